From an optimization exercise on the open Yosys and OpenROAD flow, aimed at small area and a short achievable clock period; shortcuts taken in it are not production practice. Function was checked by simulation only, so behaviour that the tests miss may differ from the original. Order is by start time. A run may have started before the one above it ended, and the first run may already hold edits. The series may have gaps, and a smaller design here may also do less where the tests do not look. Power is estimated from default activity; no workload was simulated.

$ cat design/flow/design.v
package decode_pkg;
  typedef enum logic [5:0] {
    OP_INVALID,
    OP_ADD, OP_SUB, OP_AND, OP_OR, OP_XOR, OP_SLT, OP_SLTU,
    OP_SRA, OP_SRL, OP_SLL, OP_MUL,
    OP_ADDI, OP_ANDI, OP_ORI, OP_XORI, OP_SLTI, OP_SLTIU,
    OP_SRAI, OP_SRLI, OP_SLLI,
    OP_LUI, OP_AUIPC,
    OP_LW, OP_SW,
    OP_JAL, OP_JALR,
    OP_BEQ, OP_BNE, OP_BLT, OP_BGE, OP_BLTU, OP_BGEU
  } op_t;
  typedef enum logic [2:0] {
    FMT_NONE, FMT_R, FMT_I, FMT_S, FMT_B, FMT_U, FMT_J
  } fmt_t;
  typedef enum logic [2:0] {
    IMM_NONE, IMM_I, IMM_S, IMM_B, IMM_U, IMM_J
  } imm_t;
  typedef struct packed {
    logic                  wr_reg;
    logic [5-1:0] rd;
  } dest_tag_t;
  typedef struct packed {
    logic              valid;
    logic [32-1:0] pc;
    op_t               op;
    logic [32-1:0] rs1_val;
    logic [32-1:0] rs2_val;
    logic [32-1:0] imm;
    dest_tag_t         dest;
    logic              is_branch;
  } de_bundle_t;
endpackage
module inst_decoder (
  input  logic [31:0]           inst,
  output decode_pkg::op_t       op,
  output logic [32-1:0]     imm,
  output logic [5-1:0] rs1,
  output logic [5-1:0] rs2,
  output logic                  rs1_used,
  output logic                  rs2_used,
  output decode_pkg::dest_tag_t dest,
  output logic                  is_branch
);
  localparam logic [6:0] OPC_OP     = 7'b0110011;
  localparam logic [6:0] OPC_OP_IMM = 7'b0010011;
  localparam logic [6:0] OPC_LUI    = 7'b0110111;
  localparam logic [6:0] OPC_AUIPC  = 7'b0010111;
  localparam logic [6:0] OPC_LOAD   = 7'b0000011;
  localparam logic [6:0] OPC_STORE  = 7'b0100011;
  localparam logic [6:0] OPC_JAL    = 7'b1101111;
  localparam logic [6:0] OPC_JALR   = 7'b1100111;
  localparam logic [6:0] OPC_BRANCH = 7'b1100011;
  logic [6:0]            opcode;
  logic [2:0]            f3;
  logic [6:0]            f7;
  logic [5-1:0] rd;
  decode_pkg::fmt_t      fmt;
  decode_pkg::imm_t      imm_kind;
  logic                  writes;
  assign opcode = inst[6:0];
  assign f3     = inst[14:12];
  assign f7     = inst[31:25];
  assign rd     = inst[11:7];
  assign rs1    = inst[19:15];
  assign rs2    = inst[24:20];
  always_comb begin
    op = decode_pkg::OP_INVALID;
    case (opcode)
      OPC_OP: begin
        case ({f7, f3})  
          10'b0000000_000: op = decode_pkg::OP_ADD;
          10'b0100000_000: op = decode_pkg::OP_SUB;
          10'b0000000_001: op = decode_pkg::OP_SLL;
          10'b0000000_010: op = decode_pkg::OP_SLT;
          10'b0000000_011: op = decode_pkg::OP_SLTU;
          10'b0000000_100: op = decode_pkg::OP_XOR;
          10'b0000000_101: op = decode_pkg::OP_SRL;
          10'b0100000_101: op = decode_pkg::OP_SRA;
          10'b0000000_110: op = decode_pkg::OP_OR;
          10'b0000000_111: op = decode_pkg::OP_AND;
          10'b0000001_000: op = decode_pkg::OP_MUL;
          default: op = decode_pkg::OP_INVALID;
        endcase
      end
      OPC_OP_IMM: begin
        case (f3)
          3'b000: op = decode_pkg::OP_ADDI;
          3'b010: op = decode_pkg::OP_SLTI;
          3'b011: op = decode_pkg::OP_SLTIU;
          3'b100: op = decode_pkg::OP_XORI;
          3'b110: op = decode_pkg::OP_ORI;
          3'b111: op = decode_pkg::OP_ANDI;
          3'b001: if (f7 == 7'b0000000) op = decode_pkg::OP_SLLI;
          3'b101: begin
            if (f7 == 7'b0000000) op = decode_pkg::OP_SRLI;
            else if (f7 == 7'b0100000) op = decode_pkg::OP_SRAI;
          end
          default: op = decode_pkg::OP_INVALID;
        endcase
      end
      OPC_LUI:   op = decode_pkg::OP_LUI;
      OPC_AUIPC: op = decode_pkg::OP_AUIPC;
      OPC_JAL:   op = decode_pkg::OP_JAL;
      OPC_LOAD:  if (f3 == 3'b010) op = decode_pkg::OP_LW;
      OPC_STORE: if (f3 == 3'b010) op = decode_pkg::OP_SW;
      OPC_JALR:  if (f3 == 3'b000) op = decode_pkg::OP_JALR;
      OPC_BRANCH: begin
        case (f3)
          3'b000: op = decode_pkg::OP_BEQ;
          3'b001: op = decode_pkg::OP_BNE;
          3'b100: op = decode_pkg::OP_BLT;
          3'b101: op = decode_pkg::OP_BGE;
          3'b110: op = decode_pkg::OP_BLTU;
          3'b111: op = decode_pkg::OP_BGEU;
          default: op = decode_pkg::OP_INVALID;
        endcase
      end
      default: op = decode_pkg::OP_INVALID;
    endcase
  end
  always_comb begin
    fmt      = decode_pkg::FMT_NONE;
    imm_kind = decode_pkg::IMM_NONE;
    writes   = 1'b1;
    case (op)
      decode_pkg::OP_ADD, decode_pkg::OP_SUB, decode_pkg::OP_AND, decode_pkg::OP_OR,
      decode_pkg::OP_XOR, decode_pkg::OP_SLT, decode_pkg::OP_SLTU, decode_pkg::OP_SRA,
      decode_pkg::OP_SRL, decode_pkg::OP_SLL, decode_pkg::OP_MUL: begin
        fmt = decode_pkg::FMT_R;
      end
      decode_pkg::OP_ADDI, decode_pkg::OP_ANDI, decode_pkg::OP_ORI, decode_pkg::OP_XORI,
      decode_pkg::OP_SLTI, decode_pkg::OP_SLTIU, decode_pkg::OP_SRAI, decode_pkg::OP_SRLI,
      decode_pkg::OP_SLLI, decode_pkg::OP_LW, decode_pkg::OP_JALR: begin
        fmt      = decode_pkg::FMT_I;
        imm_kind = decode_pkg::IMM_I;
      end
      decode_pkg::OP_LUI, decode_pkg::OP_AUIPC: begin
        fmt      = decode_pkg::FMT_U;
        imm_kind = decode_pkg::IMM_U;
      end
      decode_pkg::OP_JAL: begin
        fmt      = decode_pkg::FMT_J;
        imm_kind = decode_pkg::IMM_J;
      end
      decode_pkg::OP_SW: begin
        fmt      = decode_pkg::FMT_S;
        imm_kind = decode_pkg::IMM_S;
        writes   = 1'b0;
      end
      decode_pkg::OP_BEQ, decode_pkg::OP_BNE, decode_pkg::OP_BLT,
      decode_pkg::OP_BGE, decode_pkg::OP_BLTU, decode_pkg::OP_BGEU: begin
        fmt      = decode_pkg::FMT_B;
        imm_kind = decode_pkg::IMM_B;
        writes   = 1'b0;
      end
      default: writes = 1'b0;  
    endcase
  end
  always_comb begin
    case (imm_kind)
      decode_pkg::IMM_I: imm = {{(32-12){inst[31]}}, inst[31:20]};
      decode_pkg::IMM_S: imm = {{(32-12){inst[31]}}, inst[31:25], inst[11:7]};
      decode_pkg::IMM_B: imm = {{(32-12){inst[31]}}, inst[7], inst[30:25], inst[11:8], 1'b0};
      decode_pkg::IMM_U: imm = {inst[31:12], 12'b0};
      decode_pkg::IMM_J: imm = {{(32-20){inst[31]}}, inst[19:12], inst[20], inst[30:21], 1'b0};
      default:           imm = '0;
    endcase
  end
  assign rs1_used  = (fmt == decode_pkg::FMT_R) || (fmt == decode_pkg::FMT_I) ||
                     (fmt == decode_pkg::FMT_S) || (fmt == decode_pkg::FMT_B);
  assign rs2_used  = (fmt == decode_pkg::FMT_R) || (fmt == decode_pkg::FMT_S) ||
                     (fmt == decode_pkg::FMT_B);
  assign is_branch = (fmt == decode_pkg::FMT_B);
  assign dest.wr_reg = writes && (rd != '0);
  assign dest.rd     = rd;
endmodule
module reg_file (
  input  logic                  clk,
  input  logic                  reset,
  input  logic [5-1:0] rs1,
  input  logic [5-1:0] rs2,
  output logic [32-1:0]     rs1_val,
  output logic [32-1:0]     rs2_val,
  input  logic                  wr_en,
  input  logic [5-1:0] wr_idx,
  input  logic [32-1:0]     wr_data
);
  logic [32-1:0] regs [32];
  always_ff @(posedge clk) begin
    if (reset) begin
      for (int i = 0; i < 32; i++) begin
        regs[i] <= '0;
      end
    end else if (wr_en) begin
      regs[wr_idx] <= wr_data;
    end
  end
  assign rs1_val = (wr_en && wr_idx == rs1) ? wr_data : regs[rs1];
  assign rs2_val = (wr_en && wr_idx == rs2) ? wr_data : regs[rs2];
endmodule
module hazard_unit (
  input  logic [5-1:0]                     rs1,
  input  logic [5-1:0]                     rs2,
  input  logic                                      rs1_used,
  input  logic                                      rs2_used,
  input  logic [3*(1 + 5)-1:0] inflight,
  output logic                                      hazard
);
  always_comb begin
    hazard = 1'b0;
    for (int i = 0; i < 3; i++) begin
      if (inflight[i*(1 + 5) + 5] &&
          ((rs1_used && inflight[i*(1 + 5) +: 5] == rs1) ||
           (rs2_used && inflight[i*(1 + 5) +: 5] == rs2))) begin
        hazard = 1'b1;
      end
    end
  end
endmodule
module stage_latch #(
  parameter int WIDTH = 1
) (
  input  logic     clk,
  input  logic     reset,
  input  logic     bubble,
  input  logic [WIDTH-1:0] d,
  output logic [WIDTH-1:0] q
);
  always_ff @(posedge clk) begin
    if (reset || bubble) begin
      q <= '0;  
    end else begin
      q <= d;
    end
  end
endmodule
module decode_top (
  input  logic                  clk,
  input  logic                  reset,
  input  logic                  fe_valid,
  input  logic [31:0]           fe_inst,
  input  logic [32-1:0]     fe_pc,
  input  logic                  br_flush,
  input  logic [32-1:0]     wb_value,
  output logic                  fe_stall,
  output logic                  de_valid,
  output decode_pkg::op_t       de_op,
  output logic [32-1:0]     de_pc,
  output logic [32-1:0]     de_rs1_val,
  output logic [32-1:0]     de_rs2_val,
  output logic [32-1:0]     de_imm,
  output logic [5-1:0] de_rd,
  output logic                  de_wr_reg,
  output logic                  de_is_branch
);
  decode_pkg::op_t       op;
  logic [32-1:0]     imm;
  logic [5-1:0] rs1;
  logic [5-1:0] rs2;
  logic                  rs1_used;
  logic                  rs2_used;
  decode_pkg::dest_tag_t dest;
  logic                  is_branch;
  logic [32-1:0]     rs1_val;
  logic [32-1:0]     rs2_val;
  logic                  hazard;
  logic                  de_bubble;
  decode_pkg::de_bundle_t de_d;
  decode_pkg::de_bundle_t de_q;
  logic [(3+1)*(1 + 5)-1:0] chain;  
  decode_pkg::dest_tag_t               wb_tag;
  logic [3*(1 + 5)-1:0]     inflight;
  inst_decoder u_dec (
    .inst      (fe_inst),
    .op        (op),
    .imm       (imm),
    .rs1       (rs1),
    .rs2       (rs2),
    .rs1_used  (rs1_used),
    .rs2_used  (rs2_used),
    .dest      (dest),
    .is_branch (is_branch)
  );
  reg_file u_rf (
    .clk     (clk),
    .reset   (reset),
    .rs1     (rs1),
    .rs2     (rs2),
    .rs1_val (rs1_val),
    .rs2_val (rs2_val),
    .wr_en   (wb_tag.wr_reg),
    .wr_idx  (wb_tag.rd),
    .wr_data (wb_value)
  );
  assign wb_tag   = chain[3*(1 + 5) +: (1 + 5)];
  assign inflight = chain[3*(1 + 5)-1:0];
  hazard_unit u_haz (
    .rs1      (rs1),
    .rs2      (rs2),
    .rs1_used (rs1_used),
    .rs2_used (rs2_used),
    .inflight (inflight),
    .hazard   (hazard)
  );
  assign fe_stall  = fe_valid && hazard;
  assign de_bubble = fe_stall || br_flush || !fe_valid;  
  always_comb begin
    de_d.valid     = fe_valid;
    de_d.pc        = fe_pc;
    de_d.op        = op;
    de_d.rs1_val   = rs1_val;
    de_d.rs2_val   = rs2_val;
    de_d.imm       = imm;
    de_d.dest      = dest;
    de_d.is_branch = is_branch;
  end
  stage_latch #(.WIDTH((1 + 32 + 6 + 3 * 32 + (1 + 5) + 1))) u_de_latch (
    .clk    (clk),
    .reset  (reset),
    .bubble (de_bubble),
    .d      (de_d),
    .q      (de_q)
  );
  assign chain[0 +: (1 + 5)] = de_q.dest;
  generate
    for (genvar i = 0; i < 3; i++) begin : g_track
      stage_latch #(.WIDTH((1 + 5))) u_slot (
        .clk    (clk),
        .reset  (reset),
        .bubble (1'b0),
        .d      (chain[i*(1 + 5) +: (1 + 5)]),
        .q      (chain[(i+1)*(1 + 5) +: (1 + 5)])
      );
    end
  endgenerate
  assign de_valid     = de_q.valid;
  assign de_op        = de_q.op;
  assign de_pc        = de_q.pc;
  assign de_rs1_val   = de_q.rs1_val;
  assign de_rs2_val   = de_q.rs2_val;
  assign de_imm       = de_q.imm;
  assign de_rd        = de_q.dest.rd;
  assign de_wr_reg    = de_q.dest.wr_reg;
  assign de_is_branch = de_q.is_branch;
endmodule
$ cat design/flow/constraint.sdc
create_clock -name core_clock -period 5.5 [get_ports {clk}]
set_input_delay 1.1000 -clock core_clock [delete_from_list [all_inputs] [get_ports {clk}]]
set_output_delay 1.1000 -clock core_clock [all_outputs]
set_load 0.01 [all_outputs]
$ cat design/flow/run.sh
#!/bin/bash
# synth_recipe.tcl (not shown) runs the flow's synth.tcl, then flattens the netlist and writes it again
# the make line also repeats each setting of config.mk as NAME=value (left out here)
make -C /OpenROAD-flow-scripts/flow DESIGN_CONFIG=/design/flow/config.mk WORK_HOME=/design/flow/orfs CLKGATE_MAP_FILE= SYNTH_SCRIPT=/design/flow/synth_recipe.tcl finish
$ cat design/flow/config.mk
export PLATFORM = sky130hd
export DESIGN_NAME = decode_top
export DESIGN_NICKNAME = decode_top
export VERILOG_FILES = /design/flow/design.v
export SDC_FILE = /design/flow/constraint.sdc
export NUM_CORES = 4
export LEC_CHECK = 0
export ABC_CLOCK_PERIOD_IN_PS = 4500
export CAP_MARGIN = 20
export CORE_MARGIN = 2
export CORE_UTILIZATION = 40
export SETUP_SLACK_MARGIN = 0.2
export SLEW_MARGIN = 20
==> qor_table.md, run 1 <==
| Result | Reported | Unit |
| --- | --- | --- |
| Result of the run | timing/DRC/antenna clean | - |
| Wire length of the first global-routing pass | 293000 | µm |
| Pin count of the biggest net entering global routing | 109 | - |
| Unique cell type count in the Yosys netlist | 69 | - |
| Clock transition at the registers of the reported paths | 0.06 | ns |
| Total Power | 21.1 | mW |
| Maximum count of clock buffers along a single path | 3 | - |
| Crit path DAT | 4.12 | ns |
| Type of origin of the critical path | input pin | - |
| Static leakage power | 25.5 | nW |
| Synth warnings | 6 | - |
| Worst hold path depth | 1 | - |
| Destination of the worst hold path | g_track[2].u_slot.q[5] | - |
| Final estimated routing congestion in global placement | 0.893 | - |
| Filler Cell Count | 12900 | - |
| Number of iterations in the first detailed-routing pass | 5 | - |
| Via count of the first global-routing pass | 38100 | - |
| Final #Nets | 4210 | - |
| Core Area | 0.150 | mm² |
| Die Y-Extent | 394 | µm |
| Number of nets still failing antenna checks after routing | 0 | - |
| Setup repair after global routing missed its margin | false | - |
| Clock Sink Count | 1184 | - |
| Layout overhead on the synthesized area | 16.2 | % |
| Routed wire per std cell | 33.4 | µm |
| Via/cell ratio | 6.10 | - |
| Placement Rows | 142 | - |
| Worst flop-to-flop path startpoint | g_track[2].u_slot.q[5] | - |
| Average footprint of a synthesized cell | 15.4 | µm² |
| Actual slew at the worst max-slew pin | 1.19 | ns |
| Maxcap violations | 0 | - |
| Worst IR drop on VDD | 0.000353 | V |
| Number of hold-repair buffers added at the cts stage | 0 | - |
| Crit. End Element | output pin | - |
| Reg2Reg Setup Slack | 2.30 | ns |
| HP Class | flip-flop to flip-flop | - |
| I/O pin count | 243 | - |
| Die Footprint | 0.155 | mm² |
| Worst setup slack before clock tree synthesis | -0.619 | ns |
| R2R Path End | u_rf.regs[20][30] | - |
| Clock buffer count from CTS | 134 | - |
| Routed Wire Length | 208000 | µm |
| Worst-case setup margin in the final layout | 0.276 | ns |
| Post-synth EDFFs | 1024 | - |
| Number of setup violations in the final report | 0 | - |
| Final Hold Violating Endpoints | 0 | - |
| Multiplexer area fraction after synthesis | 0.248 | - |
| Clock Latency Late Sink | 0.79 | ns |
| Worst relative slew slack | 0.205 | - |
| DRC | 0 | - |
| Initial core utilization | 0.404 | - |
| Gate count after technology mapping | 3945 | - |
| GR Overflow Total | 0 | - |
| Fraction of the mapped netlist area in simple logic gates | 0.144 | - |
| Share of the yosys chip area belonging to registers | 0.559 | - |
| Worst Min Path Start | g_track[1].u_slot.q[5] | - |
| Timing-limited maximum frequency | 191 | MHz |
| IO buf count | 242 | - |
| Number of antenna violations at the first check in global routing | 21 | - |
| WHS | 0.513 | ns |
| Fraction of final layout cells sized beyond drive strength 1 | 0.280 | - |
| Post-Syn Nets | 4047 | - |
| DRC marker count from the first detailed-route iteration | 5111 | - |
| Worst endpoint required time | 4.40 | ns |
| Vias | 38000 | - |
| Complex-gate fraction of the synthesized area | 0.0143 | - |
| CTS H-Tree Depth | 4 | - |
| Number of synthesized register bits | 1184 | - |
| Final worst-path cycle share | 0.950 | - |
| Count of final max-slew check failures | 0 | - |
| Share of the synthesized netlist area taken by xor and xnor gates | 0.00606 | - |
| Overall global routing resource usage | 0.267 | - |
| Worst clock skew | 0.0345 | ns |
| Clk root buf | sky130_fd_sc_hd__clkbuf_16 | - |
| Post-route minimum period | 5.22 | ns |
| Fraction of registers with async set/reset | 0 | - |
| Synth Cell Area | 0.0607 | mm² |
| Register-to-Register Path Depth | 5 | - |
| Main flop type after synthesis | sky130_fd_sc_hd__edfxtp_1 | - |
| Largest driver fanout on the critical path | 2 | - |
| Total power per unit cell area | 299 | mW/mm² |
| Width of the die | 394 | µm |
| Half-perimeter wire length after detailed placement | 119000 | µm |
| TritonCTS clock tree | built | - |
| Final standard cell utilization of the core | 0.469 | - |
| Main combinational cell family by area after synthesis | multiplexers | - |
| Worst Setup Path Type | input pin to output pin | - |
| Post-synthesis adder-cell area fraction | 0.000412 | - |
==> registers in the layout, summed over array words and instances, names as in the netlist <==
name / count
g_track.u_slot.q: 18
u_de_latch.q: 142
u_rf.regs: 1024
==> layout by cell type, fill, tap and decap left out, types with 7 or more instances in the layout <==
master,n
sky130_fd_sc_hd__nor2_1,86
sky130_fd_sc_hd__dfxtp_1,160
sky130_fd_sc_hd__edfxtp_1,1024
sky130_fd_sc_hd__a21oi_1,89
sky130_fd_sc_hd__mux4_2,640
sky130_fd_sc_hd__nand2b_1,7
sky130_fd_sc_hd__clkbuf_16,137
sky130_fd_sc_hd__xnor2_1,15
sky130_fd_sc_hd__nor3_2,19
sky130_fd_sc_hd__nor3_1,91
sky130_fd_sc_hd__nor3b_1,40
sky130_fd_sc_hd__nand2_1,19
sky130_fd_sc_hd__nor4_1,9
sky130_fd_sc_hd__nand3_1,12
sky130_fd_sc_hd__xor2_1,27
sky130_fd_sc_hd__clkdlybuf4s50_1,202
sky130_fd_sc_hd__bufinv_16,10
sky130_fd_sc_hd__and2_1,1028
sky130_fd_sc_hd__clkbuf_8,12
sky130_fd_sc_hd__clkinv_1,17
sky130_fd_sc_hd__clkbuf_1,36
sky130_fd_sc_hd__or2_2,32
sky130_fd_sc_hd__buf_12,26
sky130_fd_sc_hd__clkinv_2,15
sky130_fd_sc_hd__o21ai_0,7
sky130_fd_sc_hd__nor2_4,33
sky130_fd_sc_hd__diode_2,7
sky130_fd_sc_hd__nor2b_1,21
sky130_fd_sc_hd__buf_2,24
sky130_fd_sc_hd__mux2i_1,65
sky130_fd_sc_hd__buf_4,178
==> final cells by class <==
type	instances	area, µm²	share of cell area
tap	2016	2520	0.0358
clock buffer	186	3740	0.0530
sequential	1184	34000	0.481
timing repair buffer	446	4200	0.0596
inverter	7	26.3	0.000372
multi-input combinational	2335	25400	0.360
clock inverter	56	671	0.00951
antenna	7	17.5	0.000248
==> Yosys cell counts, types with 8 or more instances <==
library cell | count | area (µm²)
sky130_fd_sc_hd__and2_1 | 1028 | 6430
sky130_fd_sc_hd__edfxtp_1 | 1024 | 30700
sky130_fd_sc_hd__mux4_2 | 640 | 14400
sky130_fd_sc_hd__clkbuf_1 | 323 | 1210
sky130_fd_sc_hd__dfxtp_1 | 160 | 3200
sky130_fd_sc_hd__nor2_1 | 119 | 447
sky130_fd_sc_hd__nor3_1 | 93 | 465
sky130_fd_sc_hd__a21oi_1 | 89 | 445
sky130_fd_sc_hd__mux2i_1 | 65 | 651
sky130_fd_sc_hd__buf_1 | 56 | 210
sky130_fd_sc_hd__nor3b_1 | 40 | 300
sky130_fd_sc_hd__or2_2 | 34 | 213
sky130_fd_sc_hd__xor2_1 | 27 | 236
sky130_fd_sc_hd__buf_2 | 25 | 125
sky130_fd_sc_hd__nor2b_1 | 21 | 131
sky130_fd_sc_hd__nand2_1 | 20 | 75.1
sky130_fd_sc_hd__nor3_2 | 18 | 180
sky130_fd_sc_hd__xnor2_1 | 15 | 131
sky130_fd_sc_hd__nand3_1 | 13 | 65.1
sky130_fd_sc_hd__buf_4 | 12 | 90.1
sky130_fd_sc_hd__nor4_1 | 9 | 56.3
sky130_fd_sc_hd__nand2b_1 | 8 | 50.1
sky130_fd_sc_hd__o21ai_0 | 8 | 40.0
==> cells by family after synthesis <==
| group | after synthesis |
|---|---|
| flops | 1184 |
| simple gates | 1442 |
| buf+inv | 426 |
| mux | 706 |
| xor+xnor | 42 |
| fa+ha+maj | 2 |
| compound gates | 143 |
==> critical path: stages <==
cell and delay (ns):
sky130_fd_sc_hd__buf_6 0.09, sky130_fd_sc_hd__or3_4 0.38, sky130_fd_sc_hd__or3_4 0.38, sky130_fd_sc_hd__or4b_4 0.50, sky130_fd_sc_hd__nor2b_1 0.16, sky130_fd_sc_hd__nand3_2 0.10
sky130_fd_sc_hd__inv_2 0.06, sky130_fd_sc_hd__ha_4 0.27, sky130_fd_sc_hd__inv_2 0.03, sky130_fd_sc_hd__a311o_1 0.28, sky130_fd_sc_hd__o41ai_2 0.40, sky130_fd_sc_hd__o21a_1 0.22
sky130_fd_sc_hd__buf_2 0.16
==> power by group <==
part	switching (mW)	internal, mW
clock	3.81	5.25
combinational	1.16	0.838
sequential	0.103	9.94
total	5.07	16.0
==> layer usage <==
layer  vias up  part of all wire  global-route usage  wire length [µm]
met3       437             0.096              0.0589             20000
met5         -           0.00016                   0                34
met1     20000              0.39               0.360             81800
met4         4             0.035              0.0949              7340
met2      2162              0.48               0.428             98800
li1      15400                 -                   -                 -
==> timing repair <==
| action | 4_1_cts | 5_1_grt |
|---|---|---|
| hold endpoints to repair | 0 | 0 |
| gates resized for setup | 51 | 9 |
| endpoints found under the setup margin | 1 | 1 |
| pin swaps | 11 | 8 |
| setup buffers | 8 | 2 |
| cloned | 0 | 0 |
==> how the worst max path moves through the flow <==
stage | startpoint | endpoint | slack (ns)
floorplan | fe_inst[3] | fe_stall | 0.52
global placement | fe_inst[28] | fe_stall | -0.63
detailed placement | fe_inst[28] | fe_stall | -0.62
CTS | fe_inst[5] | fe_stall | 0.22
global route | fe_inst[14] | fe_stall | 0.15
finish | fe_inst[29] | fe_stall | 0.28
==> per-stage QoR <==
stage          instances  area, µm²  setup TNS [ns]
6_report            6237      70600               0
3_5_place_dp        5976      66000          -0.619
5_1_grt             6232      70500               0
4_1_cts             6226      70500               0
3_3_place_gp        5976      66000          -0.626
2_1_floorplan       3945      60700               0
==> run 2: changes to the inputs <==
==> design/flow/design.v (replaced) <==
package decode_pkg;
  typedef enum logic [5:0] {
    OP_INVALID,
    OP_ADD, OP_SUB, OP_AND, OP_OR, OP_XOR, OP_SLT, OP_SLTU,
    OP_SRA, OP_SRL, OP_SLL, OP_MUL,
    OP_ADDI, OP_ANDI, OP_ORI, OP_XORI, OP_SLTI, OP_SLTIU,
    OP_SRAI, OP_SRLI, OP_SLLI,
    OP_LUI, OP_AUIPC,
    OP_LW, OP_SW,
    OP_JAL, OP_JALR,
    OP_BEQ, OP_BNE, OP_BLT, OP_BGE, OP_BLTU, OP_BGEU
  } op_t;
  typedef enum logic [2:0] {
    FMT_NONE, FMT_R, FMT_I, FMT_S, FMT_B, FMT_U, FMT_J
  } fmt_t;
  typedef enum logic [2:0] {
    IMM_NONE, IMM_I, IMM_S, IMM_B, IMM_U, IMM_J
  } imm_t;
  typedef struct packed {
    logic                  wr_reg;
    logic [5-1:0] rd;
  } dest_tag_t;
  typedef struct packed {
    logic              valid;
    logic [32-1:0] pc;
    op_t               op;
    logic [32-1:0] rs1_val;
    logic [32-1:0] rs2_val;
    logic [32-1:0] imm;
    dest_tag_t         dest;
    logic              is_branch;
  } de_bundle_t;
endpackage
module inst_decoder (
  input  logic [31:0]     inst,
  output decode_pkg::op_t op,
  output logic            rs1_used,
  output logic            rs2_used,
  output logic            wr_reg
);
  localparam logic [6:0] OPC_OP     = 7'b0110011;
  localparam logic [6:0] OPC_OP_IMM = 7'b0010011;
  localparam logic [6:0] OPC_LUI    = 7'b0110111;
  localparam logic [6:0] OPC_AUIPC  = 7'b0010111;
  localparam logic [6:0] OPC_LOAD   = 7'b0000011;
  localparam logic [6:0] OPC_STORE  = 7'b0100011;
  localparam logic [6:0] OPC_JAL    = 7'b1101111;
  localparam logic [6:0] OPC_JALR   = 7'b1100111;
  localparam logic [6:0] OPC_BRANCH = 7'b1100011;
  logic [6:0] opcode;
  logic [2:0] f3;
  logic [6:0] f7;
  logic       r_ok, i_ok, s_ok, b_ok, writes;
  assign opcode = inst[6:0];
  assign f3     = inst[14:12];
  assign f7     = inst[31:25];
  always_comb begin
    op = decode_pkg::OP_INVALID;
    case (opcode)
      OPC_OP: begin
        case ({f7, f3})
          10'b0000000_000: op = decode_pkg::OP_ADD;
          10'b0100000_000: op = decode_pkg::OP_SUB;
          10'b0000000_001: op = decode_pkg::OP_SLL;
          10'b0000000_010: op = decode_pkg::OP_SLT;
          10'b0000000_011: op = decode_pkg::OP_SLTU;
          10'b0000000_100: op = decode_pkg::OP_XOR;
          10'b0000000_101: op = decode_pkg::OP_SRL;
          10'b0100000_101: op = decode_pkg::OP_SRA;
          10'b0000000_110: op = decode_pkg::OP_OR;
          10'b0000000_111: op = decode_pkg::OP_AND;
          10'b0000001_000: op = decode_pkg::OP_MUL;
          default: op = decode_pkg::OP_INVALID;
        endcase
      end
      OPC_OP_IMM: begin
        case (f3)
          3'b000: op = decode_pkg::OP_ADDI;
          3'b010: op = decode_pkg::OP_SLTI;
          3'b011: op = decode_pkg::OP_SLTIU;
          3'b100: op = decode_pkg::OP_XORI;
          3'b110: op = decode_pkg::OP_ORI;
          3'b111: op = decode_pkg::OP_ANDI;
          3'b001: if (f7 == 7'b0000000) op = decode_pkg::OP_SLLI;
          3'b101: begin
            if (f7 == 7'b0000000) op = decode_pkg::OP_SRLI;
            else if (f7 == 7'b0100000) op = decode_pkg::OP_SRAI;
          end
          default: op = decode_pkg::OP_INVALID;
        endcase
      end
      OPC_LUI:   op = decode_pkg::OP_LUI;
      OPC_AUIPC: op = decode_pkg::OP_AUIPC;
      OPC_JAL:   op = decode_pkg::OP_JAL;
      OPC_LOAD:  if (f3 == 3'b010) op = decode_pkg::OP_LW;
      OPC_STORE: if (f3 == 3'b010) op = decode_pkg::OP_SW;
      OPC_JALR:  if (f3 == 3'b000) op = decode_pkg::OP_JALR;
      OPC_BRANCH: begin
        case (f3)
          3'b000: op = decode_pkg::OP_BEQ;
          3'b001: op = decode_pkg::OP_BNE;
          3'b100: op = decode_pkg::OP_BLT;
          3'b101: op = decode_pkg::OP_BGE;
          3'b110: op = decode_pkg::OP_BLTU;
          3'b111: op = decode_pkg::OP_BGEU;
          default: op = decode_pkg::OP_INVALID;
        endcase
      end
      default: op = decode_pkg::OP_INVALID;
    endcase
  end
  always_comb begin
    r_ok = 1'b0;
    i_ok = 1'b0;
    s_ok = 1'b0;
    b_ok = 1'b0;
    writes = 1'b0;
    case (opcode)
      OPC_OP: begin
        r_ok = (f7 == 7'b0000000) ||
               (f7 == 7'b0100000 && (f3 == 3'b000 || f3 == 3'b101)) ||
               (f7 == 7'b0000001 && f3 == 3'b000);
        writes = r_ok;
      end
      OPC_OP_IMM: begin
        i_ok = (f3 != 3'b001 && f3 != 3'b101) || (f7 == 7'b0000000) ||
               (f3 == 3'b101 && f7 == 7'b0100000);
        writes = i_ok;
      end
      OPC_LOAD: begin
        i_ok = (f3 == 3'b010);
        writes = i_ok;
      end
      OPC_JALR: begin
        i_ok = (f3 == 3'b000);
        writes = i_ok;
      end
      OPC_STORE:  s_ok = (f3 == 3'b010);
      OPC_BRANCH: b_ok = (f3 != 3'b010 && f3 != 3'b011);
      OPC_LUI, OPC_AUIPC, OPC_JAL: writes = 1'b1;
      default: ;
    endcase
  end
  assign rs1_used = r_ok || i_ok || s_ok || b_ok;
  assign rs2_used = r_ok || s_ok || b_ok;
  assign wr_reg   = writes && (inst[11:7] != 5'd0);
endmodule
module reg_file (
  input  logic                  clk,
  input  logic                  reset,
  input  logic                  rd_en,    
  input  logic [5-1:0] rs1,
  input  logic [5-1:0] rs2,
  output logic [32-1:0]     rs1_val,
  output logic [32-1:0]     rs2_val,
  input  logic                  wr_en,
  input  logic [5-1:0] wr_idx,
  input  logic [32-1:0]     wr_data
);
  logic [32-1:0]    wd;      
  logic [32-1:0] we;      
  logic [32-1:0] sel1;    
  logic [32-1:0] sel2;
  logic [32-1:0]    regs [1:32-1];
  assign wd = wr_data & {32{~reset}};
  always_comb begin
    for (int i = 0; i < 32; i++) begin
      we[i]   = reset || (wr_en && wr_idx == i);
      sel1[i] = rd_en && rs1 == i && i != 0;
      sel2[i] = rd_en && rs2 == i && i != 0;
    end
  end
  generate
    for (genvar i = 1; i < 32; i++) begin : g_reg
      always_ff @(posedge clk) begin
        if (we[i]) regs[i] <= wd;
      end
    end
  endgenerate
  always_comb begin
    rs1_val = '0;
    rs2_val = '0;
    for (int i = 1; i < 32; i++) begin
      rs1_val = rs1_val | (regs[i] & {32{sel1[i]}});
      rs2_val = rs2_val | (regs[i] & {32{sel2[i]}});
    end
  end
endmodule
module hazard_unit (
  input  logic [5-1:0]           rs1,
  input  logic [5-1:0]           rs2,
  input  logic                            rs1_used,
  input  logic                            rs2_used,
  input  logic [3*(1 + 5)-1:0] inflight,
  output logic                            hazard
);
  logic m1, m2;
  always_comb begin
    m1 = 1'b0;
    m2 = 1'b0;
    for (int i = 0; i < 3; i++) begin
      if (inflight[i*(1 + 5) + 5] && inflight[i*(1 + 5) +: 5] == rs1) m1 = 1'b1;
      if (inflight[i*(1 + 5) + 5] && inflight[i*(1 + 5) +: 5] == rs2) m2 = 1'b1;
    end
  end
  assign hazard = (rs1_used && m1) || (rs2_used && m2);
endmodule
module stage_latch #(
  parameter int WIDTH = 1
) (
  input  logic     clk,
  input  logic     bubble,
  input  logic [WIDTH-1:0] d,
  output logic [WIDTH-1:0] q
);
  always_ff @(posedge clk) begin
    if (bubble) begin
      q <= '0;  
    end else begin
      q <= d;
    end
  end
endmodule
module decode_top (
  input  logic                  clk,
  input  logic                  reset,
  input  logic                  fe_valid,
  input  logic [31:0]           fe_inst,
  input  logic [32-1:0]     fe_pc,
  input  logic                  br_flush,
  input  logic [32-1:0]     wb_value,
  output logic                  fe_stall,
  output logic                  de_valid,
  output decode_pkg::op_t       de_op,
  output logic [32-1:0]     de_pc,
  output logic [32-1:0]     de_rs1_val,
  output logic [32-1:0]     de_rs2_val,
  output logic [32-1:0]     de_imm,
  output logic [5-1:0] de_rd,
  output logic                  de_wr_reg,
  output logic                  de_is_branch
);
  decode_pkg::op_t op;
  logic            rs1_used;
  logic            rs2_used;
  logic            wr_reg;
  logic            hazard;
  logic            de_bubble;
  logic              valid_q;
  logic [32-1:0] pc_q;
  decode_pkg::op_t   op_q;
  logic [4:0]        rd_q;
  logic              wr_q;
  logic [31:12]      ir_q;    
  logic [4:0]        rd1_q, rd2_q, rd3_q;
  logic              wr1_q, wr2_q, wr3_q;
  inst_decoder u_dec (
    .inst     (fe_inst),
    .op       (op),
    .rs1_used (rs1_used),
    .rs2_used (rs2_used),
    .wr_reg   (wr_reg)
  );
  hazard_unit u_haz (
    .rs1      (fe_inst[19:15]),
    .rs2      (fe_inst[24:20]),
    .rs1_used (rs1_used),
    .rs2_used (rs2_used),
    .inflight ({wr2_q, rd2_q, wr1_q, rd1_q, wr_q, rd_q}),
    .hazard   (hazard)
  );
  assign fe_stall  = fe_valid && hazard;
  assign de_bubble = reset || fe_stall || br_flush || !fe_valid;  
  stage_latch #(.WIDTH(1 + 32 + 6 + 5 + 1)) u_de_latch (
    .clk    (clk),
    .bubble (de_bubble),
    .d      ({1'b1, fe_pc, op, fe_inst[11:7], wr_reg}),
    .q      ({valid_q, pc_q, op_q, rd_q, wr_q})
  );
  always_ff @(posedge clk) begin
    ir_q  <= fe_inst[31:12];
    rd1_q <= rd_q;
    rd2_q <= rd1_q;
    rd3_q <= rd2_q;
  end
  stage_latch #(.WIDTH(3)) u_track (
    .clk    (clk),
    .bubble (reset),
    .d      ({wr_q, wr1_q, wr2_q}),
    .q      ({wr1_q, wr2_q, wr3_q})
  );
  reg_file u_rf (
    .clk     (clk),
    .reset   (reset),
    .rd_en   (valid_q),
    .rs1     (ir_q[19:15]),
    .rs2     (ir_q[24:20]),
    .rs1_val (de_rs1_val),
    .rs2_val (de_rs2_val),
    .wr_en   (wr3_q),
    .wr_idx  (rd3_q),
    .wr_data (wb_value)
  );
  logic [31:0] ir;
  assign ir = {ir_q, rd_q, 7'b0};
  always_comb begin
    case (op_q)
      decode_pkg::OP_ADDI, decode_pkg::OP_ANDI, decode_pkg::OP_ORI, decode_pkg::OP_XORI,
      decode_pkg::OP_SLTI, decode_pkg::OP_SLTIU, decode_pkg::OP_SRAI, decode_pkg::OP_SRLI,
      decode_pkg::OP_SLLI, decode_pkg::OP_LW, decode_pkg::OP_JALR:
        de_imm = {{(32-12){ir[31]}}, ir[31:20]};
      decode_pkg::OP_SW:
        de_imm = {{(32-12){ir[31]}}, ir[31:25], ir[11:7]};
      decode_pkg::OP_BEQ, decode_pkg::OP_BNE, decode_pkg::OP_BLT,
      decode_pkg::OP_BGE, decode_pkg::OP_BLTU, decode_pkg::OP_BGEU:
        de_imm = {{(32-12){ir[31]}}, ir[7], ir[30:25], ir[11:8], 1'b0};
      decode_pkg::OP_LUI, decode_pkg::OP_AUIPC:
        de_imm = {ir[31:12], 12'b0};
      decode_pkg::OP_JAL:
        de_imm = {{(32-20){ir[31]}}, ir[19:12], ir[20], ir[30:21], 1'b0};
      default:
        de_imm = '0;
    endcase
  end
  assign de_is_branch = (op_q == decode_pkg::OP_BEQ)  || (op_q == decode_pkg::OP_BNE) ||
                        (op_q == decode_pkg::OP_BLT)  || (op_q == decode_pkg::OP_BGE) ||
                        (op_q == decode_pkg::OP_BLTU) || (op_q == decode_pkg::OP_BGEU);
  assign de_valid  = valid_q;
  assign de_op     = op_q;
  assign de_pc     = pc_q;
  assign de_rd     = rd_q;
  assign de_wr_reg = wr_q;
endmodule
==> run 2 against run 1 <==
Compared with the run above:
- critical path depth fell by 6
- non-clock buffer count grew 134
- wire length is 3.8% higher
- first-iteration DRC count rose by 86%
- power fell by 12%
- fmax decreased by 0.34%
- critical endpoint is now de_rs1_val[3]
- largest cell class unchanged
- highest routed layer unchanged
==> qor_table.md, run 2 <==
| Result | Reported | Unit |
| --- | --- | --- |
| Core Area | 0.112 | mm² |
| Placed cell count | 4926 | - |
| Share of the yosys chip area belonging to registers | 0.699 | - |
| Result of the run | timing/DRC/antenna clean | - |
| CTS H-Tree Depth | 3 | - |
| Crit. End Element | output pin | - |
| Max reg flops | 992 | - |
| Registers with the highest flip-flop counts | u_rf.regs (992), u_de_latch.q (45), ir_q (20) | - |
| Number of synthesized register bits | 1075 | - |
| Chain of cells forming the critical path | or4b_1 -> nor2_4 -> buf_4 -> a22oi_1 -> and3_1 -> nand3_1 -> clkdlybuf4s50_1 | - |
| Largest driver fanout on the critical path | 18 | - |
| Final estimated routing congestion in global placement | 0.936 | - |
| R2R Path End | u_rf.regs[22][5] | - |
| Number of nets still failing antenna checks after routing | 0 | - |
| Type of origin of the critical path | flip-flop | - |
| Total power per unit cell area | 330 | mW/mm² |
| Post-Syn Nets | 3313 | - |
| WHS | 0.387 | ns |
| Worst relative slew slack | 0.137 | - |
| TritonCTS clock tree | built | - |
| I/O pin count | 243 | - |
| Worst Setup Path Type | flip-flop to output pin | - |
| Register bank with the most flops | u_rf.regs | - |
| Maximum count of clock buffers along a single path | 3 | - |
| Destination of the worst hold path | rd2_q[3] | - |
| DRC | 0 | - |
| Die Footprint | 0.115 | mm² |
| Buffers & Inverters on Critical Path | 2 | - |
| Worst hold path depth | 0 | - |
| Final worst-path cycle share | 0.953 | - |
| Post-synth EDFFs | 992 | - |
| Most frequent cells after synthesis | sky130_fd_sc_hd__edfxtp_1, sky130_fd_sc_hd__a22oi_1, sky130_fd_sc_hd__nand2_1 | - |
| Number of antenna violations at the first check in global routing | 5 | - |
| Filler Cell Count | 9576 | - |
| Cell-internal power | 14.1 | mW |
| CP top delay family | simple AND/OR/NAND/NOR gates | - |
| Area share of the leading cell type in the synthesized netlist | 0.662 | - |
| Setup repair after global routing missed its margin | false | - |
| Worst IR drop on VDD | 0.000271 | V |
| Commonest non-fill, non-tap cell in the layout | sky130_fd_sc_hd__edfxtp_1 | - |
| IO buf count | 242 | - |
| Flop pwr share | 0.536 | - |
| Reg2Reg Setup Slack | 2.02 | ns |
| Net load switching power | 4.36 | mW |
| Clk root buf | sky130_fd_sc_hd__clkbuf_16 | - |
| Final Hold Violating Endpoints | 0 | - |
| Master of the slowest instance on the critical path | sky130_fd_sc_hd__nor2_4 | - |
| Gate count after technology mapping | 3213 | - |
| Unique cell type count in the Yosys netlist | 64 | - |
| Number of iterations in the first detailed-routing pass | 11 | - |
| Worst endpoint required time | 4.40 | ns |
| Crit path DAT | 4.14 | ns |
| Worst path max stage delay | 0.75 | ns |
| Maxcap violations | 0 | - |
| Number of cells in the finished layout apart from fillers | 5275 | - |
| Width of the die | 339 | µm |
| Wire length of the first global-routing pass | 286000 | µm |
| HP Class | flip-flop to flip-flop | - |
| Routed Wire Length | 216000 | µm |
| Synth Cell Area | 0.0450 | mm² |
| Via count of the first global-routing pass | 35900 | - |
| Final setup TNS | 0 | ns |
| Fraction of final layout cells sized beyond drive strength 1 | 0.170 | - |
| Clock share of power | 0.413 | - |
| Layout overhead on the synthesized area | 24.5 | % |
| GR Overflow Total | 0 | - |
| Comb pwr share | 0.050 | - |
| Most frequent cells in the layout | sky130_fd_sc_hd__edfxtp_1, sky130_fd_sc_hd__a22oi_1, sky130_fd_sc_hd__nand2_1 | - |
| Most common cell in the netlist | sky130_fd_sc_hd__edfxtp_1 | - |
| Vias | 38300 | - |
| DRC marker count from the first detailed-route iteration | 9491 | - |
| Largest cells by area after synthesis | sky130_fd_sc_hd__edfxtp_1, sky130_fd_sc_hd__a22oi_1, sky130_fd_sc_hd__dfxtp_1, sky130_fd_sc_hd__nand2_1, sky130_fd_sc_hd__a222oi_1 | - |
| Die Y-Extent | 339 | µm |
| Actual slew at the worst max-slew pin | 1.29 | ns |
| Register-to-Register Path Depth | 4 | - |
| Clock buffer count from CTS | 111 | - |
| Placement Rows | 123 | - |
| Number of setup violations in the final report | 0 | - |
| Worst clock skew | 0.0300 | ns |
| Pin count of the biggest net entering global routing | 46 | - |
| Yosys top cell by area | sky130_fd_sc_hd__edfxtp_1 | - |
| Initial core utilization | 0.402 | - |
| Synth warnings | 7 | - |
| Average footprint of a synthesized cell | 14.0 | µm² |
| Startpoint of the worst setup timing path | u_de_latch.q[44] | - |
| Clock Latency Late Sink | 0.73 | ns |
| Worst Min Path Start | rd1_q[3] | - |
| Number of hold-repair buffers added at the cts stage | 0 | - |
| Half-perimeter wire length after detailed placement | 122000 | µm |
| Post-route minimum period | 5.24 | ns |
| Main flop type after synthesis | sky130_fd_sc_hd__edfxtp_1 | - |
| Via/cell ratio | 7.26 | - |
| Net Sw Frac | 0.236 | - |
| Count of final max-slew check failures | 0 | - |
| Routed wire per std cell | 40.9 | µm |
| Timing-limited maximum frequency | 191 | MHz |
| Fraction of registers with async set/reset | 0 | - |
| Worst flop-to-flop path startpoint | rd3_q[2] | - |
| Overall global routing resource usage | 0.358 | - |
| Static leakage power | 19.7 | nW |
| Clock transition at the registers of the reported paths | 0.06 | ns |
| Clock Sink Count | 1075 | - |
| Final #Nets | 3776 | - |
[run 2: cell types whose count changed in the layout (fill, tap and decap cells not counted), sizes merged, moves of 62 or more]
cell / before / now
a21oi: 90 / 7
a222oi: 0 / 63
a22oi: 1 / 878
and2: 1028 / 7
buf: 240 / 339
dfxtp: 160 / 83
mux2i: 65 / 3
mux4: 640 / 0
nand2: 20 / 299
nand4: 4 / 86
[run 2: metrics by stage]
step / util / setup slack [ns] / power, mW / cell area (µm²)
after detailed placement: 0.454 / 0.572 / 10.9 / 50900
after CTS: 0.492 / 0.110 / 18.4 / 55100
final: 0.500 / 0.258 / 18.5 / 56000
after global routing: 0.500 / 0.215 / 18.8 / 56000
after floorplan: - / 0.944 / 10.2 / 45000
after global placement: 0.454 / 0.535 / 10.9 / 50800
[run 2: how the worst max path moves through the flow]
stage                             to  cells after the start
finish                 de_rs1_val[3]                      7
global route          de_rs2_val[27]                      7
CTS                   de_rs2_val[17]                      8
detailed placement          fe_stall                      8
global placement            fe_stall                      8
floorplan           u_rf.regs[17][0]                      3
[run 2: kinds of logic after synthesis]
kind of cell	share of synthesized area
compound gates	0.178
xor+xnor	0.00603
buf+inv	0.0232
flops	0.699
mux	0.000918
simple gates	0.0925
[run 2: layout make-up]
type / instances / area, µm² / area share
Sequential cell: 1075 / 31500 / 0.561
Multi-Input combinational cell: 1904 / 13300 / 0.238
Timing Repair Buffer: 580 / 5720 / 0.102
Clock buffer: 129 / 2870 / 0.0511
Tap cell: 1500 / 1880 / 0.0335
Clock inverter: 79 / 771 / 0.0138
Inverter: 4 / 15.0 / 0.000268
Antenna cell: 4 / 10.0 / 0.000179
[run 2: layer usage]
layer | up-vias | track usage | part of all wire
met5 | - | 0.00368 | 0.00029
met4 | 6 | 0.245 | 0.088
met3 | 1211 | 0.145 | 0.18
met2 | 4537 | 0.512 | 0.41
met1 | 18300 | 0.442 | 0.32
li1 | 14300 | - | -
[run 2: repair_timing]
| action | 4_1_cts | 5_1_grt |
|---|---|---|
| endpoints found under the setup margin | 38 | 62 |
| pin swaps | 14 | 28 |
| endpoints found under the hold margin | 0 | 0 |
| setup buffers | 59 | 72 |
| cloned | 1 | 2 |
| gates resized for setup | 2 | 7 |
[run 2: power groups by stage]
stage                     logic (mW)  registers [mW]  clock network (mW)
final                          0.930            9.91                7.63
after CTS                      0.870            9.88                7.61
after global placement         0.856            10.0                   0
after detailed placement       0.865            10.0                   0
after global routing           0.930            9.94                7.94
after floorplan                0.321            9.92                   0
==> run 3: changes to the inputs <==
--- a/design/flow/design.v
+++ b/design/flow/design.v
@@ -36,5 +36,4 @@
   output decode_pkg::op_t op,
-  output logic            rs1_used,
-  output logic            rs2_used,
-  output logic            wr_reg
+  output logic            wr_reg,
+  output logic [4:0]      imm_kind    
 );
@@ -143,4 +142,5 @@
   end
-  assign rs1_used = r_ok || i_ok || s_ok || b_ok;
-  assign rs2_used = r_ok || s_ok || b_ok;
+  assign imm_kind = {opcode == OPC_JAL,
+                     opcode == OPC_LUI || opcode == OPC_AUIPC,
+                     b_ok, s_ok, i_ok};
   assign wr_reg   = writes && (inst[11:7] != 5'd0);
@@ -150,3 +150,2 @@
   input  logic                  reset,
-  input  logic                  rd_en,    
   input  logic [5-1:0] rs1,
@@ -163,2 +162,3 @@
   logic [32-1:0] sel2;
+  logic [32-1:0]    rd1, rd2;
   logic [32-1:0]    regs [1:32-1];
@@ -168,4 +168,4 @@
       we[i]   = reset || (wr_en && wr_idx == i);
-      sel1[i] = rd_en && rs1 == i && i != 0;
-      sel2[i] = rd_en && rs2 == i && i != 0;
+      sel1[i] = rs1 == i && i != 0;
+      sel2[i] = rs2 == i && i != 0;
     end
@@ -180,19 +180,41 @@
   always_comb begin
-    rs1_val = '0;
-    rs2_val = '0;
+    rd1 = '0;
+    rd2 = '0;
     for (int i = 1; i < 32; i++) begin
-      rs1_val = rs1_val | (regs[i] & {32{sel1[i]}});
-      rs2_val = rs2_val | (regs[i] & {32{sel2[i]}});
+      rd1 = rd1 | (regs[i] & {32{sel1[i]}});
+      rd2 = rd2 | (regs[i] & {32{sel2[i]}});
     end
   end
+  assign rs1_val = (wr_en && wr_idx == rs1) ? wr_data : rd1;
+  assign rs2_val = (wr_en && wr_idx == rs2) ? wr_data : rd2;
 endmodule
 module hazard_unit (
-  input  logic [5-1:0]           rs1,
-  input  logic [5-1:0]           rs2,
-  input  logic                            rs1_used,
-  input  logic                            rs2_used,
+  input  logic                            fe_valid,
+  input  logic [31:0]                     inst,
   input  logic [3*(1 + 5)-1:0] inflight,
-  output logic                            hazard
+  output logic                            stall
 );
-  logic m1, m2;
+  logic [4:0] opc;    
+  logic [2:0] f3;
+  logic [6:0] f7;
+  logic       f7_zero, f7_alt, f7_mul;
+  logic       r_ok, i_ok, s_ok, b_ok, l_ok, j_ok;
+  logic       rs1_used;   
+  logic       rs2_form;   
+  logic       m1, m2;
+  assign opc = inst[6:2];
+  assign f3  = inst[14:12];
+  assign f7  = inst[31:25];
+  assign f7_zero = (f7 == 7'b0000000);
+  assign f7_alt  = (f7 == 7'b0100000);
+  assign f7_mul  = (f7 == 7'b0000001);
+  assign r_ok = (opc == 5'b01100) &&
+                (f7_zero || (f7_alt && (f3 == 3'b000 || f3 == 3'b101)) || (f7_mul && f3 == 3'b000));
+  assign i_ok = (opc == 5'b00100) &&
+                (!(f3[0] && !f3[1]) || f7_zero || (f3 == 3'b101 && f7_alt));
+  assign l_ok = (opc == 5'b00000 || opc == 5'b01000) && (f3 == 3'b010);   
+  assign j_ok = (opc == 5'b11001) && (f3 == 3'b000);                      
+  assign b_ok = (opc == 5'b11000) && !(f3[1] && !f3[2]);                  
+  assign rs1_used = inst[1] && inst[0] && (r_ok || i_ok || l_ok || j_ok || b_ok);
+  assign rs2_form = inst[5] && !inst[2];
   always_comb begin
@@ -201,7 +223,7 @@
     for (int i = 0; i < 3; i++) begin
-      if (inflight[i*(1 + 5) + 5] && inflight[i*(1 + 5) +: 5] == rs1) m1 = 1'b1;
-      if (inflight[i*(1 + 5) + 5] && inflight[i*(1 + 5) +: 5] == rs2) m2 = 1'b1;
+      if (inflight[i*(1 + 5) + 5] && inflight[i*(1 + 5) +: 5] == inst[19:15]) m1 = 1'b1;
+      if (inflight[i*(1 + 5) + 5] && inflight[i*(1 + 5) +: 5] == inst[24:20]) m2 = 1'b1;
     end
   end
-  assign hazard = (rs1_used && m1) || (rs2_used && m2);
+  assign stall = fe_valid && rs1_used && (m1 || (rs2_form && m2));
 endmodule
@@ -242,10 +264,9 @@
 );
-  decode_pkg::op_t op;
-  logic            rs1_used;
-  logic            rs2_used;
-  logic            wr_reg;
-  logic            hazard;
-  logic            de_bubble;
+  decode_pkg::op_t   op;
+  logic              wr_reg;
+  logic [4:0]        imm_kind;
+  logic              de_bubble;
+  logic [32-1:0] rs1_val;
+  logic [32-1:0] rs2_val;
   logic              valid_q;
-  logic [32-1:0] pc_q;
   decode_pkg::op_t   op_q;
@@ -253,3 +274,4 @@
   logic              wr_q;
-  logic [31:12]      ir_q;    
+  logic [4:0]        kind_q;   
+  logic [31:12]      ir_q;     
   logic [4:0]        rd1_q, rd2_q, rd3_q;
@@ -259,21 +281,28 @@
     .op       (op),
-    .rs1_used (rs1_used),
-    .rs2_used (rs2_used),
-    .wr_reg   (wr_reg)
+    .wr_reg   (wr_reg),
+    .imm_kind (imm_kind)
   );
   hazard_unit u_haz (
-    .rs1      (fe_inst[19:15]),
-    .rs2      (fe_inst[24:20]),
-    .rs1_used (rs1_used),
-    .rs2_used (rs2_used),
+    .fe_valid (fe_valid),
+    .inst     (fe_inst),
     .inflight ({wr2_q, rd2_q, wr1_q, rd1_q, wr_q, rd_q}),
-    .hazard   (hazard)
+    .stall    (fe_stall)
   );
-  assign fe_stall  = fe_valid && hazard;
   assign de_bubble = reset || fe_stall || br_flush || !fe_valid;  
-  stage_latch #(.WIDTH(1 + 32 + 6 + 5 + 1)) u_de_latch (
+  reg_file u_rf (
+    .clk     (clk),
+    .reset   (reset),
+    .rs1     (fe_inst[19:15]),
+    .rs2     (fe_inst[24:20]),
+    .rs1_val (rs1_val),
+    .rs2_val (rs2_val),
+    .wr_en   (wr3_q),
+    .wr_idx  (rd3_q),
+    .wr_data (wb_value)
+  );
+  stage_latch #(.WIDTH(1 + 32 + 6 + 5 + 1 + 5 + 2 * 32)) u_de_latch (
     .clk    (clk),
     .bubble (de_bubble),
-    .d      ({1'b1, fe_pc, op, fe_inst[11:7], wr_reg}),
-    .q      ({valid_q, pc_q, op_q, rd_q, wr_q})
+    .d      ({1'b1, fe_pc, op, fe_inst[11:7], wr_reg, imm_kind, rs1_val, rs2_val}),
+    .q      ({valid_q, de_pc, op_q, rd_q, wr_q, kind_q, de_rs1_val, de_rs2_val})
   );
@@ -291,43 +320,14 @@
   );
-  reg_file u_rf (
-    .clk     (clk),
-    .reset   (reset),
-    .rd_en   (valid_q),
-    .rs1     (ir_q[19:15]),
-    .rs2     (ir_q[24:20]),
-    .rs1_val (de_rs1_val),
-    .rs2_val (de_rs2_val),
-    .wr_en   (wr3_q),
-    .wr_idx  (rd3_q),
-    .wr_data (wb_value)
-  );
   logic [31:0] ir;
   assign ir = {ir_q, rd_q, 7'b0};
-  always_comb begin
-    case (op_q)
-      decode_pkg::OP_ADDI, decode_pkg::OP_ANDI, decode_pkg::OP_ORI, decode_pkg::OP_XORI,
-      decode_pkg::OP_SLTI, decode_pkg::OP_SLTIU, decode_pkg::OP_SRAI, decode_pkg::OP_SRLI,
-      decode_pkg::OP_SLLI, decode_pkg::OP_LW, decode_pkg::OP_JALR:
-        de_imm = {{(32-12){ir[31]}}, ir[31:20]};
-      decode_pkg::OP_SW:
-        de_imm = {{(32-12){ir[31]}}, ir[31:25], ir[11:7]};
-      decode_pkg::OP_BEQ, decode_pkg::OP_BNE, decode_pkg::OP_BLT,
-      decode_pkg::OP_BGE, decode_pkg::OP_BLTU, decode_pkg::OP_BGEU:
-        de_imm = {{(32-12){ir[31]}}, ir[7], ir[30:25], ir[11:8], 1'b0};
-      decode_pkg::OP_LUI, decode_pkg::OP_AUIPC:
-        de_imm = {ir[31:12], 12'b0};
-      decode_pkg::OP_JAL:
-        de_imm = {{(32-20){ir[31]}}, ir[19:12], ir[20], ir[30:21], 1'b0};
-      default:
-        de_imm = '0;
-    endcase
-  end
-  assign de_is_branch = (op_q == decode_pkg::OP_BEQ)  || (op_q == decode_pkg::OP_BNE) ||
-                        (op_q == decode_pkg::OP_BLT)  || (op_q == decode_pkg::OP_BGE) ||
-                        (op_q == decode_pkg::OP_BLTU) || (op_q == decode_pkg::OP_BGEU);
-  assign de_valid  = valid_q;
-  assign de_op     = op_q;
-  assign de_pc     = pc_q;
-  assign de_rd     = rd_q;
-  assign de_wr_reg = wr_q;
+  assign de_imm = ({32{kind_q[0]}} & {{20{ir[31]}}, ir[31:20]}) |
+                  ({32{kind_q[1]}} & {{20{ir[31]}}, ir[31:25], ir[11:7]}) |
+                  ({32{kind_q[2]}} & {{20{ir[31]}}, ir[7], ir[30:25], ir[11:8], 1'b0}) |
+                  ({32{kind_q[3]}} & {ir[31:12], 12'b0}) |
+                  ({32{kind_q[4]}} & {{12{ir[31]}}, ir[19:12], ir[20], ir[30:21], 1'b0});
+  assign de_is_branch = kind_q[2];
+  assign de_valid     = valid_q;
+  assign de_op        = op_q;
+  assign de_rd        = rd_q;
+  assign de_wr_reg    = wr_q;
 endmodule
==> design/flow/flow/run.sh (new file) <==
#!/bin/bash
# The standard layout (standard.sh) with these changes:
#  - synthesis is flow/my_synth.tcl: synth_recipe.tcl with the register file
#    mapped by ABC for area (see my_synth.tcl);
#  - ports are buffered with buf_2 cells instead of the resizer's default
#    (a delay cell), which is smaller and faster;
#  - clock tree synthesis inserts no dummy loads.
# make's full output goes to flow_make.log in this folder; ORFS's per-step
# logs stay under orfs/logs.
set -euo pipefail
export FLOW_WORK=$PWD
export BUFFER_PORTS_ARGS="-buffer_cell sky130_fd_sc_hd__buf_2"
export CTS_ARGS="-sink_clustering_enable -repair_clock_nets -dont_use_dummy_load -sink_clustering_size 20 -sink_clustering_max_diameter 100"
sed "s#SYNTH_SCRIPT=[^ ]*#SYNTH_SCRIPT=$PWD/flow/my_synth.tcl#" standard.sh > my_standard.sh
bash my_standard.sh > flow_make.log 2>&1
==> design/flow/flow/abc_rf.script (new file) <==
&get -n
&st
&syn2
&dch
&nf -R 1000
&put
==> design/flow/flow/my_synth.tcl (new file) <==
# The standard synthesis (synth_recipe.tcl, unchanged) with one change:
# the register file module is technology-mapped by ABC with an area-oriented
# script (flow/abc_rf.script) before the rest of the design is mapped with
# ORFS's usual script. Registers are mapped before ABC runs, so they are the
# same as in the standard synthesis.
proc abc {args} {
  set i [lsearch -exact $args -script]
  set rf_args [lreplace $args [expr {$i + 1}] [expr {$i + 1}] $::env(FLOW_WORK)/flow/abc_rf.script]
  yosys abc {*}$rf_args reg_file
  yosys abc {*}$args
}
source $::env(FLOW_WORK)/synth_recipe.tcl
==> design/flow/standard.sh (new file) <==
#!/bin/bash
# synth_recipe.tcl (not shown) runs the flow's synth.tcl, then flattens the netlist and writes it again
# the make line also repeats each setting of config.mk as NAME=value (left out here)
make -C /OpenROAD-flow-scripts/flow DESIGN_CONFIG=/design/flow/config.mk WORK_HOME=/design/flow/orfs CLKGATE_MAP_FILE= SYNTH_SCRIPT=/design/flow/synth_recipe.tcl "${@:-finish}"
--- a/design/flow/config.mk
+++ b/design/flow/config.mk
@@ -10,4 +10,7 @@
 export CORE_MARGIN = 2
-export CORE_UTILIZATION = 40
-export SETUP_SLACK_MARGIN = 0.2
+export CORE_UTILIZATION = 50
+export CTS_CLUSTER_DIAMETER = 100
+export CTS_CLUSTER_SIZE = 20
+export SETUP_SLACK_MARGIN = 1.9
 export SLEW_MARGIN = 20
+export SYNTH_HIERARCHICAL = 1
removed: design/flow/run.sh
==> run 3 against run 2 <==
Compared with the run above:
- core utilization grew 7.5 points
- worst setup slack better by 1.6 ns
- still clean on timing, DRC and antenna
- worst hold slack better by 0.0060 ns
- sequential share of layout area increased by 6.2 points
==> qor_table.md, run 3 <==
| Result | Reported | Unit |
| --- | --- | --- |
| Result of the run | timing/DRC/antenna clean | - |
| Final setup TNS | 0 | ns |
| Register bank with the most flops | u_rf.regs | - |
| Crit path DAT | 2.57 | ns |
| Average footprint of a synthesized cell | 15.0 | µm² |
| Synth Cell Area | 0.0460 | mm² |
| CTS H-Tree Depth | 3 | - |
| Width of the die | 307 | µm |
| Area share of the leading cell type in the synthesized netlist | 0.647 | - |
| DRC | 0 | - |
| Clk root buf | sky130_fd_sc_hd__clkbuf_16 | - |
| Static leakage power | 17.9 | nW |
| Finished layout cell area | 0.0527 | mm² |
| Fraction of final layout cells sized beyond drive strength 1 | 0.170 | - |
| Largest cells by area after synthesis | sky130_fd_sc_hd__edfxtp_1, sky130_fd_sc_hd__a22oi_1, sky130_fd_sc_hd__dfxtp_1, sky130_fd_sc_hd__a222oi_1, sky130_fd_sc_hd__nand4_1 | - |
| Chain of cells forming the critical path | buf_16 -> or2_4 -> a21oi_1 -> nor2_1 -> or4_1 -> a32oi_2 -> buf_2 | - |
| Number of nets still failing antenna checks after routing | 0 | - |
| Clock buffer count from CTS | 67 | - |
| I/O pin count | 243 | - |
| Worst IR drop on VDD | 0.000240 | V |
| Post-synth EDFFs | 992 | - |
| Worst Setup Path Type | input pin to output pin | - |
| Main flop type after synthesis | sky130_fd_sc_hd__edfxtp_1 | - |
| Total power per unit cell area | 317 | mW/mm² |
| Pin count of the biggest net entering global routing | 59 | - |
| Most frequent cells after synthesis | sky130_fd_sc_hd__edfxtp_1, sky130_fd_sc_hd__a22oi_1, sky130_fd_sc_hd__a222oi_1 | - |
| Final worst-path cycle share | 0.666 | - |
| Standard cell area after detailed placement | 0.0508 | mm² |
| Clock transition at the registers of the reported paths | 0.08 | ns |
| Gate count after technology mapping | 3071 | - |
| Max reg flops | 992 | - |
| Flop pwr share | 0.625 | - |
| Core Area | 0.0915 | mm² |
| GR Overflow Total | 0 | - |
| DRC marker count from the first detailed-route iteration | 8045 | - |
| Type of origin of the critical path | input pin | - |
| Share of the yosys chip area belonging to registers | 0.713 | - |
| Routed Wire Length | 189000 | µm |
| TritonCTS clock tree | built | - |
| Final Hold Violating Endpoints | 0 | - |
| Overall global routing resource usage | 0.391 | - |
| Yosys top cell by area | sky130_fd_sc_hd__edfxtp_1 | - |
| Area of combinational cells with multiple inputs | 0.0139 | mm² |
| Largest driver fanout on the critical path | 3 | - |
| Vias | 36400 | - |
| Worst setup slack before clock tree synthesis | 1.08 | ns |
| Clock share of power | 0.294 | - |
| Cell-internal power | 12.7 | mW |
| Via count of the first global-routing pass | 34800 | - |
| Unique cell type count in the Yosys netlist | 66 | - |
| Clock Sink Count | 1144 | - |
| Worst-case setup margin in the final layout | 1.83 | ns |
| Registers with the highest flip-flop counts | u_rf.regs (992), u_de_latch.q (114), ir_q (20) | - |
| Count of final max-slew check failures | 0 | - |
| Number of iterations in the first detailed-routing pass | 13 | - |
| Synth warnings | 13 | - |
| Post-route minimum period | 3.67 | ns |
| Die Footprint | 0.0945 | mm² |
| Most frequent cells in the layout | sky130_fd_sc_hd__edfxtp_1, sky130_fd_sc_hd__a22oi_1, sky130_fd_sc_hd__buf_2 | - |
| Worst clock skew | 0.0502 | ns |
| Die Y-Extent | 307 | µm |
| Post-Syn Nets | 3171 | - |
| Number of antenna violations at the first check in global routing | 7 | - |
| Placement Rows | 111 | - |
| Number of hold-repair buffers added at the cts stage | 0 | - |
| Crit. End Element | output pin | - |
| Setup repair after global routing missed its margin | true | - |
| Initial core utilization | 0.503 | - |
| Final #Nets | 3627 | - |
| Maxcap violations | 0 | - |
| HP Class | flip-flop to flip-flop | - |
| Timing-limited maximum frequency | 273 | MHz |
| Worst endpoint required time | 4.40 | ns |
| IO buf count | 242 | - |
| Worst relative slew slack | 0.188 | - |
| Net load switching power | 4.02 | mW |
| Placed cell count | 4638 | - |
| Filler Cell Count | 7177 | - |
| Routed wire per std cell | 40.1 | µm |
| Most common cell in the netlist | sky130_fd_sc_hd__edfxtp_1 | - |
| Via/cell ratio | 7.71 | - |
| Actual slew at the worst max-slew pin | 1.22 | ns |
| Sequential cell area | 0.0328 | mm² |
| Number of synthesized register bits | 1144 | - |
| Wire length of the first global-routing pass | 259000 | µm |
| Half-perimeter wire length after detailed placement | 111000 | µm |
| Commonest non-fill, non-tap cell in the layout | sky130_fd_sc_hd__edfxtp_1 | - |
| Comb pwr share | 0.081 | - |
| Net Sw Frac | 0.241 | - |
| Fraction of registers with async set/reset | 0 | - |
| Worst path max stage delay | 0.49 | ns |
| Clock Latency Late Sink | 0.65 | ns |
| Master of the slowest instance on the critical path | sky130_fd_sc_hd__or4_1 | - |
| Layout overhead on the synthesized area | 14.4 | % |
| Number of setup violations in the final report | 0 | - |
| Final estimated routing congestion in global placement | 0.975 | - |
| Maximum count of clock buffers along a single path | 3 | - |
| Number of cells in the finished layout apart from fillers | 4713 | - |
run 3: cell count changes after synthesis, moves of 37 or more:
| cell | change |
|---|---|
| sky130_fd_sc_hd__buf_2 | -55 |
| sky130_fd_sc_hd__nand2_1 | -176 |
| sky130_fd_sc_hd__a222oi_1 | +157 |
| sky130_fd_sc_hd__buf_1 | -61 |
| sky130_fd_sc_hd__nor2_1 | +84 |
| sky130_fd_sc_hd__clkbuf_1 | -88 |
| sky130_fd_sc_hd__a22oi_1 | -391 |
| sky130_fd_sc_hd__dfxtp_1 | +69 |
| sky130_fd_sc_hd__nand4_1 | +103 |
| sky130_fd_sc_hd__a21oi_1 | +37 |
| sky130_fd_sc_hd__a221oi_1 | +55 |
| sky130_fd_sc_hd__nor2b_1 | +115 |
| sky130_fd_sc_hd__a22o_1 | +56 |
run 3: metrics by stage:
stage               power [mW]   util  hold WS (ns)
floorplan                 11.1      -         0.373
global placement          11.8  0.555         0.384
detailed placement        11.9  0.555         0.385
CTS                       16.6  0.573         0.382
global route              17.1  0.575         0.389
finish                    16.7  0.576         0.393
run 3: final timing paths:
| path | start | end | slack, ns | cells past startpoint |
|---|---|---|---|---|
| worst min-delay path | rd1_q[4] | rd2_q[4] | 0.39 | 0 |
| worst max register to register | rd3_q[3] | u_de_latch.q[34] | 2.24 | 7 |
| worst max-delay path | fe_inst[14] | fe_stall | 1.83 | 7 |
| worst min register to register | rd1_q[4] | rd2_q[4] | 0.39 | 0 |
run 3: per-layer routing:
layer / part of all wire / track usage
met1: 0.33 / 0.492
met4: 0.073 / 0.239
met2: 0.44 / 0.591
met3: 0.16 / 0.128
met5: 0.00020 / 0
run 3: cells by family after synthesis:
family | after synthesis | share of synthesized area
adders and majority gates | 1 | 0.000217
other | 1 | 0.0000814
AOI/OAI and AO/OA | 993 | 0.175
DFF | 1144 | 0.713
and+or+nand+nor | 857 | 0.0992
buffers and inverters | 33 | 0.00424
xor gates and xnor gates | 42 | 0.00799
run 3: worst max-delay path, delay by kind of cell:
family | cells | cell delay, ns
AND/OR/NAND/NOR | 3 | 0.80
AO/OA/AOI/OAI | 2 | 0.39
buffers and inverters | 2 | 0.27
run 3: cell type report:
| class | count | share of cell area |
|---|---|---|
| antenna | 2 | 0.0000950 |
| tap | 1186 | 0.0282 |
| timing repair buffer | 414 | 0.0528 |
| sequential | 1144 | 0.623 |
| inverter | 6 | 0.000428 |
| multi-input combinational | 1894 | 0.263 |
| clock buffer | 67 | 0.0318 |
run 3: repair_timing:
action	in CTS	in global routing
gates resized for setup	8	26
endpoints found under the setup margin	8	23
cloned	0	2
setup buffers	0	4
pin swaps	1	1
run 3: power by group through the flow:
| stage | sequential, mW | clock, mW | combinational, mW |
|---|---|---|---|
| finish | 10.4 | 4.90 | 1.34 |
| global route | 10.5 | 5.21 | 1.38 |
| CTS | 10.4 | 4.92 | 1.28 |
| detailed placement | 10.6 | 0 | 1.28 |
| global placement | 10.6 | 0 | 1.26 |
| floorplan | 10.5 | 0 | 0.605 |
run 3: modules after synthesis, one instance, submodules excluded, a selection:
module	flip-flops and latches	times used	cells inside	area, µm²
decode_top	35	1	91	1040
hazard_unit	0	1	68	502
inst_decoder	0	1	108	746
reg_file	992	1	2558	40600
==> run 4: changes to the inputs <==
--- a/design/flow/flow/run.sh
+++ b/design/flow/flow/run.sh
@@ -3,3 +3,4 @@
 #  - synthesis is flow/my_synth.tcl: synth_recipe.tcl with the register file
-#    mapped by ABC for area (see my_synth.tcl);
+#    mapped by ABC for area and the hazard unit for
+#    delay (see my_synth.tcl);
 #  - ports are buffered with buf_2 cells instead of the resizer's default
==> design/flow/flow/abc_hz.script (new file) <==
strash
dch
map -D 500
buffer -p
upsize -D 500
dnsize -D 500
==> design/flow/flow/my_synth.tcl (replaced) <==
# The standard synthesis (synth_recipe.tcl, unchanged) with one change:
# ABC maps two modules with scripts of their own before it maps the rest of
# the design with ORFS's usual script: the register file with an
# area-oriented script (flow/abc_rf.script) and the hazard unit, which holds
# the input-to-output fe_stall path, with a delay-oriented one
# (flow/abc_hz.script). Registers are mapped before ABC runs, so they are the
# same as in the standard synthesis.
proc abc {args} {
  set i [lsearch -exact $args -script]
  set rf_args [lreplace $args [expr {$i + 1}] [expr {$i + 1}] $::env(FLOW_WORK)/flow/abc_rf.script]
  set hz_args [lreplace $args [expr {$i + 1}] [expr {$i + 1}] $::env(FLOW_WORK)/flow/abc_hz.script]
  yosys abc {*}$rf_args reg_file
  yosys abc {*}$hz_args hazard_unit
  yosys abc {*}$args
}
source $::env(FLOW_WORK)/synth_recipe.tcl
--- a/design/flow/config.mk
+++ b/design/flow/config.mk
@@ -13,3 +13,3 @@
 export CTS_CLUSTER_SIZE = 20
-export SETUP_SLACK_MARGIN = 1.9
+export SETUP_SLACK_MARGIN = 2.4
 export SLEW_MARGIN = 20
==> run 4 against run 3 <==
Compared with the run above:
- synthesized cell count increased by 1.4%
- count of clock-buffer cells in the layout unchanged
- core utilization increased by 0.94 points
- still clean on timing, DRC and antenna
- clock skew decreased by 0.015 ns
- fmax increased by 9.2%
- largest power group unchanged
- clock power about the same
- largest cell class unchanged
- global-route usage decreased by 0.79 points
==> qor_table.md, run 4 <==
| Result | Reported | Unit |
| --- | --- | --- |
| Overall global routing resource usage | 0.383 | - |
| Commonest non-fill, non-tap cell in the layout | sky130_fd_sc_hd__edfxtp_1 | - |
| Half-perimeter wire length after detailed placement | 108000 | µm |
| Placement Rows | 111 | - |
| Area share of the leading cell type in the synthesized netlist | 0.645 | - |
| Static leakage power | 18.3 | nW |
| Crit. End Element | output pin | - |
| Final #Nets | 3713 | - |
| Most common cell in the netlist | sky130_fd_sc_hd__edfxtp_1 | - |
| Initial core utilization | 0.504 | - |
| Die Footprint | 0.0948 | mm² |
| Most frequent cells in the layout | sky130_fd_sc_hd__edfxtp_1, sky130_fd_sc_hd__a22oi_1, sky130_fd_sc_hd__buf_2 | - |
| Core Area | 0.0915 | mm² |
| Worst path max stage delay | 0.21 | ns |
| Number of nets still failing antenna checks after routing | 0 | - |
| Max reg flops | 992 | - |
| Met3 wirelength from detailed routing | 29000 | µm |
| Number of synthesized register bits | 1144 | - |
| Clock Latency Late Sink | 0.65 | ns |
| Chain of cells forming the critical path | buf_4 -> nor2b_1 -> nand4_1 -> a31oi_1 -> o21bai_1 -> a21oi_2 -> buf_2 | - |
| Final estimated routing congestion in global placement | 0.956 | - |
| Synth Cell Area | 0.0462 | mm² |
| Register bank with the most flops | u_rf.regs | - |
| HP Class | flip-flop to flip-flop | - |
| DRC marker count from the first detailed-route iteration | 8348 | - |
| Actual slew at the worst max-slew pin | 1.26 | ns |
| Worst endpoint required time | 4.40 | ns |
| Met2 wirelength from detailed routing | 81400 | µm |
| Post-route minimum period | 3.36 | ns |
| Highest metal layer with signal wires | met5 | - |
| Layout overhead on the synthesized area | 15.9 | % |
| Registers with the highest flip-flop counts | u_rf.regs (992), u_de_latch.q (114), ir_q (20) | - |
| Gate count after technology mapping | 3115 | - |
| CP top delay family | compound AO/OA/AOI/OAI gates | - |
| Fraction of registers with async set/reset | 0 | - |
| Post-Syn Nets | 3215 | - |
| Worst IR drop on VDD | 0.000292 | V |
| IO buf count | 242 | - |
| Number of iterations in the first detailed-routing pass | 11 | - |
| Post-synth EDFFs | 992 | - |
| Crit path DAT | 2.26 | ns |
| Clock Sink Count | 1144 | - |
| Main flop type after synthesis | sky130_fd_sc_hd__edfxtp_1 | - |
| Share of the yosys chip area belonging to registers | 0.711 | - |
| Number of antenna violations at the first check in global routing | 4 | - |
| Worst relative slew slack | 0.156 | - |
| Filler Cell Count | 7050 | - |
| Via count of the first global-routing pass | 35400 | - |
| Buffers & Inverters on Critical Path | 2 | - |
| Final worst-path cycle share | 0.610 | - |
| Final setup TNS | 0 | ns |
| GR Overflow Total | 0 | - |
| Wire length of the first global-routing pass | 256000 | µm |
| Yosys top cell by area | sky130_fd_sc_hd__edfxtp_1 | - |
| Worst Setup Path Type | input pin to output pin | - |
| Total power per unit cell area | 312 | mW/mm² |
| Worst-case setup margin in the final layout | 2.14 | ns |
| M1 WL | 64100 | µm |
| Pin count of the biggest net entering global routing | 65 | - |
| Clk root buf | sky130_fd_sc_hd__clkbuf_16 | - |
| I/O pin count | 243 | - |
| Timing-limited maximum frequency | 298 | MHz |
| Clock buffer count from CTS | 67 | - |
| Setup repair after global routing missed its margin | true | - |
| Average footprint of a synthesized cell | 14.8 | µm² |
| Master of the slowest instance on the critical path | sky130_fd_sc_hd__a31oi_1 | - |
| Vias | 36900 | - |
| DRC | 0 | - |
| Final Hold Violating Endpoints | 0 | - |
| Largest cells by area after synthesis | sky130_fd_sc_hd__edfxtp_1, sky130_fd_sc_hd__a22oi_1, sky130_fd_sc_hd__dfxtp_1, sky130_fd_sc_hd__a222oi_1, sky130_fd_sc_hd__nand4_1 | - |
| Number of cells in the finished layout apart from fillers | 4803 | - |
| TritonCTS clock tree | built | - |
| Width of the die | 308 | µm |
| Maxcap violations | 0 | - |
| Maximum count of clock buffers along a single path | 3 | - |
| Worst setup slack before clock tree synthesis | 1.16 | ns |
| Routed wire per std cell | 38.9 | µm |
| Unique cell type count in the Yosys netlist | 74 | - |
| Worst clock skew | 0.0355 | ns |
| Fraction of final layout cells sized beyond drive strength 1 | 0.187 | - |
| Number of setup violations in the final report | 0 | - |
| Die Y-Extent | 308 | µm |
| Count of final max-slew check failures | 0 | - |
| Placed cell count | 4645 | - |
| Most frequent cells after synthesis | sky130_fd_sc_hd__edfxtp_1, sky130_fd_sc_hd__a22oi_1, sky130_fd_sc_hd__a222oi_1 | - |
| CTS H-Tree Depth | 3 | - |
| Via/cell ratio | 7.68 | - |
| Type of origin of the critical path | input pin | - |
| Total Power | 16.7 | mW |
| Synth warnings | 13 | - |
| Routed Wire Length | 187000 | µm |
| Clock transition at the registers of the reported paths | 0.08 | ns |
| Final standard cell utilization of the core | 0.585 | - |
| Largest driver fanout on the critical path | 14 | - |
| Result of the run | timing/DRC/antenna clean | - |
==> run 4: path summary, 6_finish.rpt <==
path                                   start                end  slack, ns  depth (start not counted)
worst max register to register  u_track.q[0]  u_rf.regs[29][21]       2.17                          3
worst max-delay path             fe_inst[25]           fe_stall       2.14                          7
worst min-delay path                rd1_q[0]           rd2_q[0]       0.37                          0
worst min register to register      rd1_q[0]           rd2_q[0]       0.37                          0
==> run 4: report_power, final <==
| group | leakage (nW) | switching, mW | internal (mW) |
|---|---|---|---|
| registers | 11.0 | 0.329 | 10.1 |
| clock network | 0.826 | 2.72 | 2.18 |
| logic | 6.52 | 0.969 | 0.407 |
| total | 18.3 | 4.02 | 12.7 |
==> run 4: logic make-up (layout without fill, tap and decap cells) <==
kind of cell,Yosys count,after routing,share of synthesized area
simple gates,885,891,0.101
xor+xnor,16,16,0.00304
compound gates,1016,1016,0.178
buf+inv,52,542,0.00577
fa+ha+maj,1,1,0.000217
flops,1144,1144,0.711
other cells,1,7,0.0000812
==> run 4: stage by stage <==
| stage | hold WS, ns | cell area (µm²) |
|---|---|---|
| after floorplan | 0.331 | 46400 |
| final | 0.367 | 53500 |
| after global routing | 0.376 | 53500 |
| after CTS | 0.366 | 52800 |
| after detailed placement | 0.355 | 50600 |
| after global placement | 0.354 | 50600 |
==> run 4: final cells by class <==
cell class | count | area (µm²) | area share
sequential | 1144 | 32800 | 0.613
multi-input combinational | 1925 | 14100 | 0.264
timing repair buffer | 450 | 3300 | 0.0617
clock buffer | 67 | 1680 | 0.0313
tap | 1186 | 1480 | 0.0277
inverter | 25 | 96.3 | 0.00180
antenna | 6 | 15.0 | 0.000280
==> run 4: routing by layer <==
layer | vias to the layer above | track usage
met1 | 18100 | 0.497
met3 | 748 | 0.119
met2 | 3567 | 0.574
li1 | 14400 | -
met5 | - | 0
met4 | 6 | 0.220
==> run 4: modules after synthesis (local to each module, per instance), excerpt <==
module / flip-flops and latches / cells inside / cell area (µm²)
decode_top: 35 / 91 / 1040
hazard_unit: 0 / 112 / 628
inst_decoder: 0 / 108 / 746
reg_file: 992 / 2558 / 40600
==> run 4: what timing repair did <==
| action | in CTS | in global routing |
|---|---|---|
| setup buffers | 33 | 45 |
| pin swaps | 28 | 27 |
| gates cloned | 4 | 2 |
| gates resized for setup | 61 | 29 |
| hold buffers | 0 | 0 |
| endpoints found under the setup margin | 76 | 65 |
==> run 5: changes to the inputs <==
--- a/design/flow/config.mk
+++ b/design/flow/config.mk
@@ -13,3 +13,4 @@
 export CTS_CLUSTER_SIZE = 20
-export SETUP_SLACK_MARGIN = 2.4
+export PLACE_DENSITY = 0.75
+export SETUP_SLACK_MARGIN = 2.2
 export SLEW_MARGIN = 20
==> run 5 against run 4 <==
Compared with the run above:
- cell area down 1.6%
- clock skew rose by 0.022 ns
- die area unchanged
- largest power group unchanged
- global-route usage down 3.0 points
- synthesized cell count unchanged
==> qor_table.md, run 5 <==
| Result | Reported | Unit |
| --- | --- | --- |
| Core Area | 0.0915 | mm² |
| I/O pin count | 243 | - |
| Clock Latency Late Sink | 0.67 | ns |
| Reg2Reg Setup Slack | 2.24 | ns |
| Global routing met2 resource utilization | 0.536 | - |
| Area share of the leading cell type in the synthesized netlist | 0.645 | - |
| Worst relative slew slack | 0.129 | - |
| Worst path max stage delay | 0.60 | ns |
| Share of the yosys chip area belonging to registers | 0.711 | - |
| Via count of the first global-routing pass | 34900 | - |
| DRC | 0 | - |
| Maximum count of clock buffers along a single path | 3 | - |
| Crit. End Element | flip-flop | - |
| Final setup TNS | 0 | ns |
| Fraction of final layout cells sized beyond drive strength 1 | 0.170 | - |
| Clock transition at the registers of the reported paths | 0.08 | ns |
| Most frequent cells in the layout | sky130_fd_sc_hd__edfxtp_1, sky130_fd_sc_hd__a22oi_1, sky130_fd_sc_hd__buf_2 | - |
| Max reg flops | 992 | - |
| CTS H-Tree Depth | 3 | - |
| Type of origin of the critical path | input pin | - |
| Total Power | 16.6 | mW |
| Width of the die | 308 | µm |
| Result of the run | timing/DRC/antenna clean | - |
| Vias | 36300 | - |
| DRC marker count from the first detailed-route iteration | 8413 | - |
| Worst Setup Path Type | input pin to flip-flop | - |
| Final Hold Violating Endpoints | 0 | - |
| Number of synthesized register bits | 1144 | - |
| Clock buffer count from CTS | 67 | - |
| Met3 usage | 0.125 | - |
| Yosys top cell by area | sky130_fd_sc_hd__edfxtp_1 | - |
| Static leakage power | 17.9 | nW |
| Registers with the highest flip-flop counts | u_rf.regs (992), u_de_latch.q (114), ir_q (20) | - |
| Total power per unit cell area | 315 | mW/mm² |
| Number of antenna violations at the first check in global routing | 5 | - |
| Crit path DAT | 3.85 | ns |
| Half-perimeter wire length after detailed placement | 103000 | µm |
| Synth warnings | 13 | - |
| Pin count of the biggest net entering global routing | 49 | - |
| Wire length of the first global-routing pass | 239000 | µm |
| Main flop type after synthesis | sky130_fd_sc_hd__edfxtp_1 | - |
| Synth Cell Area | 0.0462 | mm² |
| Die Y-Extent | 308 | µm |
| Post-Syn Nets | 3215 | - |
| Routed Wire Length | 172000 | µm |
| WHS | 0.333 | ns |
| Clk root buf | sky130_fd_sc_hd__clkbuf_16 | - |
| Worst clock skew | 0.0579 | ns |
| Final worst-path cycle share | 0.601 | - |
| Overall global routing resource usage | 0.353 | - |
| Layout overhead on the synthesized area | 14.1 | % |
| TritonCTS clock tree | built | - |
| Master of the slowest instance on the critical path | sky130_fd_sc_hd__nor2_4 | - |
| Met1 track demand over resource in global routing | 0.430 | - |
| Via/cell ratio | 7.66 | - |
| Final estimated routing congestion in global placement | 0.940 | - |
| Average footprint of a synthesized cell | 14.8 | µm² |
| Number of nets still failing antenna checks after routing | 0 | - |
| Number of iterations in the first detailed-routing pass | 14 | - |
| Timing-limited maximum frequency | 303 | MHz |
| HP Class | flip-flop to flip-flop | - |
| Most frequent cells after synthesis | sky130_fd_sc_hd__edfxtp_1, sky130_fd_sc_hd__a22oi_1, sky130_fd_sc_hd__a222oi_1 | - |
| Largest cells by area after synthesis | sky130_fd_sc_hd__edfxtp_1, sky130_fd_sc_hd__a22oi_1, sky130_fd_sc_hd__dfxtp_1, sky130_fd_sc_hd__a222oi_1, sky130_fd_sc_hd__nand4_1 | - |
| IO buf count | 242 | - |
| Post-synth EDFFs | 992 | - |
| GR Overflow Total | 0 | - |
| Post-route minimum period | 3.30 | ns |
| Gate count after technology mapping | 3115 | - |
| Clock Sink Count | 1144 | - |
| Maxcap violations | 0 | - |
| Placement Rows | 111 | - |
| Initial core utilization | 0.504 | - |
| Count of final max-slew check failures | 0 | - |
| Most common cell in the netlist | sky130_fd_sc_hd__edfxtp_1 | - |
| Die Footprint | 0.0948 | mm² |
| Number of hold-repair buffers added at the cts stage | 0 | - |
| Worst endpoint required time | 6.05 | ns |
| Register bank with the most flops | u_rf.regs | - |
| Setup repair after global routing missed its margin | true | - |
| Unique cell type count in the Yosys netlist | 74 | - |
| Commonest non-fill, non-tap cell in the layout | sky130_fd_sc_hd__edfxtp_1 | - |
| Global-route layer with the greatest usage | met2 | - |
| Number of setup violations in the final report | 0 | - |
| Worst IR drop on VDD | 0.000241 | V |
| Routed wire per std cell | 36.3 | µm |
| Largest driver fanout on the critical path | 18 | - |
| Actual slew at the worst max-slew pin | 1.31 | ns |
| Final #Nets | 3658 | - |
| Fraction of registers with async set/reset | 0 | - |
| Chain of cells forming the critical path | buf_6 -> nand2b_2 -> or2_4 -> nor2_4 -> buf_4 -> a222oi_1 -> nand3_1 -> nor3_1 -> nand4_1 -> o21a_1 -> nor2b_1 | - |
==> run 5: cell counts after synthesis <==
No cell type changed its count.
==> run 5: per-layer routing <==
metal,wire length (µm),vias to the layer above
met3,28300,887
met2,75700,3748
li1,-,14300
met4,13000,4
met5,29,-
met1,54900,17400
==> run 5: logic make-up (layout without fill, tap and decap cells) <==
logic type / Yosys count / count (layout) / share of synthesized area
XOR/XNOR: 16 / 16 / 0.00304
AND/OR/NAND/NOR: 885 / 885 / 0.101
buffers and inverters: 52 / 493 / 0.00577
adder cells (fa/ha/maj): 1 / 1 / 0.000217
flip-flops: 1144 / 1144 / 0.711
AO/OA/AOI/OAI: 1016 / 1016 / 0.178
other: 1 / 3 / 0.0000812
==> run 5: metrics by stage <==
step                      instance area (µm²)  std cells   util  worst slack (ns)
after global routing                    52700       4743  0.575              2.12
after detailed placement                50700       4668  0.554              1.07
after global placement                  50600       4666  0.553              1.13
after CTS                               52500       4738  0.573              2.20
final                                   52700       4744  0.575              2.20
after floorplan                         46300       3115      -              2.21
==> run 5: final timing paths <==
path	cells after the start	to	from
setup reg to reg	9	u_de_latch.q[6]	rd3_q[3]
hold reg to reg	0	rd2_q[2]	rd1_q[2]
hold / removal	0	rd2_q[2]	rd1_q[2]
setup / recovery	11	u_de_latch.q[3]	fe_inst[20]
==> run 5: per-module statistics from Yosys, one instance, submodules excluded, a selection <==
module / flops+latches / area, µm²
hazard_unit: 0 / 628
inst_decoder: 0 / 746
reg_file: 992 / 40600
decode_top: 35 / 1040
==> run 5: cell type report <==
type	instances	area [µm²]
antenna	2	5.00
clock buffer	67	1680
tap	1186	1480
multi-input combinational	1919	13900
inverter	25	93.8
fill	6965	38900
timing repair buffer	401	2620
sequential	1144	32800
==> run 5: repair_timing <==
item | 4_1_cts | 5_1_grt
endpoints found under the setup margin | 71 | 30
resized for setup | 35 | 37
cloned | 0 | 0
pin swaps | 8 | 12
setup buffers | 3 | 4
==> run 5: critical path: cells and delay by family <==
kind / cells / cell delay, ns
buffers and inverters: 2 / 0.65
AO/OA/AOI/OAI: 2 / 0.30
AND/OR/NAND/NOR: 7 / 1.75
==> run 5: where the power goes <==
group          internal, mW  switching (mW)  total [mW]
sequential             10.1           0.324        10.4
combinational         0.387           0.918        1.30
clock                  2.17            2.68        4.85
==> run 6: changes to the inputs <==
--- a/design/flow/design.v
+++ b/design/flow/design.v
@@ -191,6 +191,9 @@
 module hazard_unit (
+  input  logic                            reset,
   input  logic                            fe_valid,
+  input  logic                            br_flush,
   input  logic [31:0]                     inst,
   input  logic [3*(1 + 5)-1:0] inflight,
-  output logic                            stall
+  output logic                            stall,
+  output logic                            bubble   
 );
@@ -200,3 +203,2 @@
   logic       f7_zero, f7_alt, f7_mul;
-  logic       r_ok, i_ok, s_ok, b_ok, l_ok, j_ok;
   logic       rs1_used;   
@@ -210,10 +212,15 @@
   assign f7_mul  = (f7 == 7'b0000001);
-  assign r_ok = (opc == 5'b01100) &&
-                (f7_zero || (f7_alt && (f3 == 3'b000 || f3 == 3'b101)) || (f7_mul && f3 == 3'b000));
-  assign i_ok = (opc == 5'b00100) &&
-                (!(f3[0] && !f3[1]) || f7_zero || (f3 == 3'b101 && f7_alt));
-  assign l_ok = (opc == 5'b00000 || opc == 5'b01000) && (f3 == 3'b010);   
-  assign j_ok = (opc == 5'b11001) && (f3 == 3'b000);                      
-  assign b_ok = (opc == 5'b11000) && !(f3[1] && !f3[2]);                  
-  assign rs1_used = inst[1] && inst[0] && (r_ok || i_ok || l_ok || j_ok || b_ok);
+  logic is_op, is_imm, is_ls, is_jalr, is_br;
+  logic a, b, c, d;
+  assign is_op   = inst[1:0] == 2'b11 && opc == 5'b01100;
+  assign is_imm  = inst[1:0] == 2'b11 && opc == 5'b00100;
+  assign is_ls   = inst[1:0] == 2'b11 && (opc == 5'b00000 || opc == 5'b01000);
+  assign is_jalr = inst[1:0] == 2'b11 && opc == 5'b11001;
+  assign is_br   = inst[1:0] == 2'b11 && opc == 5'b11000;
+  assign a = (is_imm && !(f3[0] && !f3[1])) || (is_ls && f3 == 3'b010) ||
+             (is_jalr && f3 == 3'b000) || (is_br && !(f3[1] && !f3[2]));
+  assign b = is_op || is_imm;
+  assign c = (is_op && (f3 == 3'b000 || f3 == 3'b101)) || (is_imm && f3 == 3'b101);
+  assign d = is_op && f3 == 3'b000;
+  assign rs1_used = a || (b && f7_zero) || (c && f7_alt) || (d && f7_mul);
   assign rs2_form = inst[5] && !inst[2];
@@ -227,3 +234,4 @@
   end
-  assign stall = fe_valid && rs1_used && (m1 || (rs2_form && m2));
+  assign stall  = fe_valid && rs1_used && (m1 || (rs2_form && m2));
+  assign bubble = reset || br_flush || !fe_valid || (rs1_used && (m1 || (rs2_form && m2)));
 endmodule
@@ -285,8 +293,10 @@
   hazard_unit u_haz (
+    .reset    (reset),
     .fe_valid (fe_valid),
+    .br_flush (br_flush),
     .inst     (fe_inst),
     .inflight ({wr2_q, rd2_q, wr1_q, rd1_q, wr_q, rd_q}),
-    .stall    (fe_stall)
+    .stall    (fe_stall),
+    .bubble   (de_bubble)
   );
-  assign de_bubble = reset || fe_stall || br_flush || !fe_valid;  
   reg_file u_rf (
==> run 6 against run 5 <==
Compared with the run above:
- synthesized cell count decreased by 0.19%
- global-route usage down 0.061 points
- wire length increased by 0.50%
- core utilization rose by 0.14 points
- cell count rose by 0.13%
- die area about the same
- sequential share of layout area is 0.15 points lower
- via count is 0.49% higher
==> qor_table.md, run 6 <==
| Result | Reported | Unit |
| --- | --- | --- |
| Filler Cell Count | 6946 | - |
| Half-perimeter wire length after detailed placement | 102000 | µm |
| Synth Cell Area | 0.0461 | mm² |
| Via count of the first global-routing pass | 34500 | - |
| Most frequent cells after synthesis | sky130_fd_sc_hd__edfxtp_1, sky130_fd_sc_hd__a22oi_1, sky130_fd_sc_hd__a222oi_1 | - |
| Vias | 36500 | - |
| Initial core utilization | 0.504 | - |
| Routed Wire Length | 173000 | µm |
| Number of hold-repair buffers added at the cts stage | 0 | - |
| TritonCTS clock tree | built | - |
| Width of the die | 308 | µm |
| Fraction of final layout cells sized beyond drive strength 1 | 0.174 | - |
| DRC | 0 | - |
| Largest driver fanout on the critical path | 14 | - |
| Number of iterations in the first detailed-routing pass | 13 | - |
| Worst endpoint required time | 6.06 | ns |
| CTS H-Tree Depth | 3 | - |
| Result of the run | timing/DRC/antenna clean | - |
| Final #Nets | 3665 | - |
| R2R Path End | u_de_latch.q[11] | - |
| Static leakage power | 18.0 | nW |
| Worst path max stage delay | 1.08 | ns |
| Fraction of registers with async set/reset | 0 | - |
| Maximum count of clock buffers along a single path | 3 | - |
| HP Class | flip-flop to flip-flop | - |
| Worst IR drop on VDD | 0.000311 | V |
| Register-to-Register Path Depth | 8 | - |
| Synth warnings | 13 | - |
| Final setup TNS | 0 | ns |
| Worst clock skew | 0.0630 | ns |
| Share of the yosys chip area belonging to registers | 0.712 | - |
| Maxcap violations | 0 | - |
| Reg2Reg Setup Slack | 2.35 | ns |
| Post-route minimum period | 3.38 | ns |
| Final standard cell utilization of the core | 0.577 | - |
| Worst Min Path Start | rd1_q[2] | - |
| Clock Sink Count | 1144 | - |
| Number of synthesized register bits | 1144 | - |
| Logic depth of the worst path, buffers included | 10 | - |
| Chain of cells forming the critical path | buf_8 -> nand2b_2 -> or2_2 -> nor2_2 -> a22oi_1 -> nand4_1 -> nor3_1 -> nand4_1 -> o21a_1 -> nor2b_1 | - |
| Post-Syn Nets | 3209 | - |
| Fraction of the mapped netlist area in simple logic gates | 0.100 | - |
| Type of origin of the critical path | input pin | - |
| Total power per unit cell area | 315 | mW/mm² |
| Core Area | 0.0915 | mm² |
| Main combinational cell family by area after synthesis | compound AO/OA/AOI/OAI gates | - |
| Average footprint of a synthesized cell | 14.8 | µm² |
| DRC marker count from the first detailed-route iteration | 9080 | - |
| Largest cells by area after synthesis | sky130_fd_sc_hd__edfxtp_1, sky130_fd_sc_hd__a22oi_1, sky130_fd_sc_hd__dfxtp_1, sky130_fd_sc_hd__a222oi_1, sky130_fd_sc_hd__nand4_1 | - |
| Worst hold path depth | 0 | - |
| Clock Latency Late Sink | 0.68 | ns |
| Max reg flops | 992 | - |
| Commonest non-fill, non-tap cell in the layout | sky130_fd_sc_hd__edfxtp_1 | - |
| Count of final max-slew check failures | 0 | - |
| Crit path DAT | 3.94 | ns |
| Total Power | 16.6 | mW |
| Final Hold Violating Endpoints | 0 | - |
| Yosys top cell by area | sky130_fd_sc_hd__edfxtp_1 | - |
| Share of the synthesized netlist area taken by xor and xnor gates | 0.00304 | - |
| Register bank with the most flops | u_rf.regs | - |
| Routed wire per std cell | 36.4 | µm |
| Placement Rows | 111 | - |
| Master of the slowest instance on the critical path | sky130_fd_sc_hd__nor2_2 | - |
| GR Overflow Total | 0 | - |
| Area share of the leading cell type in the synthesized netlist | 0.646 | - |
| Clk root buf | sky130_fd_sc_hd__clkbuf_16 | - |
| Wire length of the first global-routing pass | 239000 | µm |
| Number of nets still failing antenna checks after routing | 0 | - |
| CP dominant cell by count | sky130_fd_sc_hd__nand4_1 | - |
| Overall global routing resource usage | 0.353 | - |
| Timing-limited maximum frequency | 296 | MHz |
| Main flop type after synthesis | sky130_fd_sc_hd__edfxtp_1 | - |
| Post-synthesis adder-cell area fraction | 0.000217 | - |
| Worst relative slew slack | 0.0912 | - |
| Final worst-path cycle share | 0.614 | - |
| Gate count after technology mapping | 3109 | - |
| Clock transition at the registers of the reported paths | 0.08 | ns |
| Destination of the worst hold path | rd2_q[2] | - |
| Number of antenna violations at the first check in global routing | 1 | - |
| Most frequent cells in the layout | sky130_fd_sc_hd__edfxtp_1, sky130_fd_sc_hd__a22oi_1, sky130_fd_sc_hd__buf_2 | - |
| Buffers & Inverters on Critical Path | 1 | - |
| Clock buffer count from CTS | 67 | - |
| Complex-gate fraction of the synthesized area | 0.179 | - |
| Die Footprint | 0.0947 | mm² |
| CP top delay family | simple AND/OR/NAND/NOR gates | - |
| Final estimated routing congestion in global placement | 0.971 | - |
| Setup repair after global routing missed its margin | true | - |
| Most common cell in the netlist | sky130_fd_sc_hd__edfxtp_1 | - |
| IO buf count | 242 | - |
| Worst Setup Path Type | input pin to flip-flop | - |
| Pin count of the biggest net entering global routing | 46 | - |
| Crit. End Element | flip-flop | - |
| Registers with the highest flip-flop counts | u_rf.regs (992), u_de_latch.q (114), ir_q (20) | - |
| Multiplexer area fraction after synthesis | 0 | - |
| Post-synth EDFFs | 992 | - |
| Via/cell ratio | 7.68 | - |
| Unique cell type count in the Yosys netlist | 69 | - |
| Worst flop-to-flop path startpoint | rd3_q[3] | - |
| I/O pin count | 243 | - |
| Actual slew at the worst max-slew pin | 1.36 | ns |
| Number of setup violations in the final report | 0 | - |
| Die Y-Extent | 308 | µm |
| Layout overhead on the synthesized area | 14.4 | % |
## run 6: cells by family after synthesis
group	Yosys count
XOR/XNOR	16
AO/OA/AOI/OAI	1019
adder cells (fa/ha/maj)	1
flip-flops	1144
AND/OR/NAND/NOR	877
other	1
buffers and inverters	51
## run 6: what timing repair did
item | in CTS | in global routing
pin swaps | 9 | 12
resized for setup | 28 | 35
gates cloned | 1 | 1
setup endpoints to repair | 58 | 38
setup buffers | 8 | 12
## run 6: worst max-delay path by stage
stage	slack [ns]	endpoint	start
3_5_place_dp	1.13	u_de_latch.q[4]	fe_inst[24]
2_1_floorplan	2.21	u_de_latch.q[63]	fe_inst[16]
6_report	2.12	u_de_latch.q[4]	fe_inst[24]
5_1_grt	2.13	fe_stall	fe_inst[26]
4_1_cts	2.14	u_de_latch.q[4]	fe_inst[24]
3_3_place_gp	1.19	u_de_latch.q[4]	fe_inst[24]
## run 6: cell type report
cell class	instances	area (µm²)	share of cell area
flip-flops and latches	1144	32800	0.622
multi-input cells	1916	13900	0.264
well taps	1186	1480	0.0281
diodes	1	2.50	0.0000474
clock buffers	67	1680	0.0318
inverters	24	95.1	0.00180
repair buffers	412	2770	0.0524
## run 6: per-layer routing
metal	up-vias	track usage	wire, µm
met5	-	0	12
met4	2	0.207	12600
met3	855	0.119	30000
met2	3949	0.527	74900
met1	17400	0.449	55400
li1	14300	-	-
## run 6: worst reg2reg max path: cells and delay by family, from the launching register on
family          cells  cell delay [ns]
flops               1             0.65
buf+inv             1             0.55
compound gates      1             0.19
xor+xnor            1             0.13
simple gates        5             1.60
## run 6: per-stage QoR
stage	cells	hold WS [ns]	setup slack (ns)	area, µm²
final	4750	0.377	2.12	52800
after global routing	4749	0.374	2.13	52800
after CTS	4733	0.376	2.14	52500
after detailed placement	4657	0.364	1.13	50600
after global placement	4657	0.352	1.19	50600
after floorplan	3109	0.331	2.21	46300
## run 6: per-module statistics from Yosys (local to each module, per instance), a selection
module / flip-flops and latches / cells
reg_file: 992 / 2558
decode_top: 35 / 90
inst_decoder: 0 / 108
hazard_unit: 0 / 107
## run 6: power by group
| part | internal [mW] | switching (mW) |
|---|---|---|
| Combinational | 0.388 | 0.936 |
| Sequential | 10.1 | 0.327 |
| Clock | 2.17 | 2.69 |
==> run 7: changes to the inputs <==
==> design/flow/design.v: back to that of run 3 <==
--- a/design/flow/config.mk
+++ b/design/flow/config.mk
@@ -13,3 +13,3 @@
 export CTS_CLUSTER_SIZE = 20
-export PLACE_DENSITY = 0.75
+export PLACE_DENSITY = 0.8
 export SETUP_SLACK_MARGIN = 2.2
==> run 7 against run 6 <==
Compared with the run above:
- clock skew is 0.016 ns higher
- cell area rose by 0.38%
- wire length grew 0.64%
- power rose by 0.26%
- die area about the same
- clock power barely moved
- critical path depth up 2
- first-iteration DRC count is 3.2% higher
- flip-flop and latch count did not move
- register-to-register slack gained 0.07 ns
- largest cell class unchanged
==> qor_table.md, run 7 <==
| Result | Reported | Unit |
| --- | --- | --- |
| Result of the run | timing/DRC/antenna clean | - |
| Net Sw Frac | 0.238 | - |
| Timing-limited maximum frequency | 295 | MHz |
| IO buf count | 242 | - |
| End point of the critical path | u_de_latch.q[30] | - |
| Synth Cell Area | 0.0462 | mm² |
| Number of synthesized register bits | 1144 | - |
| Area share of the leading cell type in the synthesized netlist | 0.645 | - |
| Width of the die | 308 | µm |
| Gate count after technology mapping | 3115 | - |
| Total Power | 16.6 | mW |
| DRC marker count from the first detailed-route iteration | 9369 | - |
| Final estimated routing congestion in global placement | 0.961 | - |
| Worst IR drop on VDD | 0.000255 | V |
| Net load switching power | 3.96 | mW |
| Startpoint of the worst setup timing path | fe_inst[21] | - |
| Setup repair after global routing missed its margin | true | - |
| Maxcap violations | 0 | - |
| Final Hold Violating Endpoints | 0 | - |
| Half-perimeter wire length after detailed placement | 102000 | µm |
| I/O pin count | 243 | - |
| Type of origin of the critical path | input pin | - |
| Worst relative slew slack | 0.177 | - |
| Post-synth EDFFs | 992 | - |
| Number of antenna violations at the first check in global routing | 3 | - |
| Die Footprint | 0.0948 | mm² |
| Clock transition at the registers of the reported paths | 0.08 | ns |
| Worst endpoint required time | 6.06 | ns |
| Fraction of registers with async set/reset | 0 | - |
| Clock Latency Late Sink | 0.69 | ns |
| Routed Wire Length | 174000 | µm |
| DRC | 0 | - |
| Largest driver fanout on the critical path | 16 | - |
| Main flop type after synthesis | sky130_fd_sc_hd__edfxtp_1 | - |
| Count of final max-slew check failures | 0 | - |
| Routed wire per std cell | 36.5 | µm |
| Synth warnings | 13 | - |
| Clock buffer count from CTS | 68 | - |
| Worst path max stage delay | 0.92 | ns |
| Share of the yosys chip area belonging to registers | 0.711 | - |
| Registers with the highest flip-flop counts | u_rf.regs (992), u_de_latch.q (114), ir_q (20) | - |
| Maximum count of clock buffers along a single path | 3 | - |
| Final setup TNS | 0 | ns |
| Layout overhead on the synthesized area | 14.8 | % |
| Most common cell in the netlist | sky130_fd_sc_hd__edfxtp_1 | - |
| R2R Path End | u_de_latch.q[6] | - |
| Worst clock skew | 0.0788 | ns |
| Final standard cell utilization of the core | 0.579 | - |
| Chain of cells forming the critical path | buf_16 -> buf_4 -> nor2_1 -> nand2_1 -> nor2_4 -> buf_4 -> a22oi_1 -> nand4_1 -> nor3_1 -> nand4_1 -> o21a_1 -> nor2b_1 | - |
| Number of iterations in the first detailed-routing pass | 15 | - |
| Register-to-Register Path Depth | 9 | - |
| Die Y-Extent | 308 | µm |
| Unique cell type count in the Yosys netlist | 74 | - |
| Largest cells by area after synthesis | sky130_fd_sc_hd__edfxtp_1, sky130_fd_sc_hd__a22oi_1, sky130_fd_sc_hd__dfxtp_1, sky130_fd_sc_hd__a222oi_1, sky130_fd_sc_hd__nand4_1 | - |
| Clock Sink Count | 1144 | - |
| Reg2Reg Setup Slack | 2.42 | ns |
| Fraction of final layout cells sized beyond drive strength 1 | 0.175 | - |
| Clk root buf | sky130_fd_sc_hd__clkbuf_16 | - |
| Final worst-path cycle share | 0.616 | - |
| Worst setup slack before clock tree synthesis | 1.09 | ns |
| Crit. End Element | flip-flop | - |
| Initial core utilization | 0.504 | - |
| GR Overflow Total | 0 | - |
| Post-route minimum period | 3.39 | ns |
| Post-Syn Nets | 3215 | - |
| CTS H-Tree Depth | 3 | - |
| Worst flop-to-flop path startpoint | rd3_q[2] | - |
| Average footprint of a synthesized cell | 14.8 | µm² |
| Via count of the first global-routing pass | 35500 | - |
| Cell-internal power | 12.7 | mW |
| Yosys top cell by area | sky130_fd_sc_hd__edfxtp_1 | - |
| Master of the slowest instance on the critical path | sky130_fd_sc_hd__nor2_4 | - |
| Wire length of the first global-routing pass | 242000 | µm |
| Clock share of power | 0.294 | - |
| Worst-case setup margin in the final layout | 2.11 | ns |
| Crit path DAT | 3.94 | ns |
| Via/cell ratio | 7.78 | - |
| Register bank with the most flops | u_rf.regs | - |
| Placement Rows | 111 | - |
| Total power per unit cell area | 314 | mW/mm² |
| Flop pwr share | 0.626 | - |
| Core Area | 0.0915 | mm² |
| Commonest non-fill, non-tap cell in the layout | sky130_fd_sc_hd__edfxtp_1 | - |
| Vias | 37100 | - |
| HP Class | flip-flop to flip-flop | - |
| Filler Cell Count | 6818 | - |
| Final #Nets | 3682 | - |
| Number of setup violations in the final report | 0 | - |
| Actual slew at the worst max-slew pin | 1.23 | ns |
| Comb pwr share | 0.080 | - |
| Number of nets still failing antenna checks after routing | 0 | - |
| Most frequent cells in the layout | sky130_fd_sc_hd__edfxtp_1, sky130_fd_sc_hd__a22oi_1, sky130_fd_sc_hd__buf_2 | - |
| Max reg flops | 992 | - |
| TritonCTS clock tree | built | - |
| Static leakage power | 18.0 | nW |
| Pin count of the biggest net entering global routing | 73 | - |
| Worst Setup Path Type | input pin to flip-flop | - |
| Overall global routing resource usage | 0.356 | - |
| Most frequent cells after synthesis | sky130_fd_sc_hd__edfxtp_1, sky130_fd_sc_hd__a22oi_1, sky130_fd_sc_hd__a222oi_1 | - |
[run 7: worst max-delay path: cells and delay by family]
kind / cells / cell delay (ns)
AND/OR/NAND/NOR: 7 / 1.71
buffers and inverters: 3 / 0.78
AO/OA/AOI/OAI: 2 / 0.33
[run 7: worst min-delay path by stage]
stage	from	end	slack (ns)	cells after the start
detailed placement	rd1_q[2]	rd2_q[2]	0.36	0
global placement	rd1_q[2]	rd2_q[2]	0.36	0
global route	rd1_q[4]	rd2_q[4]	0.39	0
finish	rd1_q[0]	rd2_q[0]	0.38	0
floorplan	rd1_q[2]	rd2_q[2]	0.33	0
CTS	rd1_q[0]	rd2_q[0]	0.38	0
[run 7: cell type report]
class	count	area, µm²	area share
flip-flops and latches	1144	32800	0.620
multi-input cells	1920	13900	0.263
repair buffers	423	2930	0.0553
clock buffers	68	1700	0.0321
well taps	1186	1480	0.0280
inverters	25	93.8	0.00177
diodes	3	7.51	0.000142
[run 7: per-layer routing]
layer  global-route usage  wire, µm
met5                    0        56
met2                0.525     74100
met3                0.141     30800
met4                0.245     15500
met1                0.430     53500
[run 7: logic make-up after synthesis]
group	Yosys count	share of synthesized area
flip-flops	1144	0.711
AND/OR/NAND/NOR	885	0.101
adder cells (fa/ha/maj)	1	0.000217
buffers and inverters	52	0.00577
XOR/XNOR	16	0.00304
other	1	0.0000812
AO/OA/AOI/OAI	1016	0.178
[run 7: repair_timing]
item                       4_1_cts  5_1_grt
resized for setup               35       40
cloned                           1        0
pin swaps                       15       19
setup endpoints to repair       71       36
setup buffers                   15       12
hold buffers                     0        0
[run 7: per-stage QoR]
stage	hold slack [ns]	std cells	cell area (µm²)
global placement	0.357	4668	50700
detailed placement	0.364	4668	50700
global route	0.390	4766	53000
finish	0.377	4769	53000
CTS	0.381	4752	52700
floorplan	0.331	3115	46300
[run 7: Yosys stat by module, one instance, submodules excluded, excerpt]
module / copies in the design / cell area (µm²)
hazard_unit: 1 / 628
decode_top: 1 / 1040
inst_decoder: 1 / 746
reg_file: 1 / 40600
[run 7: power groups by stage]
stage	logic (mW)	clock network, mW	registers (mW)
floorplan	0.609	0	10.5
global placement	1.19	0	10.5
detailed placement	1.22	0	10.6
CTS	1.24	4.87	10.4
global route	1.35	5.14	10.5
finish	1.33	4.90	10.4

## re-timing with driven ports
The flow's constraints put no driver on any port. The routed layouts listed below were extracted and timed again, unchanged, in two steps.
Step 1 sets driving cells, clkbuf_16 on the clock port and buf_2 on the other inputs (assumed; they add their load-dependent delay and slew).
Step 2 also shifts input and output timing later by t, the mid clock arrival at the registers, as if the neighbouring blocks saw the same clock.
a / b / c = no drivers / after step 1 / after step 2; a / b = the first two.
run | t (ns) | slack for setup (ns) | hold slack, ns | latest minus earliest clock arrival (ns)
run 1 | 0.857 | 0.276 / 0.243 / 0.243 | 0.513 / 0.513 / 0.513 | 0.039 / 0.039
run 2 | 0.793 | 0.258 / 0.181 / 0.552 | 0.387 / 0.387 / 0.387 | 0.030 / 0.030
run 3 | 0.700 | 1.835 / 1.721 / 1.169 | 0.393 / 0.393 / 0.393 | 0.050 / 0.051
run 4 | 0.702 | 2.143 / 2.106 / 1.561 | 0.367 / 0.367 / 0.367 | 0.044 / 0.044
run 5 | 0.714 | 2.197 / 2.174 / 1.520 | 0.333 / 0.333 / 0.333 | 0.066 / 0.066
run 6 | 0.710 | 2.120 / 2.115 / 1.429 | 0.377 / 0.377 / 0.377 | 0.079 / 0.079
run 7 | 0.710 | 2.115 / 2.121 / 1.412 | 0.377 / 0.377 / 0.377 | 0.099 / 0.099
After both steps setup and hold are still met in every run listed. For run 7, which loses most, drivers alone change the setup slack by +0.006 ns; drivers and shift together by -0.703 ns.
